Background: an optimization exercise with open tools, aiming at small area. Do not read the settings as production practice. Function was checked by simulation only, so behaviour that the tests miss may differ from the original. Runs are listed by start time; runs that overlapped did not see each other's results, and the first one shown may already differ from the original design. The series may have gaps, and a smaller design here may also do less where the tests do not look.

===== flow/config.mk =====
export PLATFORM = sky130hd
export DESIGN_NAME = mem_cache_top
export DESIGN_NICKNAME = mem_cache_top
export VERILOG_FILES = /design/flow/design.v
export SDC_FILE = /design/flow/constraint.sdc
export NUM_CORES = 4
export LEC_CHECK = 0
export CAP_MARGIN = 20
export CORE_MARGIN = 2
export CORE_UTILIZATION = 40
export SLEW_MARGIN = 20

===== flow/design.v =====
`timescale 1ns/1ps
`default_nettype none
module mem_cache_top (
    input  wire               ui_clk,
    input  wire               rst_n,
    input  wire               init_calib_complete,
    input  wire               cs,
    input  wire  [31:0]       host_addr,
    input  wire               host_lo,
    input  wire               host_hi,
    input  wire               host_we,
    input  wire  [15:0]       host_wdata,
    output logic [15:0]       rdata,
    output logic              busy,
    output logic              ready,
    output logic [27:0]       app_addr,
    output logic [2:0]        app_cmd,
    output logic              app_en,
    output logic [127:0]      app_wdf_data,
    output logic              app_wdf_wren,
    input  wire               app_rdy,
    input  wire               app_wdf_rdy,
    input  wire  [127:0]      app_rd_data,
    input  wire               app_rd_data_valid
);
    localparam logic [3:0] ST_START = 4'd0,    
                           ST_IDLE  = 4'd1,    
                           ST_CHK   = 4'd2,    
                           ST_VICT  = 4'd3,    
                           ST_WB    = 4'd4,    
                           ST_RDCMD = 4'd5,    
                           ST_RDWT  = 4'd6,    
                           ST_FILL  = 4'd7,    
                           ST_FIN   = 4'd8,    
                           ST_RDY   = 4'd9;    
    logic [3:0]   state;
    logic [5:0]   t;             
    logic [1:0]   ptr;           
    logic [1:0]   pc;            
    logic         lane;          
    logic         found;
    logic         cmd_pend;
    logic         dat_pend;
    logic [28:0]  r_addr;
    logic         r_lo, r_hi, r_we;
    logic [15:0]  r_wd;
    logic [127:0] s0, s1, s2, s3;
    logic [24:0]  g0, g1, g2, g3;
    logic [3:0]   v;             
    logic [3:0]   d;             
    logic [127:0] c;             
    logic [24:0]  vt;            
    logic [28:0]  la;
    logic [24:0]  line;
    logic [3:0]   off;
    logic         want;
    logic         match;
    logic         at_byte;       
    logic         vp0;           
    logic         fill;
    logic         wr_now;
    logic         take;
    logic [7:0]   wbyte;
    assign la    = r_addr + {28'd0, lane};
    assign line  = la[28:4];
    assign off   = la[3:0];
    assign want  = lane ? r_hi : r_lo;
    assign match = v[0] && (g0 == line);
    assign at_byte = match && (t[5:2] == off);
    assign vp0   = (t[1:0] == ptr) && (t[5:2] == 4'd0);
    assign fill  = (state == ST_FILL) && vp0;
    assign take  = (state == ST_IDLE) && cs;
    assign wr_now = (state == ST_FIN) && want && at_byte && r_we;
    assign wbyte = lane ? r_wd[15:8] : r_wd[7:0];
    assign busy         = (state != ST_IDLE);
    assign ready        = (state == ST_RDY);
    assign app_en       = ((state == ST_WB) && cmd_pend) || (state == ST_RDCMD);
    assign app_cmd      = {2'b00, state == ST_RDCMD};
    assign app_addr     = {(state == ST_RDCMD) ? line : vt, 3'b000};
    assign app_wdf_wren = (state == ST_WB) && dat_pend;
    assign app_wdf_data = c;
    always_ff @(posedge ui_clk) begin
        s1 <= fill ? c : {s0[127:8], wr_now ? wbyte : s0[7:0]};
        s2 <= s1;
        s3 <= s2;
        s0 <= {s3[7:0], s3[127:8]};
        g1 <= fill ? line : g0;
        g2 <= g1;
        g3 <= g2;
        g0 <= g3;
        d[1] <= fill ? 1'b0 : (d[0] | wr_now);
        d[2] <= d[1];
        d[3] <= d[2];
        d[0] <= d[3];
        if (!rst_n) v <= 4'd0;
        else        v <= {v[2:0], v[3]} | {2'b00, fill, 1'b0};
    end
    always_ff @(posedge ui_clk) begin
        if (!rst_n) begin
            state <= ST_START;
            t     <= 6'd0;
            ptr   <= 2'd0;
        end else begin
            t <= t + 6'd1;
            case (state)
                ST_START: if (init_calib_complete) state <= ST_IDLE;
                ST_IDLE: if (cs) begin
                    state <= ST_CHK;
                    lane  <= 1'b0;
                    pc    <= 2'd0;
                    found <= 1'b0;
                end
                ST_CHK: begin
                    pc    <= pc + 2'd1;
                    found <= found | match;
                    if (!want || pc == 2'd3) begin
                        pc    <= 2'd0;
                        found <= 1'b0;
                        if (want && !found && !match) state <= ST_VICT;
                        else if (lane) begin
                            lane  <= 1'b0;
                            state <= ST_FIN;
                        end else lane <= 1'b1;
                    end
                end
                ST_VICT: if (vp0) begin
                    if (v[0] && d[0]) begin
                        cmd_pend <= 1'b1;
                        dat_pend <= 1'b1;
                        state    <= ST_WB;
                    end else state <= ST_RDCMD;
                end
                ST_WB: begin
                    if (app_rdy) cmd_pend <= 1'b0;
                    if (app_wdf_rdy) dat_pend <= 1'b0;
                    if ((!cmd_pend || app_rdy) && (!dat_pend || app_wdf_rdy)) state <= ST_RDCMD;
                end
                ST_RDCMD: if (app_rdy) state <= ST_RDWT;
                ST_RDWT: if (app_rd_data_valid) state <= ST_FILL;
                ST_FILL: if (vp0) begin
                    ptr   <= ptr + 2'd1;
                    lane  <= 1'b0;
                    pc    <= 2'd0;
                    found <= 1'b0;
                    state <= ST_CHK;
                end
                ST_FIN: if (!want || at_byte) begin
                    lane <= 1'b1;
                    if (lane) state <= ST_RDY;
                end
                ST_RDY: state <= ST_IDLE;
                default: state <= ST_START;
            endcase
        end
    end
    always_ff @(posedge ui_clk) begin
        if (take) begin
            r_addr <= host_addr[28:0];
            r_lo   <= host_lo;
            r_hi   <= host_hi;
            r_we   <= host_we;
            r_wd   <= host_wdata;
            rdata  <= 16'h0000;
        end
        if ((state == ST_FIN) && want && at_byte) begin
            if (lane) rdata[15:8] <= s0[7:0];
            else      rdata[7:0]  <= s0[7:0];
        end
        if ((state == ST_VICT) && vp0) begin
            c  <= s0;
            vt <= g0;
        end
        if ((state == ST_RDWT) && app_rd_data_valid) c <= app_rd_data;
    end
endmodule
`default_nettype wire

===== flow/constraint.sdc =====
create_clock -name core_clock -period 6.0 [get_ports {ui_clk}]
set_input_delay 1.2000 -clock core_clock [delete_from_list [all_inputs] [get_ports {ui_clk}]]
set_output_delay 1.2000 -clock core_clock [all_outputs]
set_load 0.01 [all_outputs]

===== flow/run.sh =====
#!/bin/bash
# synth_recipe.tcl (not shown) runs the flow's synth.tcl, then flattens the netlist and writes it again
# the make line also repeats each setting of config.mk as NAME=value (left out here)
make -C /OpenROAD-flow-scripts/flow DESIGN_CONFIG=/design/flow/config.mk WORK_HOME=/design/flow/orfs CLKGATE_MAP_FILE= SYNTH_SCRIPT=/design/flow/synth_recipe.tcl finish

==> results.yml, run 1 <==
status:
  status: "finished clean"
sta:
  slew_headroom: 0.368
  timing.clock.skew_ns: 0.0460
  rsz0062_at_grt: "no"
  hold_viol_final: 0
  tightest_slew_ns: 0.948
  hold_slack_ns: 0.295
  fin_crit_sh: 0.809
  max_freq_mhz: 206
  setup_tns_ns: 0
  setup_viol: 0
  finalMaxSlewViolations: 0
  fin_crit_ns: 4.85
yosys:
  yosys_warnings: 1
  synth-async-reset-ratio: 0
  ys_seq_area_frac: 0.756
  synth.area.mux_share: 0.121
  synthSimpleGateAreaFrac: 0.0518
  synthFlopType: "dfxtp_1"
  synth_comb_area_leader: "multiplexers"
  synth_edf_count: 207
  syn_area_um2: 25400
  post_synth_xor_area_fraction: 0.0223
  synth-seq-cells: 855
  synth_cells: 1675
  synth_fa_ha_area_frac: 0.00197
  syn_avg_cell_area_um2: 15.1
  yosysUniqueCellTypes: 64
  synth_compound_area_frac: 0.0314
drt:
  drc: 0
  num_vias: 13900
  wire_per_inst_um: 18.9
  routed_wl_um: 56700
  ant_nets: 0
  first_iter_violations: 705
  drt_first_pass_iters: 5
  routed_via_density: 4.64
worst_setup_path:
  slowest_stage: "nor3_1"
  crit_path_end_kind: "primary output"
  path_class: "reg2out"
  path_cells: "ha_1 > nand4_1 > nor3_1 > and3_1 > xnor2_1 > a21oi_1 > clkdlybuf4s50_1"
  critical_path.max_fanout: 14
  cp-start-kind: "register"
  required_ns: 4.80
  critical_path_arrival_ns: 3.65
  max_stage_delay_ns: 0.60
die:
  core_area_um2: 62900
  die_h_um: 256
  row_count: 92
  start_util: 0.404
  dieArea_um2: 65500
  fp.dieW_um: 256
  io_pins: 365
layout:
  nNetsFinal: 2257
  final_cell_mix: "dfxtp_1, clkdlybuf4s50_1, mux2_2"
  final_common_cell: "dfxtp_1"
  synthToLayoutAreaGrowth_pct: 29.2
  final_layout_size_suffix_gt1_frac: 0.192
  nFillCells: 5305
clocking:
  cts_root_buf: "clkbuf_16"
  cts_htree_levels: 3
  hold_buffers: 0
  clk_path_buf_depth: 3
  cts.repair.resized: 0
  cts_tree: "built"
  numCtsBuffers: 87
  cts.reportedPaths.clkPinSlew_ns: 0.06
  cts_setup_buffers: 0
  cts.sinks: 855
  clk_latency_ns: 0.65
global_routing:
  use_met2: 0.280
  grt_pass1_vias: 14300
  grt_use_total: 0.172
  grt_busiest_layer: "met2"
  grt_max_degree: 129
  gr-usage-met3: 0.0726
  grt_pass1_wl_um: 85900
  antenna_found_initial: 17
  grtUsageMet1: 0.202
  gr-total-overflow: 0
place:
  hpwlAfterDp_um: 37800
  io_buffers: 356
  gp_congestion: 0.854
worst_hold_path:
  hp-class: "reg2reg"
job:
  drv_cap: 0
==> state kept, by name, summed over array words and instances (netlist names), 2 cells and up <==
| signal | cells |
|---|---|
| c | 128 |
| s0 | 128 |
| s1 | 128 |
| s2 | 128 |
| s3 | 128 |
| r_addr | 29 |
| g0 | 25 |
| g1 | 25 |
| g2 | 25 |
| g3 | 25 |
| vt | 25 |
| r_wd | 16 |
| rdata | 16 |
| t | 6 |
| d | 4 |
| state | 4 |
| v | 4 |
| pc | 2 |
| ptr | 2 |
==> cell families after synthesis <==
kind of cell    after synthesis
compound gates              134
xor+xnor                     60
fa+ha+maj                     4
buf+inv                      91
flops                       855
mux                         276
other cells                   1
simple gates                254
==> cell type report <==
type                            count  area [um^2]  share of cell area
Sequential cell                   855        19200               0.585
Multi-Input combinational cell    733         5850               0.178
Timing Repair Buffer              366         3680               0.112
Clock buffer                      140         2580              0.0787
Tap cell                          846         1060              0.0323
Clock inverter                     24          324             0.00989
Inverter                           24         92.6             0.00282
Antenna cell                        5         12.5            0.000382
==> worst paths after layout <==
path | start | endpoint | slack [ns] | depth (start not counted)
min | s3[4] | s0[124] | 0.30 | 0
max | lane | app_addr[22] | 1.15 | 7
min reg2reg | s3[4] | s0[124] | 0.30 | 0
max reg2reg | lane | rdata[7] | 1.30 | 10
==> worst max-delay path, delay by kind of cell, from the launching register on <==
family,cells,cell delay (ns)
and+or+nand+nor,3,1.46
buffers and inverters,1,0.60
DFF,1,0.36
AOI/OAI and AO/OA,1,0.30
adders and majority gates,1,0.23
xor gates and xnor gates,1,0.10
==> cells in the mapped netlist (all sizes together) (8+ instances only) <==
master,count,share of area
dfxtp,648,0.51
mux2,248,0.11
edfxtp,207,0.24
nor2,89,0.013
a21oi,73,0.014
nand2,54,0.0081
clkbuf,49,0.0072
xnor2,36,0.012
mux2i,28,0.011
inv,23,0.0034
xor2,21,0.0072
o21ai,19,0.0037
buf,18,0.0042
nand3,18,0.0036
nor3,15,0.0034
nand4,14,0.0045
nor4,13,0.0049
nand2b,9,0.0022
a31o,8,0.0028
and2,8,0.0020
==> metal layers <==
layer  wire, um  vias to the layer above
li1           -                     6651
met1      22900                     6667
met2      26800                      405
met3       4990                      126
met4       1810                       24
met5        148                        -
==> stage by stage <==
| stage | instances | setup WS (ns) | instance area, um^2 | utilization |
|---|---|---|---|---|
| finish | 2993 | 1.15 | 32800 | 0.522 |
| floorplan | 1679 | 1.42 | 25400 | - |
| global placement | 2824 | 1.31 | 29900 | 0.475 |
| CTS | 2988 | 1.13 | 32800 | 0.521 |
| global route | 2992 | 0.798 | 32800 | 0.522 |
| detailed placement | 2824 | 1.28 | 29900 | 0.475 |
Power of run 1 is not shown: the default activity estimate is doubtful for this run.
==> run 2, diff against run 1 <==
--- a/flow/design.v
+++ b/flow/design.v
@@ -51,3 +51,7 @@
     logic [127:0] c;             
-    logic [24:0]  vt;            
+    logic [24:0]  ar;            
+    logic         ld_rd;         
+    logic         ld_v;          
+    logic         ld_ar_v;       
+    logic         ld_ar_l;       
     logic [28:0]  la;
@@ -78,3 +82,3 @@
     assign app_cmd      = {2'b00, state == ST_RDCMD};
-    assign app_addr     = {(state == ST_RDCMD) ? line : vt, 3'b000};
+    assign app_addr     = {ar, 3'b000};
     assign app_wdf_wren = (state == ST_WB) && dat_pend;
@@ -168,7 +172,12 @@
         end
-        if ((state == ST_VICT) && vp0) begin
-            c  <= s0;
-            vt <= g0;
-        end
-        if ((state == ST_RDWT) && app_rd_data_valid) c <= app_rd_data;
+    end
+    assign ld_rd   = (state == ST_RDWT) && app_rd_data_valid;
+    assign ld_v    = (state == ST_VICT) && vp0;
+    assign ld_ar_v = ld_v && v[0] && d[0];
+    assign ld_ar_l = (state == ST_CHK) || ((state == ST_WB) && (!cmd_pend || app_rdy));
+    always_ff @(posedge ui_clk) begin
+        c  <= ({128{ld_rd}} & app_rd_data) | ({128{ld_v}} & s0)
+            | ({128{!ld_rd && !ld_v}} & c);
+        ar <= ({25{ld_ar_v}} & g0) | ({25{ld_ar_l}} & line)
+            | ({25{!ld_ar_v && !ld_ar_l}} & ar);
     end
==> flow/flow/run.sh (new file) <==
#!/bin/bash
# Standard ORFS layout with two changes: the port buffers use the smallest
# buffer cell, and CTS builds its tree from clkbuf_4 with larger sink
# clusters and without dummy loads.  Each tool's output goes to its own log.
set -euo pipefail
cd "$(dirname "$0")/.."
export BUFFER_PORTS_ARGS="-buffer_cell sky130_fd_sc_hd__buf_1"
export CTS_ARGS="-sink_clustering_enable -repair_clock_nets -dont_use_dummy_load -buf_list sky130_fd_sc_hd__clkbuf_4 -sink_clustering_size 10 -sink_clustering_max_diameter 40"
bash standard.sh > standard_flow.log 2>&1
==> flow/standard.sh (new file) <==
#!/bin/bash
# synth_recipe.tcl (not shown) runs the flow's synth.tcl, then flattens the netlist and writes it again
# the make line also repeats each setting of config.mk as NAME=value (left out here)
make -C /OpenROAD-flow-scripts/flow DESIGN_CONFIG=/design/flow/config.mk WORK_HOME=/design/flow/orfs CLKGATE_MAP_FILE= SYNTH_SCRIPT=/design/flow/synth_recipe.tcl "${@:-finish}"
removed: flow/run.sh
==> results.yml, run 2 <==
global_routing:
  grt_pass1_vias: 15200
  antenna_found_initial: 10
  use_met2: 0.287
  grt_max_degree: 152
  gr-usage-met3: 0.0550
  grt_busiest_layer: "met2"
  grtUsageMet1: 0.226
  gr-total-overflow: 0
  grt_use_total: 0.178
  grt_pass1_wl_um: 87200
die:
  die_h_um: 252
  start_util: 0.406
  dieArea_um2: 63300
  core_area_um2: 60500
  io_pins: 365
  fp.dieW_um: 252
  row_count: 90
worst_setup_path:
  crit_family: "simple AND/OR/NAND/NOR gates"
  crit_top_cell: "ha_1"
  path_class: "reg2reg"
  crit_path_end_kind: "register"
  cp_num_buf_inv: 1
  max_stage_delay_ns: 0.61
  path_cells: "ha_1 > ha_1 > inv_1 > or3_4 > nor4_4 > o211ai_1 > or4_1 > or4b_1 > nor3b_2 > and3_1 > and2b_1 > mux2i_1"
  cp-start-kind: "register"
  critical_path.max_fanout: 8
  required_ns: 6.72
  slowest_stage: "or4b_1"
  critical_path_arrival_ns: 5.49
yosys:
  ys_top_cells_by_area: "dfxtp_1, edfxtp_1, mux2_2"
  syn_avg_cell_area_um2: 12.6
  yosys.area.top_type: "dfxtp_1"
  synth_edf_count: 54
  yosys_warnings: 1
  synth_cells: 1950
  synthFlopType: "dfxtp_1"
  synth-async-reset-ratio: 0
  yosysUniqueCellTypes: 59
  ys_seq_area_frac: 0.720
  synthTopCellsByCount: "dfxtp_1, nand2_1, a22oi_1, mux2_2, clkbuf_1"
  syn_area_um2: 24500
  yosysMostFrequentCell: "dfxtp_1"
  synth-seq-cells: 855
  synth_top_area_frac: 0.653
drt:
  num_vias: 15200
  drt_first_pass_iters: 5
  routed_via_density: 4.87
  routed_wl_um: 57200
  first_iter_violations: 941
  drc: 0
  wire_per_inst_um: 18.3
  ant_nets: 0
sta:
  hold_viol_final: 0
  setup_viol: 0
  setup_tns_ns: 0
  finalMaxSlewViolations: 0
  timing.clock.skew_ns: 0.135
  rsz0062_at_grt: "no"
  tightest_slew_ns: 1.02
  fin_crit_sh: 0.796
  max_freq_mhz: 209
  slew_headroom: 0.317
  fin_crit_ns: 4.78
layout:
  final_common_cell: "dfxtp_1"
  final_layout_size_suffix_gt1_frac: 0.114
  nFillCells: 5621
  design_area_um2: 27500
  multi_input_area_um2: 6480
  seqCellArea_um2: 17700
  final_cell_mix: "dfxtp_1, buf_1, nand2_1"
  nNetsFinal: 2534
  synthToLayoutAreaGrowth_pct: 12.1
  fin_util: 0.455
place:
  hpwlAfterDp_um: 38100
  io_buffers: 356
  gp_congestion: 0.858
  place_area_um2: 26700
clocking:
  cts.reportedPaths.clkPinSlew_ns: 0.10
  cts_root_buf: "clkbuf_4"
  clk_path_buf_depth: 3
  numCtsBuffers: 112
  cts_htree_levels: 3
  hold_buffers: 0
  clk_latency_ns: 0.89
  cts.sinks: 855
  cts.repair.resized: 0
  cts_tree: "built"
  cts_setup_buffers: 0
job:
  drv_cap: 0
status:
  status: "finished clean"
worst_hold_path:
  hp-class: "reg2reg"
-- run 2: cell types whose count changed in the layout (fill, tap and decap cells not counted), moves of 35 or more --
cell,before,now
buf_1,0,356
clkbuf_16,89,0
mux2_2,248,129
clkbuf_4,0,112
nand2_1,53,311
dfxtp_1,648,801
edfxtp_1,207,54
a22oi_1,0,142
clkbuf_1,35,0
clkdlybuf4s50_1,356,0
-- run 2: final timing paths --
path / start / endpoint / slack, ns / cells past startpoint
max: lane / rdata[5] / 1.22 / 12
min: g2[24] / g3[24] / 0.28 / 0
max reg2reg: lane / rdata[5] / 1.22 / 12
min reg2reg: g2[24] / g3[24] / 0.28 / 0
-- run 2: cell type report --
class | instances | share of cell area
timing repair buffer | 368 | 0.0532
antenna | 7 | 0.000637
multi-input combinational | 988 | 0.236
clock buffer | 112 | 0.0306
inverter | 19 | 0.00264
tap | 782 | 0.0356
sequential | 855 | 0.642
-- run 2: stage by stage --
stage	worst slack [ns]	hold slack, ns	std cells
after floorplan	1.99	0.310	1954
after global placement	1.39	0.310	3012
after detailed placement	1.32	0.312	3012
after CTS	1.21	0.279	3124
after global routing	0.876	0.275	3128
final	1.22	0.276	3131
-- run 2: layer usage --
layer	up-vias	wire, um
met5	-	96
met4	14	1560
met3	123	4070
met2	454	26600
met1	7221	24900
li1	7428	-
-- run 2: logic make-up (layout without fill, tap and decap cells) --
logic type                 Yosys count  after routing  synth area share
adders and majority gates            4              4           0.00204
and+or+nand+nor                    510            510            0.0936
muxes                              155            155            0.0698
DFF                                855            855             0.720
buffers and inverters              111            499            0.0182
AOI/OAI and AO/OA                  257            257            0.0730
other                                1             12          0.000153
xor gates and xnor gates            57             57            0.0237
Power of run 2 is not shown: the default activity estimate is doubtful for this run.
==> run 3, diff against run 2 <==
--- a/flow/design.v
+++ b/flow/design.v
@@ -34,3 +34,5 @@
                            ST_FIN   = 4'd8,    
-                           ST_RDY   = 4'd9;    
+                           ST_RDY   = 4'd9,    
+                           ST_LDV   = 4'd10,   
+                           ST_FILL2 = 4'd11;   
     logic [3:0]   state;
@@ -45,3 +47,3 @@
     logic         r_lo, r_hi, r_we;
-    logic [15:0]  r_wd;
+    logic [15:0]  r_dat;         
     logic [127:0] s0, s1, s2, s3;
@@ -62,4 +64,7 @@
     logic         at_byte;       
+    logic         vap;           
     logic         vp0;           
-    logic         fill;
+    logic         fill;          
+    logic         fillw;         
+    logic         cshift;        
     logic         wr_now;
@@ -73,7 +78,11 @@
     assign at_byte = match && (t[5:2] == off);
-    assign vp0   = (t[1:0] == ptr) && (t[5:2] == 4'd0);
+    assign vap   = (t[1:0] == ptr);
+    assign vp0   = vap && (t[5:2] == 4'd0);
     assign fill  = (state == ST_FILL) && vp0;
+    assign fillw = fill || ((state == ST_FILL2) && vap && !vp0);
+    assign cshift = fillw || ((state == ST_VICT) && vp0) || ((state == ST_LDV) && vap && !vp0);
     assign take  = (state == ST_IDLE) && cs;
     assign wr_now = (state == ST_FIN) && want && at_byte && r_we;
-    assign wbyte = lane ? r_wd[15:8] : r_wd[7:0];
+    assign wbyte = lane ? r_dat[15:8] : r_dat[7:0];
+    assign rdata        = r_dat;
     assign busy         = (state != ST_IDLE);
@@ -86,3 +95,3 @@
     always_ff @(posedge ui_clk) begin
-        s1 <= fill ? c : {s0[127:8], wr_now ? wbyte : s0[7:0]};
+        s1 <= {s0[127:8], fillw ? c[7:0] : wr_now ? wbyte : s0[7:0]};
         s2 <= s1;
@@ -129,8 +138,7 @@
                 end
-                ST_VICT: if (vp0) begin
-                    if (v[0] && d[0]) begin
-                        cmd_pend <= 1'b1;
-                        dat_pend <= 1'b1;
-                        state    <= ST_WB;
-                    end else state <= ST_RDCMD;
+                ST_VICT: if (vp0) state <= (v[0] && d[0]) ? ST_LDV : ST_RDCMD;
+                ST_LDV: if (vp0) begin
+                    cmd_pend <= 1'b1;
+                    dat_pend <= 1'b1;
+                    state    <= ST_WB;
                 end
@@ -143,3 +151,4 @@
                 ST_RDWT: if (app_rd_data_valid) state <= ST_FILL;
-                ST_FILL: if (vp0) begin
+                ST_FILL: if (vp0) state <= ST_FILL2;
+                ST_FILL2: if (vp0) begin
                     ptr   <= ptr + 2'd1;
@@ -165,8 +174,7 @@
             r_we   <= host_we;
-            r_wd   <= host_wdata;
-            rdata  <= 16'h0000;
+            r_dat  <= host_wdata;
         end
-        if ((state == ST_FIN) && want && at_byte) begin
-            if (lane) rdata[15:8] <= s0[7:0];
-            else      rdata[7:0]  <= s0[7:0];
+        if ((state == ST_FIN) && (!want || at_byte)) begin
+            if (lane) r_dat[15:8] <= want ? s0[7:0] : 8'h00;
+            else      r_dat[7:0]  <= want ? s0[7:0] : 8'h00;
         end
@@ -174,7 +182,7 @@
     assign ld_rd   = (state == ST_RDWT) && app_rd_data_valid;
-    assign ld_v    = (state == ST_VICT) && vp0;
-    assign ld_ar_v = ld_v && v[0] && d[0];
+    assign ld_v    = cshift;
+    assign ld_ar_v = (state == ST_VICT) && vp0 && v[0] && d[0];
     assign ld_ar_l = (state == ST_CHK) || ((state == ST_WB) && (!cmd_pend || app_rdy));
     always_ff @(posedge ui_clk) begin
-        c  <= ({128{ld_rd}} & app_rd_data) | ({128{ld_v}} & s0)
+        c  <= ({128{ld_rd}} & app_rd_data) | ({128{ld_v}} & {s0[7:0], c[127:8]})
             | ({128{!ld_rd && !ld_v}} & c);
==> results.yml, run 3 <==
place:
  gp_congestion: 0.936
  hpwlAfterDp_um: 35600
  io_buffers: 356
yosys:
  ys_top_cells_by_area: "dfxtp_1, edfxtp_1, nand2_1"
  synth_cells: 1824
  yosys.area.top_type: "dfxtp_1"
  syn_area_um2: 23000
  ys_seq_area_frac: 0.748
  synth_edf_count: 38
  yosysMostFrequentCell: "dfxtp_1"
  synth_top_area_frac: 0.699
  synthTopCellsByCount: "dfxtp_1, nand2_1, a22oi_1, nor2_1, clkbuf_1"
  syn_avg_cell_area_um2: 12.6
  yosysUniqueCellTypes: 79
  yosys_warnings: 1
  synth-seq-cells: 839
  synthFlopType: "dfxtp_1"
  synth-async-reset-ratio: 0
clocking:
  cts_root_buf: "clkbuf_4"
  hold_buffers: 0
  cts.sinks: 839
  cts.repair.resized: 0
  clk_latency_ns: 0.86
  cts_setup_buffers: 0
  cts_htree_levels: 3
  clk_path_buf_depth: 3
  cts.reportedPaths.clkPinSlew_ns: 0.10
  numCtsBuffers: 108
  cts_tree: "built"
drt:
  drc: 0
  ant_nets: 0
  first_iter_violations: 640
  wire_per_inst_um: 17.5
  routed_wl_um: 52000
  routed_via_density: 4.83
  num_vias: 14400
  drt_first_pass_iters: 7
die:
  die_h_um: 244
  start_util: 0.406
  dieArea_um2: 59300
  row_count: 87
  core_area_um2: 56600
  io_pins: 365
  fp.dieW_um: 244
sta:
  timing.clock.skew_ns: 0.129
  setup_viol: 0
  hold_viol_final: 0
  slew_headroom: 0.253
  setup_tns_ns: 0
  finalMaxSlewViolations: 0
  fin_crit_sh: 0.783
  max_freq_mhz: 213
  tightest_slew_ns: 1.12
  rsz0062_at_grt: "no"
  fin_crit_ns: 4.70
layout:
  nNetsFinal: 2412
  final_cell_mix: "dfxtp_1, buf_1, nand2_1"
  final_common_cell: "dfxtp_1"
  final_layout_size_suffix_gt1_frac: 0.0721
  synthToLayoutAreaGrowth_pct: 12.6
  nFillCells: 5273
  seqCellArea_um2: 17200
  multi_input_area_um2: 5420
global_routing:
  antenna_found_initial: 2
  grt_max_degree: 93
  grt_use_total: 0.174
  gr-total-overflow: 0
  grt_pass1_vias: 14200
  grt_pass1_wl_um: 80300
worst_setup_path:
  critical_path.max_fanout: 16
  crit_path_end_kind: "register"
  cp-start-kind: "register"
  required_ns: 6.67
  critical_path_arrival_ns: 5.37
  path_class: "reg2reg"
status:
  status: "finished clean"
job:
  drv_cap: 0
worst_hold_path:
  hp-class: "reg2reg"
==> run 3: worst paths after layout <==
kind                              start  endpoint  slack (ns)  cells after the start
worst max-delay path               lane     s1[2]        1.30                     12
worst min-delay path            s3[120]   s0[112]        0.26                      0
worst max register to register     lane     s1[2]        1.30                     12
worst min register to register  s3[120]   s0[112]        0.26                      0
==> run 3: critical path, cell delays in order, from the launching register on <==
cell and delay [ns]:
edfxtp_1 0.36, ha_1 0.23, ha_1 0.26, nand3_2 0.21
nor3_4 0.61, nand3_1 0.25, xor2_1 0.31, o221ai_1 0.23
a2111oi_4 0.49, nor4b_4 0.51, nand4_1 0.63, mux2i_1 0.39
o21ai_0 0.10
==> run 3: layout make-up <==
type | instances | share of cell area
Clock buffer | 108 | 0.0314
Sequential cell | 839 | 0.665
Antenna cell | 1 | 0.0000968
Tap cell | 756 | 0.0366
Timing Repair Buffer | 369 | 0.0555
Inverter | 14 | 0.00203
Multi-Input combinational cell | 890 | 0.210
==> run 3: logic make-up after synthesis <==
logic type / after synthesis / share of synthesized area
other: 1 / 0.000163
multiplexers: 35 / 0.0158
flip-flops: 839 / 0.748
adder cells (fa/ha/maj): 4 / 0.00218
AND/OR/NAND/NOR: 491 / 0.0976
XOR/XNOR: 63 / 0.0259
AO/OA/AOI/OAI: 292 / 0.0920
buffers and inverters: 99 / 0.0181
==> run 3: routing by layer <==
layer	wire, um	global-route usage	vias up
met2	23500	0.275	517
met5	0	0	-
met3	3650	0.0482	125
met1	22700	0.220	6756
met4	2090	0.0834	0
li1	-	-	6978
==> run 3: through the flow <==
| stage | area [um^2] | instances | setup WS (ns) | hold slack, ns | util |
|---|---|---|---|---|---|
| final | 25800 | 2977 | 1.30 | 0.261 | 0.457 |
| after global routing | 25800 | 2977 | 0.772 | 0.254 | 0.457 |
| after CTS | 25800 | 2976 | 1.27 | 0.256 | 0.457 |
| after detailed placement | 25000 | 2868 | 1.19 | 0.312 | 0.442 |
| after global placement | 25000 | 2868 | 1.46 | 0.310 | 0.442 |
| after floorplan | 23000 | 1828 | 2.51 | 0.310 | - |
Power of run 3 is not shown: the default activity estimate is doubtful for this run.
==> run 4, diff against run 3 <==
--- a/flow/design.v
+++ b/flow/design.v
@@ -32,7 +32,5 @@
                            ST_RDWT  = 4'd6,    
-                           ST_FILL  = 4'd7,    
+                           ST_UNPK  = 4'd7,    
                            ST_FIN   = 4'd8,    
-                           ST_RDY   = 4'd9,    
-                           ST_LDV   = 4'd10,   
-                           ST_FILL2 = 4'd11;   
+                           ST_RDY   = 4'd9;    
     logic [3:0]   state;
@@ -52,8 +50,2 @@
     logic [3:0]   d;             
-    logic [127:0] c;             
-    logic [24:0]  ar;            
-    logic         ld_rd;         
-    logic         ld_v;          
-    logic         ld_ar_v;       
-    logic         ld_ar_l;       
     logic [28:0]  la;
@@ -64,7 +56,7 @@
     logic         at_byte;       
-    logic         vap;           
     logic         vp0;           
-    logic         fill;          
-    logic         fillw;         
-    logic         cshift;        
+    logic         unpark;        
+    logic         park;          
+    logic         ld_rd;         
+    logic         hold;          
     logic         wr_now;
@@ -72,16 +64,17 @@
     logic [7:0]   wbyte;
-    assign la    = r_addr + {28'd0, lane};
-    assign line  = la[28:4];
-    assign off   = la[3:0];
-    assign want  = lane ? r_hi : r_lo;
-    assign match = v[0] && (g0 == line);
+    assign la     = r_addr + {28'd0, lane};
+    assign line   = la[28:4];
+    assign off    = la[3:0];
+    assign want   = lane ? r_hi : r_lo;
+    assign match  = v[0] && (g0 == line);
     assign at_byte = match && (t[5:2] == off);
-    assign vap   = (t[1:0] == ptr);
-    assign vp0   = vap && (t[5:2] == 4'd0);
-    assign fill  = (state == ST_FILL) && vp0;
-    assign fillw = fill || ((state == ST_FILL2) && vap && !vp0);
-    assign cshift = fillw || ((state == ST_VICT) && vp0) || ((state == ST_LDV) && vap && !vp0);
-    assign take  = (state == ST_IDLE) && cs;
+    assign vp0    = (t[1:0] == ptr) && (t[5:2] == 4'd0);
+    assign unpark = (state == ST_UNPK) && vp0 && (pc == 2'd0);
+    assign park   = ((state == ST_VICT) && vp0) || (state == ST_WB) || (state == ST_RDCMD)
+                 || (state == ST_RDWT) || ((state == ST_UNPK) && !unpark);
+    assign ld_rd  = (state == ST_RDWT) && app_rd_data_valid;
+    assign hold   = park && !ld_rd;
+    assign take   = (state == ST_IDLE) && cs;
     assign wr_now = (state == ST_FIN) && want && at_byte && r_we;
-    assign wbyte = lane ? r_dat[15:8] : r_dat[7:0];
+    assign wbyte  = lane ? r_dat[15:8] : r_dat[7:0];
     assign rdata        = r_dat;
@@ -91,20 +84,29 @@
     assign app_cmd      = {2'b00, state == ST_RDCMD};
-    assign app_addr     = {ar, 3'b000};
+    assign app_addr     = {(state == ST_RDCMD) ? line : g0, 3'b000};
     assign app_wdf_wren = (state == ST_WB) && dat_pend;
-    assign app_wdf_data = c;
+    assign app_wdf_data = s0;
     always_ff @(posedge ui_clk) begin
-        s1 <= {s0[127:8], fillw ? c[7:0] : wr_now ? wbyte : s0[7:0]};
+        s0 <= ({128{ld_rd}} & app_rd_data) | ({128{hold}} & s0)
+            | ({128{!park}} & {s3[7:0], s3[127:8]});
+        g0 <= ({25{ld_rd}} & line) | ({25{hold}} & g0) | ({25{!park}} & g3);
+        if (park) begin
+            if (ld_rd) d[0] <= 1'b0;
+            s1   <= s3;
+            g1   <= g3;
+            d[1] <= d[3];
+        end else begin
+            d[0] <= d[3];
+            s1   <= {s0[127:8], wr_now ? wbyte : s0[7:0]};
+            g1   <= g0;
+            d[1] <= d[0] | wr_now;
+        end
         s2 <= s1;
         s3 <= s2;
-        s0 <= {s3[7:0], s3[127:8]};
-        g1 <= fill ? line : g0;
         g2 <= g1;
         g3 <= g2;
-        g0 <= g3;
-        d[1] <= fill ? 1'b0 : (d[0] | wr_now);
         d[2] <= d[1];
         d[3] <= d[2];
-        d[0] <= d[3];
         if (!rst_n) v <= 4'd0;
-        else        v <= {v[2:0], v[3]} | {2'b00, fill, 1'b0};
+        else if (park) v <= {v[2], v[1], v[3], v[0] | ld_rd};
+        else           v <= {v[2:0], v[3]};
     end
@@ -138,7 +140,7 @@
                 end
-                ST_VICT: if (vp0) state <= (v[0] && d[0]) ? ST_LDV : ST_RDCMD;
-                ST_LDV: if (vp0) begin
+                ST_VICT: if (vp0) begin
+                    pc       <= 2'd1;        
                     cmd_pend <= 1'b1;
                     dat_pend <= 1'b1;
-                    state    <= ST_WB;
+                    state    <= (v[0] && d[0]) ? ST_WB : ST_RDCMD;
                 end
@@ -150,8 +152,6 @@
                 ST_RDCMD: if (app_rdy) state <= ST_RDWT;
-                ST_RDWT: if (app_rd_data_valid) state <= ST_FILL;
-                ST_FILL: if (vp0) state <= ST_FILL2;
-                ST_FILL2: if (vp0) begin
+                ST_RDWT: if (app_rd_data_valid) state <= ST_UNPK;
+                ST_UNPK: if (unpark) begin
                     ptr   <= ptr + 2'd1;
                     lane  <= 1'b0;
-                    pc    <= 2'd0;
                     found <= 1'b0;
@@ -166,2 +166,3 @@
             endcase
+            if (park && state != ST_VICT) pc <= (pc == 2'd2) ? 2'd0 : pc + 2'd1;
         end
@@ -181,12 +182,2 @@
     end
-    assign ld_rd   = (state == ST_RDWT) && app_rd_data_valid;
-    assign ld_v    = cshift;
-    assign ld_ar_v = (state == ST_VICT) && vp0 && v[0] && d[0];
-    assign ld_ar_l = (state == ST_CHK) || ((state == ST_WB) && (!cmd_pend || app_rdy));
-    always_ff @(posedge ui_clk) begin
-        c  <= ({128{ld_rd}} & app_rd_data) | ({128{ld_v}} & {s0[7:0], c[127:8]})
-            | ({128{!ld_rd && !ld_v}} & c);
-        ar <= ({25{ld_ar_v}} & g0) | ({25{ld_ar_l}} & line)
-            | ({25{!ld_ar_v && !ld_ar_l}} & ar);
-    end
 endmodule
==> results.yml, run 4 <==
status:
  status: "finished clean"
yosys:
  synthFlopType: "dfxtp_1"
  synthTopCellsByCount: "nand2_1, dfxtp_1, a22oi_1, clkbuf_1, nor2_1"
  yosys.area.top_type: "dfxtp_1"
  ys_seq_area_frac: 0.638
  yosysMostFrequentCell: "nand2_1"
  synth_cells: 2204
  syn_area_um2: 22100
  syn_avg_cell_area_um2: 10.0
  synth-seq-cells: 686
  synth-async-reset-ratio: 0
  yosys_warnings: 1
  synth_top_area_frac: 0.585
  synth_edf_count: 39
  ys_top_cells_by_area: "dfxtp_1, nand2_1, edfxtp_1"
  yosysUniqueCellTypes: 77
die:
  io_pins: 365
  row_count: 86
  core_area_um2: 54900
  fp.dieW_um: 239
  dieArea_um2: 57200
  die_h_um: 239
  start_util: 0.403
worst_setup_path:
  cp-start-kind: "register"
  path_class: "reg2out"
  critical_path.max_fanout: 12
  crit_path_end_kind: "primary output"
  critical_path_arrival_ns: 3.95
  required_ns: 4.80
drt:
  num_vias: 16200
  routed_wl_um: 56600
  ant_nets: 0
  wire_per_inst_um: 17.4
  routed_via_density: 4.98
  first_iter_violations: 1071
  drt_first_pass_iters: 5
  drc: 0
place:
  hpwlAfterDp_um: 37700
  gp_congestion: 0.854
  io_buffers: 356
layout:
  seqCellArea_um2: 14100
  final_common_cell: "nand2_1"
  nFillCells: 5415
  final_layout_size_suffix_gt1_frac: 0.0636
  multi_input_area_um2: 7470
  nNetsFinal: 2741
  final_cell_mix: "nand2_1, dfxtp_1, buf_1"
  synthToLayoutAreaGrowth_pct: 11.7
sta:
  setup_tns_ns: 0
  timing.clock.skew_ns: 0.100
  max_freq_mhz: 194
  finalMaxSlewViolations: 0
  tightest_slew_ns: 1.14
  setup_viol: 0
  hold_viol_final: 0
  fin_crit_sh: 0.858
  slew_headroom: 0.239
  rsz0062_at_grt: "no"
  fin_crit_ns: 5.15
global_routing:
  antenna_found_initial: 2
  grt_pass1_wl_um: 86600
  grt_use_total: 0.194
  grt_max_degree: 177
  gr-total-overflow: 0
  grt_pass1_vias: 15500
clocking:
  clk_latency_ns: 0.85
  cts_root_buf: "clkbuf_4"
  cts.sinks: 686
  cts_htree_levels: 3
  cts_setup_buffers: 0
  cts_tree: "built"
  numCtsBuffers: 95
  cts.reportedPaths.clkPinSlew_ns: 0.09
  hold_buffers: 0
  cts.repair.resized: 0
  clk_path_buf_depth: 3
worst_hold_path:
  hp-class: "reg2reg"
job:
  drv_cap: 0
run 4: cell count changes in the layout (fill, tap and decap cells not counted), sizes merged, moves of 4 or more:
cell     before  now
o2bb2ai      16    0
o22ai         3   19
or4           0    5
nand3        21   16
dfxtp       801  647
mux2          9   25
and3         16    6
nor2         71   87
nand2       300  755
nor3         16   20
a221o         8   14
clkbuf      108   95
a22oi       145  137
run 4: path summary, 6_finish.rpt:
path                                      to  cells after the start     from  slack, ns
worst max-delay path            app_addr[27]                      9     lane       0.85
worst min-delay path                 s2[116]                      0  s1[116]       0.26
worst max register to register         s1[5]                     11     lane       1.01
worst min register to register       s2[116]                      0  s1[116]       0.26
run 4: cell families after synthesis:
kind of cell             after synthesis  synth area share
adder cells (fa/ha/maj)                7           0.00396
buffers and inverters                143            0.0265
AND/OR/NAND/NOR                      961             0.182
AO/OA/AOI/OAI                        287            0.0941
XOR/XNOR                              65            0.0277
multiplexers                          54            0.0275
flip-flops                           686             0.638
other                                  1          0.000169
run 4: area by class of cell:
cell class | instances | area share
timing repair buffer | 369 | 0.0595
clock buffer | 95 | 0.0288
multi-input combinational | 1379 | 0.302
tap | 704 | 0.0356
antenna | 2 | 0.000202
sequential | 686 | 0.571
inverter | 17 | 0.00258
run 4: layer usage:
| layer | track usage | vias to the layer above | wire, um |
|---|---|---|---|
| met5 | 0 | - | 0 |
| met2 | 0.297 | 526 | 25100 |
| met1 | 0.260 | 7576 | 25600 |
| li1 | - | 7982 | - |
| met4 | 0.0722 | 0 | 1470 |
| met3 | 0.0543 | 95 | 4470 |
run 4: metrics by stage:
step | instances | hold WS [ns] | util | instance area, um^2 | worst slack, ns
final | 3252 | 0.263 | 0.451 | 24700 | 0.850
after global routing | 3252 | 0.262 | 0.451 | 24700 | 0.505
after CTS | 3250 | 0.258 | 0.451 | 24700 | 0.739
after detailed placement | 3155 | 0.312 | 0.438 | 24000 | 1.01
after global placement | 3155 | 0.310 | 0.438 | 24000 | 1.20
after floorplan | 2208 | 0.310 | - | 22200 | 2.45
run 4: worst max-delay path, stage by stage (launching register included):
cell	delay [ns]
edfxtp_1	0.38
ha_1	0.26
ha_1	0.25
nand4_1	0.52
or4_4	0.77
nor3_4	0.27
nand2_1	0.13
xor2_1	0.17
a21oi_1	0.22
buf_1	0.19
Power of run 4 is not shown: the default activity estimate is doubtful for this run.
==> run 5, diff against run 4 <==
--- a/flow/design.v
+++ b/flow/design.v
@@ -29,12 +29,16 @@
                            ST_VICT  = 4'd3,    
-                           ST_WB    = 4'd4,    
-                           ST_RDCMD = 4'd5,    
-                           ST_RDWT  = 4'd6,    
-                           ST_UNPK  = 4'd7,    
-                           ST_FIN   = 4'd8,    
-                           ST_RDY   = 4'd9;    
+                           ST_VICTD = 4'd4,    
+                           ST_WB    = 4'd5,    
+                           ST_RDCMD = 4'd6,    
+                           ST_RDWT  = 4'd7,    
+                           ST_UNPKD = 4'd8,    
+                           ST_UNPKT = 4'd9,    
+                           ST_FIN   = 4'd10,   
+                           ST_RDY   = 4'd11;   
     logic [3:0]   state;
-    logic [5:0]   t;             
+    logic [5:0]   u;             
     logic [1:0]   ptr;           
     logic [1:0]   pc;            
+    logic [1:0]   dc;            
+    logic [1:0]   fslot;         
     logic         lane;          
@@ -46,3 +50,3 @@
     logic [15:0]  r_dat;         
-    logic [127:0] s0, s1, s2, s3;
+    logic [7:0]   b [64];
     logic [24:0]  g0, g1, g2, g3;
@@ -50,2 +54,4 @@
     logic [3:0]   d;             
+    logic [127:0] win;           
+    logic [127:0] win_nx;        
     logic [28:0]  la;
@@ -56,7 +62,11 @@
     logic         at_byte;       
-    logic         vp0;           
-    logic         unpark;        
-    logic         park;          
+    logic         tv;            
+    logic         dv;            
+    logic         tunpark;       
+    logic         dunpark;       
+    logic         tpark;         
+    logic         dpark;         
     logic         ld_rd;         
-    logic         hold;          
+    logic         ld_tag;        
+    logic         set_dirty;
     logic         wr_now;
@@ -64,17 +74,24 @@
     logic [7:0]   wbyte;
-    assign la     = r_addr + {28'd0, lane};
-    assign line   = la[28:4];
-    assign off    = la[3:0];
-    assign want   = lane ? r_hi : r_lo;
-    assign match  = v[0] && (g0 == line);
-    assign at_byte = match && (t[5:2] == off);
-    assign vp0    = (t[1:0] == ptr) && (t[5:2] == 4'd0);
-    assign unpark = (state == ST_UNPK) && vp0 && (pc == 2'd0);
-    assign park   = ((state == ST_VICT) && vp0) || (state == ST_WB) || (state == ST_RDCMD)
-                 || (state == ST_RDWT) || ((state == ST_UNPK) && !unpark);
-    assign ld_rd  = (state == ST_RDWT) && app_rd_data_valid;
-    assign hold   = park && !ld_rd;
-    assign take   = (state == ST_IDLE) && cs;
-    assign wr_now = (state == ST_FIN) && want && at_byte && r_we;
-    assign wbyte  = lane ? r_dat[15:8] : r_dat[7:0];
+    assign la      = r_addr + {28'd0, lane};
+    assign line    = la[28:4];
+    assign off     = la[3:0];
+    assign want    = lane ? r_hi : r_lo;
+    assign match   = v[0] && (g0 == line);
+    assign at_byte = found && (u[5:4] == fslot) && (u[3:0] == off);
+    assign tv      = (u[1:0] == ptr);
+    assign dv      = (u == {ptr, 4'd0});
+    assign tunpark = (state == ST_UNPKT) && tv && (pc == 2'd0);
+    assign dunpark = (state == ST_UNPKD) && dv && (dc == 2'd0);
+    assign tpark   = ((state == ST_VICT) && tv) || (state == ST_VICTD) || (state == ST_WB)
+                  || (state == ST_RDCMD) || (state == ST_RDWT) || (state == ST_UNPKD)
+                  || ((state == ST_UNPKT) && !tunpark);
+    assign dpark   = ((state == ST_VICTD) && dv) || (state == ST_WB) || (state == ST_RDCMD)
+                  || (state == ST_RDWT) || ((state == ST_UNPKD) && !dunpark);
+    assign ld_rd   = (state == ST_RDWT) && app_rd_data_valid;
+    assign ld_tag  = ((state == ST_VICTD) && dv && !(v[0] && d[0]))
+                  || ((state == ST_WB) && (!cmd_pend || app_rdy));
+    assign take    = (state == ST_IDLE) && cs;
+    assign set_dirty = (state == ST_FIN) && want && !found && match && r_we;
+    assign wr_now  = (state == ST_FIN) && want && at_byte && r_we;
+    assign wbyte   = lane ? r_dat[15:8] : r_dat[7:0];
     assign rdata        = r_dat;
@@ -84,12 +101,23 @@
     assign app_cmd      = {2'b00, state == ST_RDCMD};
-    assign app_addr     = {(state == ST_RDCMD) ? line : g0, 3'b000};
+    assign app_addr     = {g0, 3'b000};
     assign app_wdf_wren = (state == ST_WB) && dat_pend;
-    assign app_wdf_data = s0;
-    always_ff @(posedge ui_clk) begin
-        s0 <= ({128{ld_rd}} & app_rd_data) | ({128{hold}} & s0)
-            | ({128{!park}} & {s3[7:0], s3[127:8]});
-        g0 <= ({25{ld_rd}} & line) | ({25{hold}} & g0) | ({25{!park}} & g3);
-        if (park) begin
+    assign app_wdf_data = win;
+    always_comb begin
+        for (int i = 0; i < 16; i++) begin
+            win[8*i +: 8] = b[15-i];
+            win_nx[8*i +: 8] = (i == 15) ? b[63] : b[14-i];
+        end
+    end
+    logic [127:0] win_d;
+    assign win_d = ({128{ld_rd}} & app_rd_data) | ({128{dpark && !ld_rd}} & win)
+                 | ({128{!dpark}} & win_nx);
+    always_ff @(posedge ui_clk) begin
+        for (int i = 0; i < 16; i++) b[15-i] <= win_d[8*i +: 8];
+        b[16] <= dpark ? b[63] : (wr_now ? wbyte : b[15]);
+        for (int j = 17; j < 64; j++) b[j] <= b[j-1];
+    end
+    always_ff @(posedge ui_clk) begin
+        g0 <= ({25{ld_tag}} & line) | ({25{tpark && !ld_tag}} & g0) | ({25{!tpark}} & g3);
+        if (tpark) begin
             if (ld_rd) d[0] <= 1'b0;
-            s1   <= s3;
             g1   <= g3;
@@ -98,8 +126,5 @@
             d[0] <= d[3];
-            s1   <= {s0[127:8], wr_now ? wbyte : s0[7:0]};
             g1   <= g0;
-            d[1] <= d[0] | wr_now;
-        end
-        s2 <= s1;
-        s3 <= s2;
+            d[1] <= d[0] | set_dirty;
+        end
         g2 <= g1;
@@ -109,4 +134,4 @@
         if (!rst_n) v <= 4'd0;
-        else if (park) v <= {v[2], v[1], v[3], v[0] | ld_rd};
-        else           v <= {v[2:0], v[3]};
+        else if (tpark) v <= {v[2], v[1], v[3], v[0] | ld_rd};
+        else            v <= {v[2:0], v[3]};
     end
@@ -115,6 +140,6 @@
             state <= ST_START;
-            t     <= 6'd0;
+            u     <= 6'd0;
             ptr   <= 2'd0;
         end else begin
-            t <= t + 6'd1;
+            u <= u + 6'd1;
             case (state)
@@ -140,4 +165,5 @@
                 end
-                ST_VICT: if (vp0) begin
-                    pc       <= 2'd1;        
+                ST_VICT: if (tv) state <= ST_VICTD;
+                ST_VICTD: if (dv) begin
+                    dc       <= 2'd1;        
                     cmd_pend <= 1'b1;
@@ -152,4 +178,5 @@
                 ST_RDCMD: if (app_rdy) state <= ST_RDWT;
-                ST_RDWT: if (app_rd_data_valid) state <= ST_UNPK;
-                ST_UNPK: if (unpark) begin
+                ST_RDWT: if (app_rd_data_valid) state <= ST_UNPKD;
+                ST_UNPKD: if (dunpark) state <= ST_UNPKT;
+                ST_UNPKT: if (tunpark) begin
                     ptr   <= ptr + 2'd1;
@@ -159,5 +186,12 @@
                 end
-                ST_FIN: if (!want || at_byte) begin
-                    lane <= 1'b1;
-                    if (lane) state <= ST_RDY;
+                ST_FIN: begin
+                    if (want && !found && match) begin
+                        found <= 1'b1;
+                        fslot <= u[1:0];
+                    end
+                    if (!want || at_byte) begin
+                        found <= 1'b0;
+                        lane  <= 1'b1;
+                        if (lane) state <= ST_RDY;
+                    end
                 end
@@ -166,3 +200,5 @@
             endcase
-            if (park && state != ST_VICT) pc <= (pc == 2'd2) ? 2'd0 : pc + 2'd1;
+            if (state == ST_VICT && tv) pc <= 2'd1;    
+            else if (tpark) pc <= (pc == 2'd2) ? 2'd0 : pc + 2'd1;
+            if (dpark && state != ST_VICTD) dc <= (dc == 2'd2) ? 2'd0 : dc + 2'd1;
         end
@@ -178,4 +214,4 @@
         if ((state == ST_FIN) && (!want || at_byte)) begin
-            if (lane) r_dat[15:8] <= want ? s0[7:0] : 8'h00;
-            else      r_dat[7:0]  <= want ? s0[7:0] : 8'h00;
+            if (lane) r_dat[15:8] <= want ? b[15] : 8'h00;
+            else      r_dat[7:0]  <= want ? b[15] : 8'h00;
         end
==> results.yml, run 5 <==
clocking:
  cts.sinks: 690
  clk_latency_ns: 0.83
  clk_path_buf_depth: 3
  cts_tree: "built"
  numCtsBuffers: 98
  hold_buffers: 0
  cts_setup_buffers: 0
  cts.reportedPaths.clkPinSlew_ns: 0.09
  cts_root_buf: "clkbuf_4"
  cts.repair.resized: 0
  cts_htree_levels: 3
place:
  hpwlAfterDp_um: 37200
  io_buffers: 356
  gp_congestion: 0.962
yosys:
  syn_area_um2: 20400
  yosysMostFrequentCell: "dfxtp_1"
  synth_top_area_frac: 0.634
  yosys_warnings: 2
  yosys.area.top_type: "dfxtp_1"
  yosysUniqueCellTypes: 79
  ys_seq_area_frac: 0.698
  ys_top_cells_by_area: "dfxtp_1, nand2_1, edfxtp_1"
  synth_edf_count: 43
  synthFlopType: "dfxtp_1"
  synth-seq-cells: 690
  synth_cells: 1790
  syn_avg_cell_area_um2: 11.4
  synth-async-reset-ratio: 0
  synthTopCellsByCount: "dfxtp_1, nand2_1, a22oi_1, clkbuf_1, nor2_1"
drt:
  dr.max_layer_used: "met5"
  wire_per_inst_um: 18.5
  wl_met1_um: 23900
  wl_met3_um: 3080
  drt_first_pass_iters: 6
  wl_met2_um: 24100
  routed_via_density: 4.93
  drc: 0
  num_vias: 14000
  routed_wl_um: 52600
  first_iter_violations: 989
  ant_nets: 0
sta:
  rsz0062_at_grt: "no"
  setup_viol: 0
  finalMaxSlewViolations: 0
  setup_tns_ns: 0
  max_freq_mhz: 230
  hold_viol_final: 0
  fin_crit_sh: 0.724
  fin_crit_ns: 4.35
  timing.clock.skew_ns: 0.0806
  tightest_slew_ns: 1.12
  slew_headroom: 0.253
layout:
  synthToLayoutAreaGrowth_pct: 13.2
  final_cell_mix: "dfxtp_1, nand2_1, buf_1"
  reg_top3: "b x512, r_addr x29"
  nFillCells: 4947
  final_common_cell: "dfxtp_1"
  top_register: "b"
  largest_reg_flops: 512
  final_layout_size_suffix_gt1_frac: 0.0631
  nNetsFinal: 2369
job:
  drv_cap: 0
worst_hold_path:
  hp-class: "reg2reg"
  hold_path_depth: 0
  min_from: "b[57][0]"
  hold_path_end: "b[58][0]"
worst_setup_path:
  ff2ff_path_depth: 11
  critical_path.max_fanout: 11
  path_class: "reg2reg"
  critical_path_arrival_ns: 4.77
  rr_endpoint: "fslot[1]"
  crit_path_end_kind: "register"
  cp-start-kind: "register"
  worst-r2r-setup-slack_ns: 1.65
  required_ns: 6.42
  r2r-start: "lane"
global_routing:
  grt_pass1_wl_um: 80300
  antenna_found_initial: 10
  gr-total-overflow: 0
  grt_pass1_vias: 13800
  grt_use_total: 0.196
  grt_max_degree: 83
die:
  start_util: 0.406
  die_h_um: 230
  io_pins: 365
  dieArea_um2: 52900
  core_area_um2: 50300
  fp.dieW_um: 230
  row_count: 82
status:
  status: "finished clean"
## run 5: changes by cell type after synthesis, sizes merged, moves of 16 or more
cell	change
nand2	-336
clkbuf	-35
a21oi	-29
mux2	-24
nor2	-22
o22ai	-16
## run 5: kinds of logic (layout without fill, tap and decap cells)
group | count (synthesis) | in the layout | share of synthesized area
other | 1 | 10 | 0.000184
AO/OA/AOI/OAI | 263 | 263 | 0.0961
multiplexers | 21 | 21 | 0.0104
flip-flops | 690 | 690 | 0.698
buffers and inverters | 105 | 481 | 0.0206
adder cells (fa/ha/maj) | 11 | 11 | 0.00674
AND/OR/NAND/NOR | 636 | 636 | 0.139
XOR/XNOR | 63 | 63 | 0.0298
## run 5: worst max-delay path by stage
stage               from       end  slack, ns
floorplan           lane  fslot[0]       2.84
global placement    lane  fslot[0]       1.83
detailed placement  lane  fslot[0]       1.67
CTS                 lane  fslot[1]       1.66
global route        lane  fslot[1]       1.31
finish              lane  fslot[1]       1.65
## run 5: cell type report
| type | count | area, um^2 | area share |
|---|---|---|---|
| multi-input cells | 999 | 5800 | 0.251 |
| well taps | 672 | 841 | 0.0364 |
| inverters | 15 | 56.3 | 0.00244 |
| repair buffers | 368 | 1430 | 0.0617 |
| flip-flops and latches | 690 | 14200 | 0.616 |
| diodes | 5 | 12.5 | 0.000541 |
| clock buffers | 98 | 736 | 0.0318 |
## run 5: through the flow
step	util	cell area (um^2)	setup WS [ns]	std cells	hold slack, ns
2_1_floorplan	-	20400	2.84	1794	0.310
3_3_place_gp	0.445	22400	1.83	2744	0.311
3_5_place_dp	0.445	22400	1.67	2744	0.312
4_1_cts	0.460	23100	1.66	2842	0.263
5_1_grt	0.460	23100	1.31	2845	0.253
6_report	0.460	23100	1.65	2847	0.265
## run 5: per-layer routing
| metal | GRT usage | vias to the layer above |
|---|---|---|
| li1 | - | 6853 |
| met1 | 0.267 | 6641 |
| met2 | 0.304 | 413 |
| met3 | 0.0468 | 117 |
| met4 | 0.0714 | 8 |
| met5 | 0 | - |
## run 5: critical path, cell delays in order (launching register included)
cell      delay (ns)
edfxtp_1        0.36
ha_1            0.20
ha_1            0.19
nand3_1         0.36
nor4_1          0.81
nand2_1         0.24
mux2i_1         0.20
nor4_1          0.37
nand4_1         0.18
nor4_2          0.64
nand2_2         0.17
nor4_2          0.30
Power of run 5 is not shown: the default activity estimate is doubtful for this run.
==> run 6, diff against run 5 <==
==> flow/flow/run.sh (replaced) <==
#!/bin/bash
# Standard ORFS layout with three changes: the port buffers use the smallest
# buffer cell, CTS builds its tree from clkbuf_4 with larger sink clusters and
# without dummy loads, and global routing's repair downsizes cells on paths
# with slack to spare.  Each tool's output goes to its own log.
set -euo pipefail
cd "$(dirname "$0")/.."
export BUFFER_PORTS_ARGS="-buffer_cell sky130_fd_sc_hd__buf_1"
export CTS_ARGS="-sink_clustering_enable -repair_clock_nets -dont_use_dummy_load -buf_list sky130_fd_sc_hd__clkbuf_4 -sink_clustering_size 10 -sink_clustering_max_diameter 40"
export RECOVER_POWER=100
bash standard.sh > standard_flow.log 2>&1
--- a/flow/config.mk
+++ b/flow/config.mk
@@ -9,3 +9,3 @@
 export CORE_MARGIN = 2
-export CORE_UTILIZATION = 40
+export CORE_UTILIZATION = 65
 export SLEW_MARGIN = 20
==> results.yml, run 6 <==
status:
  so.violations: "max-capacitance violations, max-slew violations"
  status: "finished with violations"
drt:
  wire_per_inst_um: 20.2
  drc: 0
  first_iter_violations: 1265
  num_vias: 14400
  drt_first_pass_iters: 6
  routed_via_density: 5.64
  ant_nets: 0
  routed_wl_um: 51600
worst_setup_path:
  worst-r2r-setup-slack_ns: 0.87
  critical_path.max_fanout: 17
  rr_endpoint: "fslot[0]"
  critPathLaunch: "lane"
  path_cells: "ha_1 > ha_1 > nand3_1 > nor4_1 > nand2_1 > mux2i_1 > nor4_1 > nand4_1 > nor4_1 > nand2_2 > nor4_2"
  r2r-start: "lane"
  crit_family: "simple AND/OR/NAND/NOR gates"
  crit_path_end_kind: "register"
  crit_top_cell: "nor4_1"
  slowest_stage: "edfxtp_1"
  required_ns: 6.38
  max_stage_delay_ns: 0.98
  cp-start-kind: "register"
  path_class: "reg2reg"
  crit_end: "fslot[0]"
  ff2ff_path_depth: 11
  critical_path_arrival_ns: 5.51
  cp.depth: 11
  cp_num_buf_inv: 0
place:
  gp_congestion: 0.933
  io_buffers: 356
  hpwlAfterDp_um: 35700
layout:
  reg_top3: "b x512, r_addr x29"
  final_common_cell: "dfxtp_1"
  largest_reg_flops: 512
  final_layout_size_suffix_gt1_frac: 0.0510
  nNetsFinal: 2356
  top_register: "b"
  final_cell_mix: "dfxtp_1, nand2_1, buf_1"
  synthToLayoutAreaGrowth_pct: 10.7
yosys:
  synth_cells: 1790
  ys_top_cells_by_area: "dfxtp_1, nand2_1, edfxtp_1"
  synth-async-reset-ratio: 0
  synth_top_area_frac: 0.634
  yosys_warnings: 2
  synth-seq-cells: 690
  syn_avg_cell_area_um2: 11.4
  synthFlopType: "dfxtp_1"
  yosys.area.top_type: "dfxtp_1"
  syn_area_um2: 20400
  synth_edf_count: 43
  ys_seq_area_frac: 0.698
  yosysUniqueCellTypes: 79
  synthTopCellsByCount: "dfxtp_1, nand2_1, a22oi_1, clkbuf_1, nor2_1"
  yosysMostFrequentCell: "dfxtp_1"
sta:
  timing.clock.skew_ns: 0.103
  setup_viol: 0
  tightest_slew_ns: 3.19
  fin_crit_sh: 0.855
  fin_crit_ns: 5.13
  slew_headroom: -1.13
  rsz0062_at_grt: "no"
  hold_viol_final: 0
  setup_tns_ns: 0
  max_freq_mhz: 195
  finalMaxSlewViolations: 303
die:
  io_pins: 365
  die_h_um: 181
  core_area_um2: 30700
  start_util: 0.664
  dieArea_um2: 32800
  row_count: 64
  fp.dieW_um: 181
global_routing:
  grt_pass1_vias: 14200
  antenna_found_initial: 2
  gr-total-overflow: 0
  grt_use_total: 0.308
  grt_pass1_wl_um: 78300
  grt_max_degree: 82
clocking:
  cts_htree_levels: 3
  clk_latency_ns: 0.77
  cts_setup_buffers: 0
  cts.reportedPaths.clkPinSlew_ns: 0.10
  hold_buffers: 0
  cts_root_buf: "clkbuf_4"
  clk_path_buf_depth: 3
  cts.repair.resized: 0
  numCtsBuffers: 83
  cts_tree: "built"
  cts.sinks: 690
worst_hold_path:
  hp-class: "reg2reg"
job:
  drv_cap: 6
[run 6: cell counts after synthesis]
No cell type changed its count.
[run 6: per-stage QoR]
step / instance area, um^2 / hold WS, ns / instances / setup slack [ns] / util
2_1_floorplan: 20400 / 0.310 / 1794 / 2.84 / -
3_3_place_gp: 22000 / 0.311 / 2470 / 1.34 / 0.717
3_5_place_dp: 22000 / 0.312 / 2470 / 1.18 / 0.717
4_1_cts: 22700 / 0.274 / 2553 / 1.17 / 0.737
5_1_grt: 22600 / 0.277 / 2555 / 0.530 / 0.735
6_report: 22600 / 0.280 / 2556 / 0.871 / 0.735
[run 6: cells by family after synthesis]
logic type | synth area share
mux | 0.0104
xor+xnor | 0.0298
flops | 0.698
fa+ha+maj | 0.00674
simple gates | 0.139
other cells | 0.000184
buf+inv | 0.0206
compound gates | 0.0961
[run 6: layer usage]
| metal | track usage | up-vias | share of wire |
|---|---|---|---|
| met5 | 0 | - | 0 |
| met4 | 0.143 | 0 | 0.039 |
| met3 | 0.0570 | 129 | 0.067 |
| met2 | 0.493 | 674 | 0.47 |
| met1 | 0.408 | 6812 | 0.42 |
| li1 | - | 6798 | - |
[run 6: layout make-up]
cell class,count,area (um^2)
flip-flops and latches,690,14200
fillers,2181,8140
multi-input cells,999,5770
repair buffers,370,1410
clock buffers,83,623
well taps,396,495
inverters,15,56.3
diodes,3,7.51
[run 6: how the worst min path moves through the flow]
| stage | end | slack, ns | depth (start not counted) | start |
|---|---|---|---|---|
| 3_3_place_gp | g3[6] | 0.31 | 0 | g2[6] |
| 6_report | b[27][7] | 0.28 | 0 | b[26][7] |
| 2_1_floorplan | b[17][0] | 0.31 | 0 | b[16][0] |
| 3_5_place_dp | b[19][1] | 0.31 | 0 | b[18][1] |
| 4_1_cts | b[27][7] | 0.27 | 0 | b[26][7] |
| 5_1_grt | b[27][7] | 0.28 | 0 | b[26][7] |
Power of run 6 is not shown: the default activity estimate is doubtful for this run.
==> run 7, diff against run 6 <==
--- a/flow/design.v
+++ b/flow/design.v
@@ -95,3 +95,3 @@
     assign wr_now  = (state == ST_FIN) && want && at_byte && r_we;
-    assign wbyte   = lane ? r_dat[15:8] : r_dat[7:0];
+    assign wbyte   = r_dat[7:0];
     assign rdata        = r_dat;
@@ -213,6 +213,4 @@
         end
-        if ((state == ST_FIN) && (!want || at_byte)) begin
-            if (lane) r_dat[15:8] <= want ? b[15] : 8'h00;
-            else      r_dat[7:0]  <= want ? b[15] : 8'h00;
-        end
+        if ((state == ST_FIN) && (!want || at_byte))
+            r_dat <= {want ? b[15] : 8'h00, r_dat[15:8]};
     end
==> results.yml, run 7 <==
place:
  hpwlAfterDp_um: 32300
  gp_congestion: 0.927
  dpl_worst_slack_ns: 2.08
  io_buffers: 356
  placed_cells: 2375
  place_area_um2: 22100
yosys:
  yosys_warnings: 2
  synth-seq-cells: 690
  synth_comb_area_leader: "simple AND/OR/NAND/NOR gates"
  yosysMostFrequentCell: "dfxtp_1"
  synth_top_area_frac: 0.617
  yosys.area.top_type: "dfxtp_1"
  syn_area_um2: 20500
  synth_compound_area_frac: 0.0920
  ys_seq_area_frac: 0.704
  synth.area.mux_share: 0.0261
  yosysUniqueCellTypes: 77
  synth_cells: 1696
  syn_avg_cell_area_um2: 12.1
  synth_edf_count: 59
  post_synth_xor_area_fraction: 0.0304
  synthSimpleGateAreaFrac: 0.118
  synthFlopType: "dfxtp_1"
  synth-async-reset-ratio: 0
  synthTopCellsByCount: "dfxtp_1, nand2_1, a22oi_1, nor2_1, clkbuf_1"
  ys_top_cells_by_area: "dfxtp_1, edfxtp_1, nand2_1"
  synth_fa_ha_area_frac: 0.00673
global_routing:
  grt_max_degree: 90
  grt_use_total: 0.281
  antenna_found_initial: 2
  grt_pass1_wl_um: 72400
  gr-total-overflow: 0
  grt_pass1_vias: 13500
drt:
  ant_nets: 0
  wire_per_inst_um: 18.9
  drc: 0
  routed_via_density: 5.58
  routed_wl_um: 46400
  first_iter_violations: 1112
  drt_first_pass_iters: 5
  num_vias: 13700
sta:
  tightest_slew_ns: 1.86
  finalMaxSlewViolations: 328
  fin_crit_ns: 4.82
  hold_viol_final: 0
  setup_slack_ns: 1.18
  fin_crit_sh: 0.803
  rsz0062_at_grt: "no"
  setup_viol: 0
  max_freq_mhz: 208
  timing.clock.skew_ns: 0.0563
  slew_headroom: -0.242
  setup_tns_ns: 0
layout:
  reg_top3: "b x512, r_addr x29"
  design_area_um2: 22600
  synthToLayoutAreaGrowth_pct: 10.6
  final_common_cell: "dfxtp_1"
  top_register: "b"
  largest_reg_flops: 512
  final_layout_size_suffix_gt1_frac: 0.0699
  final_cell_mix: "dfxtp_1, buf_1, nand2_1"
  fin_cells: 2459
  nNetsFinal: 2260
die:
  die_h_um: 181
  start_util: 0.664
  fp.dieW_um: 181
  row_count: 64
  dieArea_um2: 32900
  io_pins: 365
  core_area_um2: 30800
worst_hold_path:
  min_from: "g1[15]"
  hp-class: "reg2reg"
job:
  drv_cap: 5
clocking:
  clk_latency_ns: 0.75
  cts.repair.resized: 0
  clk_path_buf_depth: 3
  cts_root_buf: "clkbuf_4"
  cts_setup_buffers: 0
  numCtsBuffers: 82
  cts.reportedPaths.clkPinSlew_ns: 0.11
  hold_buffers: 0
  cts_htree_levels: 3
  cts_tree: "built"
  cts.sinks: 690
worst_setup_path:
  crit_family: "simple AND/OR/NAND/NOR gates"
  critical_path_arrival_ns: 5.51
  path_cells: "nor2b_1 > and3_1 > clkbuf_2 > a22oi_1 > nand2_1"
  crit_path_end_kind: "register"
  slowest_stage: "clkbuf_2"
  cp-start-kind: "register"
  cp_num_buf_inv: 1
  critical_path.max_fanout: 89
  critPathLaunch: "state[2]"
  required_ns: 6.69
  path_class: "reg2reg"
  max_stage_delay_ns: 1.53
  r2r-start: "state[2]"
status:
  status: "finished with violations"
  so.violations: "max-capacitance violations, max-slew violations"
## run 7: area by class of cell
type                       count  area, um^2
multi-input combinational    900        5620
clock buffer                  82         616
antenna                        2        5.00
sequential                   690       14400
fill                        2295        8210
timing repair buffer         366        1390
tap                          396         495
inverter                      23        86.3
## run 7: metrics by stage
step	hold slack [ns]	utilization
3_3_place_gp	0.310	0.715
6_report	0.303	0.734
3_5_place_dp	0.312	0.715
4_1_cts	0.290	0.735
5_1_grt	0.299	0.734
2_1_floorplan	0.310	-
## run 7: final timing paths
| path | endpoint | slack, ns | depth (start not counted) |
|---|---|---|---|
| setup / recovery | b[10][1] | 1.18 | 5 |
| hold / removal | g2[15] | 0.30 | 0 |
| hold reg to reg | g2[15] | 0.30 | 0 |
| setup reg to reg | b[10][1] | 1.18 | 5 |
## run 7: worst reg2reg max path, cell delays in order (launching register included)
cell	delay, ns
dfxtp_1	0.74
nor2b_1	0.46
and3_1	1.50
clkbuf_2	1.54
a22oi_1	0.40
nand2_1	0.16
## run 7: layer usage
metal | global-route usage | wire length (um)
met1 | 0.371 | 20000
met4 | 0.140 | 2090
met2 | 0.439 | 21100
met3 | 0.0636 | 3140
met5 | 0 | 9
## run 7: cells by family after synthesis
logic type                 Yosys count
and+or+nand+nor                    524
adders and majority gates           11
DFF                                690
buffers and inverters              110
muxes                               49
other                                1
AOI/OAI and AO/OA                  251
xor gates and xnor gates            60
Power of run 7 is not shown: the default activity estimate is doubtful for this run.
==> run 8, diff against run 7 <==
==> flow/flow/run.sh (replaced) <==
#!/bin/bash
# Standard ORFS layout with two changes: the port buffers use the smallest
# buffer cell, and CTS builds its tree from clkbuf_4 with larger sink clusters
# and without dummy loads.  Each tool's output goes to its own log.
set -euo pipefail
cd "$(dirname "$0")/.."
export BUFFER_PORTS_ARGS="-buffer_cell sky130_fd_sc_hd__buf_1"
export CTS_ARGS="-sink_clustering_enable -repair_clock_nets -dont_use_dummy_load -buf_list sky130_fd_sc_hd__clkbuf_4 -sink_clustering_size 10 -sink_clustering_max_diameter 40"
bash standard.sh > standard_flow.log 2>&1
==> results.yml, run 8 <==
drt:
  ant_nets: 0
  drc: 0
  wire_per_inst_um: 18.8
  routed_wl_um: 46300
  drt_first_pass_iters: 6
  first_iter_violations: 1063
  num_vias: 13700
  routed_via_density: 5.57
layout:
  final_layout_size_suffix_gt1_frac: 0.0733
  largest_reg_flops: 512
  top_register: "b"
  nFillCells: 2285
  synthToLayoutAreaGrowth_pct: 10.8
  nNetsFinal: 2260
  final_cell_mix: "dfxtp_1, buf_1, nand2_1"
  reg_top3: "b x512, r_addr x29"
  design_area_um2: 22700
  final_common_cell: "dfxtp_1"
yosys:
  yosys_warnings: 2
  synth-seq-cells: 690
  synthFlopType: "dfxtp_1"
  synth_edf_count: 59
  syn_avg_cell_area_um2: 12.1
  ys_seq_area_frac: 0.704
  yosysUniqueCellTypes: 77
  syn_area_um2: 20500
  synth_top_area_frac: 0.617
  yosysMostFrequentCell: "dfxtp_1"
  synth_cells: 1696
  synth-async-reset-ratio: 0
  yosys.area.top_type: "dfxtp_1"
  synthTopCellsByCount: "dfxtp_1, nand2_1, a22oi_1, nor2_1, clkbuf_1"
  ys_top_cells_by_area: "dfxtp_1, edfxtp_1, nand2_1"
clocking:
  cts_htree_levels: 3
  clk_latency_ns: 0.75
  cts_tree: "built"
  clk_path_buf_depth: 3
  cts.repair.resized: 0
  cts.reportedPaths.clkPinSlew_ns: 0.11
  cts_root_buf: "clkbuf_4"
  hold_buffers: 0
  numCtsBuffers: 82
  cts_setup_buffers: 0
  cts.sinks: 690
worst_setup_path:
  path_cells: "ha_1 > ha_1 > nand3_1 > nor3_2 > nand3_1 > xor2_1 > o21ai_0 > nor4_1 > and4_1"
  critical_path.max_fanout: 11
  cp-start-kind: "register"
  crit_family: "simple AND/OR/NAND/NOR gates"
  crit_path_end_kind: "register"
  max_stage_delay_ns: 0.68
  cp_num_buf_inv: 0
  path_class: "reg2reg"
  critical_path_arrival_ns: 4.44
  slowest_stage: "nor4_1"
  required_ns: 6.40
die:
  core_area_um2: 30800
  start_util: 0.664
  io_pins: 365
  fp.dieW_um: 181
  row_count: 64
  die_h_um: 181
  dieArea_um2: 32900
sta:
  setup_tns_ns: 0
  hold_viol_final: 0
  max_freq_mhz: 247
  tightest_slew_ns: 0.964
  timing.clock.skew_ns: 0.0572
  finalMaxSlewViolations: 0
  slew_headroom: 0.357
  rsz0062_at_grt: "no"
  fin_crit_ns: 4.05
  setup_viol: 0
  fin_crit_sh: 0.674
place:
  io_buffers: 356
  place_area_um2: 22100
  gp_congestion: 0.927
  hpwlAfterDp_um: 32300
job:
  drv_cap: 0
global_routing:
  gr-total-overflow: 0
  grt_pass1_vias: 13500
  grt_use_total: 0.281
  antenna_found_initial: 2
  grt_max_degree: 90
  grt_pass1_wl_um: 72400
worst_hold_path:
  hp-class: "reg2reg"
status:
  status: "finished clean"
run 8: final timing paths:
path | start | slack [ns] | end | cells after the start
worst max-delay path | lane | 1.95 | fslot[0] | 9
worst min-delay path | g1[15] | 0.30 | g2[15] | 0
worst max register to register | lane | 1.95 | fslot[0] | 9
worst min register to register | g1[15] | 0.30 | g2[15] | 0
run 8: layout make-up:
class	count	area [um^2]	area share
clock buffer	82	616	0.0271
timing repair buffer	366	1410	0.0622
antenna	2	5.00	0.000221
multi-input combinational	900	5660	0.249
tap	396	495	0.0219
sequential	690	14400	0.635
inverter	23	86.3	0.00381
run 8: cell families after synthesis:
group / Yosys count / share of synthesized area
flops: 690 / 0.704
simple gates: 524 / 0.118
compound gates: 251 / 0.0920
buf+inv: 110 / 0.0220
xor+xnor: 60 / 0.0304
mux: 49 / 0.0261
fa+ha+maj: 11 / 0.00673
other cells: 1 / 0.000183
run 8: metrics by stage:
step / hold WS (ns) / utilization / setup slack, ns / std cells
4_1_cts: 0.290 / 0.735 / 2.03 / 2457
6_report: 0.303 / 0.735 / 1.95 / 2459
5_1_grt: 0.299 / 0.735 / 1.66 / 2459
2_1_floorplan: 0.310 / - / 2.80 / 1700
3_3_place_gp: 0.310 / 0.715 / 2.10 / 2375
3_5_place_dp: 0.312 / 0.715 / 2.08 / 2375
run 8: routing by layer:
metal / GRT usage / routed length (um) / vias to the layer above
li1: - / - / 6550
met1: 0.371 / 20000 / 6472
met2: 0.439 / 21100 / 537
met3: 0.0636 / 3140 / 126
met4: 0.140 / 2080 / 2
met5: 0 / 11 / -
Power of run 8 is not shown: the default activity estimate is doubtful for this run.

static timing again, ports no longer ideal:
Ports are ideal in the flow. The routed layouts listed here were re-timed in OpenROAD. Step 1 sets driving cells, clkbuf_16 on the clock port and buf_2 on the other inputs (assumed; they add their load-dependent delay and slew). Step 2 adds t to the input delays and takes it off the output delays; t is the mean of the earliest and latest rising clock arrival at the registers after step 1. Input paths then give back, and output paths get back, about the clock's delay inside the block. Three values: ideal ports, drivers, drivers and shift; two values: the first two.
run | shift t [ns] | setup slack, ns | hold slack, ns | worst setup path after step 2 | worst register clock-pin slew, ns
run 1 | 0.687 | 1.147 / 1.087 / 1.296 | 0.295 / 0.295 / 0.295 | register to register | 0.07 / 0.07
run 2 | 0.877 | 1.222 / 1.222 / 1.222 | 0.276 / 0.276 / 0.276 | register to register | 0.11 / 0.11
run 3 | 0.851 | 1.303 / 1.303 / 1.303 | 0.261 / 0.261 / 0.261 | register to register | 0.11 / 0.11
run 4 | 0.854 | 0.850 / 0.797 / 1.006 | 0.263 / 0.263 / 0.263 | register to register | 0.11 / 0.11
run 5 | 0.846 | 1.655 / 1.655 / 1.655 | 0.265 / 0.265 / 0.265 | register to register | 0.11 / 0.11
run 6 | 0.758 | 0.871 / 0.871 / 0.871 | 0.280 / 0.280 / 0.280 | register to register | 0.11 / 0.11
run 7 | 0.776 | 1.181 / 1.181 / 1.070 | 0.303 / 0.303 / 0.303 | input to register | 0.11 / 0.11
run 8 | 0.772 | 1.955 / 1.955 / 1.955 | 0.303 / 0.303 / 0.303 | register to register | 0.11 / 0.11
For run 7, which loses most, drivers alone change the setup slack by 0.000 ns; drivers and shift together by -0.111 ns.
